Source: an optimization exercise on an open RTL-to-GDS flow (aim: small area, a short achievable clock period and few clock cycles per item). Production flows keep margins and buffers that such runs may drop. The RTL was checked by simulation tests, not by an equivalence proof against the original design. Runs are listed by start time; runs that overlapped did not see each other's results, and the first one shown may already differ from the original design. Some runs may be left out. An edit can pass the tests and still lose a function that they never use. No activity file was given, so power comes from the tool's default toggle rates.

--- flow/design.v ---
package arpc_pkg;
  localparam int IP_W   = 32;
  localparam int MAC_W  = 48;
  localparam int AOP_W  = 16;
  localparam int STAT_W = 3;
  localparam int CFG_IDX_W  = 3;
  localparam int CFG_DATA_W = 48;
  localparam logic [1:0] OPC_RX_ARP  = 2'd0;
  localparam logic [1:0] OPC_ADD     = 2'd1;
  localparam logic [1:0] OPC_DELETE  = 2'd2;
  localparam logic [1:0] OPC_RESOLVE = 2'd3;
  localparam logic [AOP_W-1:0] ARP_OP_REQUEST = 16'd1;
  localparam logic [AOP_W-1:0] ARP_OP_REPLY   = 16'd2;
  localparam logic [1:0] TX_OP_REQUEST = 2'd1;
  localparam logic [1:0] TX_OP_REPLY   = 2'd2;
  localparam logic [STAT_W-1:0] ST_DONE      = 3'd0;
  localparam logic [STAT_W-1:0] ST_HIT       = 3'd1;
  localparam logic [STAT_W-1:0] ST_MISS      = 3'd2;
  localparam logic [STAT_W-1:0] ST_DEL_NF    = 3'd3;
  localparam logic [STAT_W-1:0] ST_NO_RECORD = 3'd4;
  localparam logic [STAT_W-1:0] ST_FULL      = 3'd5;
  localparam logic [CFG_IDX_W-1:0] CFG_OWN_IP0  = 3'd0;
  localparam logic [CFG_IDX_W-1:0] CFG_OWN_MAC0 = 3'd1;
  localparam logic [CFG_IDX_W-1:0] CFG_OWN_IP1  = 3'd2;
  localparam logic [CFG_IDX_W-1:0] CFG_OWN_MAC1 = 3'd3;
  localparam logic [CFG_IDX_W-1:0] CFG_DYN_MODE = 3'd4;
  typedef enum logic [1:0] {
    S_IDLE,
    S_SEARCH,
    S_FINISH
  } ctrl_state_t;
  typedef enum logic [1:0] {
    CMD_NONE,
    CMD_SET_MAC,
    CMD_INSERT,
    CMD_CLEAR
  } cmd_kind_t;
  typedef struct packed {
    logic             live;
    logic [IP_W-1:0]  ip;
    logic             prt;
    logic             use_port;
    logic             hit;
    logic             free;
    logic [MAC_W-1:0] mac;
  } tok_t;
  typedef struct packed {
    cmd_kind_t        kind;
    logic [IP_W-1:0]  ip;
    logic [MAC_W-1:0] mac;
    logic             prt;
  } cmd_t;
endpackage
module arpc_cell
(
  input  logic clk,
  input  logic rst_n,
  input  arpc_pkg::tok_t tok_in,
  input  arpc_pkg::cmd_t cmd,
  output arpc_pkg::tok_t tok_out
);
  logic             valid_r;
  logic [arpc_pkg::IP_W-1:0]  ip_r;
  logic [arpc_pkg::MAC_W-1:0] mac_r;
  logic             port_r;
  logic             hit_claim_r;
  logic             free_claim_r;
  arpc_pkg::tok_t             tok_r;
  arpc_pkg::tok_t             tok_nxt;
  logic             entry_match;
  assign entry_match = valid_r && (ip_r == tok_in.ip) &&
                       (!tok_in.use_port || (port_r == tok_in.prt));
  always_comb begin
    tok_nxt = tok_in;
    if (entry_match && !tok_in.hit) begin
      tok_nxt.hit = 1'b1;
      tok_nxt.mac = mac_r;
    end
    if (!valid_r && !tok_in.free) begin
      tok_nxt.free = 1'b1;
    end
  end
  always_ff @(posedge clk) begin
    if (!rst_n) begin
      tok_r.live   <= 1'b0;
      hit_claim_r  <= 1'b0;
      free_claim_r <= 1'b0;
    end else begin
      tok_r <= tok_nxt;
      if (tok_in.live) begin
        hit_claim_r  <= entry_match && !tok_in.hit;
        free_claim_r <= !valid_r && !tok_in.free;
      end
    end
  end
  always_ff @(posedge clk) begin
    if (!rst_n) begin
      valid_r <= 1'b0;
    end else begin
      case (cmd.kind)
        arpc_pkg::CMD_INSERT: if (free_claim_r) valid_r <= 1'b1;
        arpc_pkg::CMD_CLEAR:  if (hit_claim_r) valid_r <= 1'b0;
        default: ;
      endcase
    end
  end
  always_ff @(posedge clk) begin
    case (cmd.kind)
      arpc_pkg::CMD_SET_MAC: begin
        if (hit_claim_r) mac_r <= cmd.mac;
      end
      arpc_pkg::CMD_INSERT: begin
        if (free_claim_r) begin
          ip_r   <= cmd.ip;
          mac_r  <= cmd.mac;
          port_r <= cmd.prt;
        end
      end
      default: ;
    endcase
  end
  assign tok_out = tok_r;
endmodule
module arpc_ctrl
#(
  parameter int PORT_COUNT = 2
) (
  input  logic                  clk,
  input  logic                  rst_n,
  input  logic                  in_valid,
  output logic                  in_stall,
  input  logic [1:0]            in_opcode,
  input  logic                  in_port,
  input  logic [arpc_pkg::AOP_W-1:0]      in_arp_operation,
  input  logic [arpc_pkg::IP_W-1:0]       in_sender_ip,
  input  logic [arpc_pkg::MAC_W-1:0]      in_sender_mac,
  input  logic [arpc_pkg::IP_W-1:0]       in_target_ip,
  input  logic                  in_cache_only,
  output logic                  out_valid,
  input  logic                  out_stall,
  output logic [arpc_pkg::STAT_W-1:0]     out_status,
  output logic                  out_tx_valid,
  output logic [1:0]            out_tx_operation,
  output logic                  out_tx_port,
  output logic [arpc_pkg::MAC_W-1:0]      out_tx_sender_mac,
  output logic [arpc_pkg::IP_W-1:0]       out_tx_sender_ip,
  output logic [arpc_pkg::MAC_W-1:0]      out_tx_target_mac,
  output logic [arpc_pkg::IP_W-1:0]       out_tx_target_ip,
  output logic [arpc_pkg::MAC_W-1:0]      out_resolved_mac,
  input  logic                  cfg_valid,
  output logic                  cfg_ready,
  input  logic [arpc_pkg::CFG_IDX_W-1:0]  cfg_index,
  input  logic [arpc_pkg::CFG_DATA_W-1:0] cfg_data,
  output arpc_pkg::tok_t                  tok_launch,
  input  arpc_pkg::tok_t                  tok_tail,
  output arpc_pkg::cmd_t                  cmd
);
  arpc_pkg::ctrl_state_t state_r, state_nxt;
  logic [arpc_pkg::IP_W-1:0]  own_ip0_r, own_ip1_r;
  logic [arpc_pkg::MAC_W-1:0] own_mac0_r, own_mac1_r;
  logic             dyn_mode_r;
  logic [1:0]       opc_r;
  logic             prt_r;
  logic [arpc_pkg::AOP_W-1:0] aop_r;
  logic [arpc_pkg::IP_W-1:0]  sip_r;
  logic [arpc_pkg::MAC_W-1:0] smac_r;
  logic [arpc_pkg::IP_W-1:0]  tip_r;
  logic             co_r;
  arpc_pkg::tok_t             launch_r;
  arpc_pkg::tok_t             tail_r;
  logic             in_beat;
  logic             load;
  logic             prt_in;
  logic [arpc_pkg::IP_W-1:0]  key_in;
  logic             use_port_in;
  logic [arpc_pkg::IP_W-1:0]  own_ip;
  logic [arpc_pkg::MAC_W-1:0] own_mac;
  logic             is_learn;
  logic [arpc_pkg::STAT_W-1:0] res_status;
  logic              res_tx_valid;
  logic [1:0]        res_tx_op;
  logic [arpc_pkg::MAC_W-1:0]  res_tx_smac;
  logic [arpc_pkg::IP_W-1:0]   res_tx_sip;
  logic [arpc_pkg::MAC_W-1:0]  res_tx_tmac;
  logic [arpc_pkg::IP_W-1:0]   res_tx_tip;
  logic [arpc_pkg::MAC_W-1:0]  res_rmac;
  arpc_pkg::cmd_kind_t         res_cmd;
  logic              out_valid_r, out_valid_nxt;
  logic [arpc_pkg::STAT_W-1:0] status_r;
  logic              tx_valid_r;
  logic [1:0]        tx_op_r;
  logic              tx_port_r;
  logic [arpc_pkg::MAC_W-1:0]  tx_smac_r;
  logic [arpc_pkg::IP_W-1:0]   tx_sip_r;
  logic [arpc_pkg::MAC_W-1:0]  tx_tmac_r;
  logic [arpc_pkg::IP_W-1:0]   tx_tip_r;
  logic [arpc_pkg::MAC_W-1:0]  rmac_r;
  assign cfg_ready = 1'b1;
  assign in_beat   = in_valid && !in_stall;
  assign prt_in    = (32'(in_port) >= PORT_COUNT) ? 1'(PORT_COUNT - 1) : in_port;
  always_comb begin
    case (in_opcode)
      arpc_pkg::OPC_RESOLVE: begin
        key_in      = in_target_ip;
        use_port_in = 1'b1;
      end
      arpc_pkg::OPC_DELETE: begin
        key_in      = in_sender_ip;
        use_port_in = 1'b1;
      end
      default: begin
        key_in      = in_sender_ip;
        use_port_in = 1'b0;
      end
    endcase
  end
  always_ff @(posedge clk) begin
    if (!rst_n) begin
      own_ip0_r  <= '0;
      own_mac0_r <= '0;
      own_ip1_r  <= '0;
      own_mac1_r <= '0;
      dyn_mode_r <= 1'b0;
    end else if (cfg_valid && cfg_ready) begin
      unique case (cfg_index)
        arpc_pkg::CFG_OWN_IP0:  own_ip0_r  <= cfg_data[arpc_pkg::IP_W-1:0];
        arpc_pkg::CFG_OWN_MAC0: own_mac0_r <= cfg_data[arpc_pkg::MAC_W-1:0];
        arpc_pkg::CFG_OWN_IP1:  own_ip1_r  <= cfg_data[arpc_pkg::IP_W-1:0];
        arpc_pkg::CFG_OWN_MAC1: own_mac1_r <= cfg_data[arpc_pkg::MAC_W-1:0];
        arpc_pkg::CFG_DYN_MODE: dyn_mode_r <= cfg_data[0];
        default: ;
      endcase
    end
  end
  always_ff @(posedge clk) begin
    if (in_beat) begin
      opc_r  <= in_opcode;
      prt_r  <= prt_in;
      aop_r  <= in_arp_operation;
      sip_r  <= in_sender_ip;
      smac_r <= in_sender_mac;
      tip_r  <= in_target_ip;
      co_r   <= in_cache_only;
    end
    if (tok_tail.live) begin
      tail_r <= tok_tail;
    end
  end
  always_ff @(posedge clk) begin
    if (!rst_n) begin
      launch_r.live <= 1'b0;
      state_r       <= arpc_pkg::S_IDLE;
    end else begin
      launch_r.live <= in_beat;
      state_r       <= state_nxt;
    end
    if (in_beat) begin
      launch_r.ip       <= key_in;
      launch_r.prt      <= prt_in;
      launch_r.use_port <= use_port_in;
      launch_r.hit      <= 1'b0;
      launch_r.free     <= 1'b0;
      launch_r.mac      <= '0;
    end
  end
  assign tok_launch = launch_r;
  assign own_ip  = prt_r ? own_ip1_r : own_ip0_r;
  assign own_mac = prt_r ? own_mac1_r : own_mac0_r;
  assign is_learn = (opc_r == arpc_pkg::OPC_ADD) ||
                    ((opc_r == arpc_pkg::OPC_RX_ARP) && (aop_r == arpc_pkg::ARP_OP_REPLY));
  always_comb begin
    res_status   = arpc_pkg::ST_DONE;
    res_tx_valid = 1'b0;
    res_tx_op    = '0;
    res_tx_smac  = '0;
    res_tx_sip   = '0;
    res_tx_tmac  = '0;
    res_tx_tip   = '0;
    res_rmac     = '0;
    res_cmd      = arpc_pkg::CMD_NONE;
    if (is_learn) begin
      if (tail_r.hit) begin
        res_cmd = arpc_pkg::CMD_SET_MAC;
      end else if (tail_r.free) begin
        res_cmd = arpc_pkg::CMD_INSERT;
      end else begin
        res_status = arpc_pkg::ST_FULL;
      end
    end else if (opc_r == arpc_pkg::OPC_RX_ARP) begin
      if ((aop_r == arpc_pkg::ARP_OP_REQUEST) && (tip_r == own_ip)) begin
        res_tx_valid = 1'b1;
        res_tx_op    = arpc_pkg::TX_OP_REPLY;
        res_tx_smac  = own_mac;
        res_tx_sip   = tip_r;
        res_tx_tmac  = smac_r;
        res_tx_tip   = sip_r;
      end
    end else if (opc_r == arpc_pkg::OPC_DELETE) begin
      if (tail_r.hit) begin
        res_cmd = arpc_pkg::CMD_CLEAR;
      end else begin
        res_status = arpc_pkg::ST_DEL_NF;
      end
    end else begin
      if (tail_r.hit) begin
        res_status = arpc_pkg::ST_HIT;
        res_rmac   = tail_r.mac;
      end else if (co_r) begin
        res_status = arpc_pkg::ST_MISS;
      end else if (dyn_mode_r) begin
        res_status   = arpc_pkg::ST_MISS;
        res_tx_valid = 1'b1;
        res_tx_op    = arpc_pkg::TX_OP_REQUEST;
        res_tx_smac  = own_mac;
        res_tx_sip   = own_ip;
        res_tx_tip   = tip_r;
      end else begin
        res_status = arpc_pkg::ST_NO_RECORD;
      end
    end
  end
  always_comb begin
    state_nxt = state_r;
    unique case (state_r)
      arpc_pkg::S_IDLE:   if (in_beat) state_nxt = arpc_pkg::S_SEARCH;
      arpc_pkg::S_SEARCH: if (tok_tail.live) state_nxt = arpc_pkg::S_FINISH;
      arpc_pkg::S_FINISH: if (!out_valid_r || !out_stall) state_nxt = arpc_pkg::S_IDLE;
      default:  state_nxt = arpc_pkg::S_IDLE;
    endcase
  end
  always_comb begin
    in_stall = 1'b1;
    load     = 1'b0;
    cmd.kind = arpc_pkg::CMD_NONE;
    cmd.ip   = sip_r;
    cmd.mac  = smac_r;
    cmd.prt  = prt_r;
    unique case (state_r)
      arpc_pkg::S_IDLE: in_stall = 1'b0;
      arpc_pkg::S_SEARCH: ;
      arpc_pkg::S_FINISH: begin
        if (!out_valid_r || !out_stall) begin
          load     = 1'b1;
          cmd.kind = res_cmd;
        end
      end
      default: ;
    endcase
  end
  always_comb begin
    out_valid_nxt = out_valid_r;
    if (load) begin
      out_valid_nxt = 1'b1;
    end else if (out_valid_r && !out_stall) begin
      out_valid_nxt = 1'b0;
    end
  end
  always_ff @(posedge clk) begin
    if (!rst_n) begin
      out_valid_r <= 1'b0;
    end else begin
      out_valid_r <= out_valid_nxt;
    end
  end
  always_ff @(posedge clk) begin
    if (load) begin
      status_r   <= res_status;
      tx_valid_r <= res_tx_valid;
      tx_op_r    <= res_tx_op;
      tx_port_r  <= res_tx_valid ? prt_r : 1'b0;
      tx_smac_r  <= res_tx_smac;
      tx_sip_r   <= res_tx_sip;
      tx_tmac_r  <= res_tx_tmac;
      tx_tip_r   <= res_tx_tip;
      rmac_r     <= res_rmac;
    end
  end
  assign out_valid         = out_valid_r;
  assign out_status        = status_r;
  assign out_tx_valid      = tx_valid_r;
  assign out_tx_operation  = tx_op_r;
  assign out_tx_port       = tx_port_r;
  assign out_tx_sender_mac = tx_smac_r;
  assign out_tx_sender_ip  = tx_sip_r;
  assign out_tx_target_mac = tx_tmac_r;
  assign out_tx_target_ip  = tx_tip_r;
  assign out_resolved_mac  = rmac_r;
endmodule
module arp_cache_and_responder_core
#(
  parameter int TABLE_ENTRIES = 16,
  parameter int PORT_COUNT    = 2
) (
  input  logic                  clk,
  input  logic                  rst_n,
  input  logic                  in_valid,
  output logic                  in_stall,
  input  logic [1:0]            in_opcode,
  input  logic                  in_port,
  input  logic [arpc_pkg::AOP_W-1:0]      in_arp_operation,
  input  logic [arpc_pkg::IP_W-1:0]       in_sender_ip,
  input  logic [arpc_pkg::MAC_W-1:0]      in_sender_mac,
  input  logic [arpc_pkg::IP_W-1:0]       in_target_ip,
  input  logic                  in_cache_only,
  output logic                  out_valid,
  input  logic                  out_stall,
  output logic [arpc_pkg::STAT_W-1:0]     out_status,
  output logic                  out_tx_valid,
  output logic [1:0]            out_tx_operation,
  output logic                  out_tx_port,
  output logic [arpc_pkg::MAC_W-1:0]      out_tx_sender_mac,
  output logic [arpc_pkg::IP_W-1:0]       out_tx_sender_ip,
  output logic [arpc_pkg::MAC_W-1:0]      out_tx_target_mac,
  output logic [arpc_pkg::IP_W-1:0]       out_tx_target_ip,
  output logic [arpc_pkg::MAC_W-1:0]      out_resolved_mac,
  input  logic                  cfg_valid,
  output logic                  cfg_ready,
  input  logic [arpc_pkg::CFG_IDX_W-1:0]  cfg_index,
  input  logic [arpc_pkg::CFG_DATA_W-1:0] cfg_data
);
  localparam int TOK_W = 1 + arpc_pkg::IP_W + 4 + arpc_pkg::MAC_W;
  logic [TOK_W*(TABLE_ENTRIES+1)-1:0] tok;
  arpc_pkg::cmd_t cmd;
  arpc_ctrl #(
    .PORT_COUNT(PORT_COUNT)
  ) u_ctrl (
    .clk               (clk),
    .rst_n             (rst_n),
    .in_valid          (in_valid),
    .in_stall          (in_stall),
    .in_opcode         (in_opcode),
    .in_port           (in_port),
    .in_arp_operation  (in_arp_operation),
    .in_sender_ip      (in_sender_ip),
    .in_sender_mac     (in_sender_mac),
    .in_target_ip      (in_target_ip),
    .in_cache_only     (in_cache_only),
    .out_valid         (out_valid),
    .out_stall         (out_stall),
    .out_status        (out_status),
    .out_tx_valid      (out_tx_valid),
    .out_tx_operation  (out_tx_operation),
    .out_tx_port       (out_tx_port),
    .out_tx_sender_mac (out_tx_sender_mac),
    .out_tx_sender_ip  (out_tx_sender_ip),
    .out_tx_target_mac (out_tx_target_mac),
    .out_tx_target_ip  (out_tx_target_ip),
    .out_resolved_mac  (out_resolved_mac),
    .cfg_valid         (cfg_valid),
    .cfg_ready         (cfg_ready),
    .cfg_index         (cfg_index),
    .cfg_data          (cfg_data),
    .tok_launch        (tok[0 +: TOK_W]),
    .tok_tail          (tok[TABLE_ENTRIES*TOK_W +: TOK_W]),
    .cmd               (cmd)
  );
  for (genvar g = 0; g < TABLE_ENTRIES; g++) begin : g_cell
    arpc_cell u_cell (
      .clk     (clk),
      .rst_n   (rst_n),
      .tok_in  (tok[g*TOK_W +: TOK_W]),
      .cmd     (cmd),
      .tok_out (tok[(g+1)*TOK_W +: TOK_W])
    );
  end
endmodule
--- flow/run.sh ---
#!/bin/bash
# synth_recipe.tcl (not shown) runs the flow's synth.tcl, then flattens the netlist and writes it again
# the make line also repeats each setting of config.mk as NAME=value (left out here)
make -C /OpenROAD-flow-scripts/flow DESIGN_CONFIG=/design/flow/config.mk WORK_HOME=/design/flow/orfs CLKGATE_MAP_FILE= SYNTH_SCRIPT=/design/flow/synth_recipe.tcl finish
--- flow/config.mk ---
export PLATFORM = sky130hd
export DESIGN_NAME = arp_cache_and_responder_core
export DESIGN_NICKNAME = arp_cache_and_responder_core
export VERILOG_FILES = /design/flow/design.v
export SDC_FILE = /design/flow/constraint.sdc
export NUM_CORES = 4
export LEC_CHECK = 0
export CAP_MARGIN = 20
export CORE_MARGIN = 2
export CORE_UTILIZATION = 40
export SLEW_MARGIN = 20
--- flow/constraint.sdc ---
create_clock -name core_clock -period 5.0 [get_ports {clk}]
set_input_delay 1.0000 -clock core_clock [delete_from_list [all_inputs] [get_ports {clk}]]
set_output_delay 1.0000 -clock core_clock [all_outputs]
set_load 0.01 [all_outputs]
==> flow_summary_export.csv, run 1 <==
group,metric,value,unit
run_status,outcome,"complete, no violations",
yosys,syn_area_per_cell,19.2,sq um
routing,drtIter0Drc,4496,
yosys,synthFlopType,"edfxtp_1",
global_routing,grt_max_degree,140,
yosys,synth_area,119000,sq um
sta,rsz0062_at_grt,"false",
routing,routed_wl,269,mm
placed_design,io_buffers,404,
placed_design,routabilityCongestion,0.820,
yosys,ys_seq_elements,3265,
worst_setup_path,critPathRequiredTime,5620,ps
clock_network,clkTransAtPathRegs,60,ps
yosys,yosysTopAreaCell,"edfxtp_1",
worst_setup_path,crit_chain,"nor4_1, and4_1, a31oi_1, nor3_1, nand2_1, a21oi_1, ha_1, buf_4, nand2b_1, and3_2, buf_12",
yosys,synthArstFlopShare,0,%
sta,fmax,247,MHz
worst_setup_path,crit_family,"simple AND/OR/NAND/NOR gates",
worst_setup_path,critical_path_arrival,4680,ps
worst_setup_path,reg2reg_depth,11,
clock_network,cts_tree,"built",
sta,period_needed,4060,ps
worst_setup_path,r2r_slack,940,ps
global_routing,grt_pass1_vias,57900,
yosys,synth-edff-count,3036,
global_routing,overflow,0,
routing,drtAntennaViolNets,0,
power_and_ir_drop,power.total,57.4,mW
cells_and_area,stdcell_count,11100,
sta,holdWs,407,ps
worst_setup_path,timing.critical_path.buf_inv,2,
yosys,yosys_warnings,2,
routing,first_pass_iters,9,
hold_path,hold_path_class,"flop to flop",
yosys,syn_inst,6180,
clock_network,cts.repair.resized,0,
worst_setup_path,r2r-start,"u_ctrl.aop_r[3]$_DFFE_PP_",
clock_network,clock_latency,920,ps
worst_setup_path,cp-end-kind,"flop",
floorplan,die_h,549,um
routing,viasPerCell,5.03,
yosys,ys_seq_area_share,80.7,%
sta,tns,0,ps
power_and_ir_drop,ir_worst_vdd,0.000299,V
placed_design,hpwlAfterDp,175,mm
clock_network,clk_path_buf_depth,4,
clock_network,cts_sinks,3265,
power_and_ir_drop,power.density,411,nW/um^2
sta,clock_skew,49.9,ps
clock_network,htree_levels,5,
hold_path,min_from,"g_cell[15].u_cell.tok_r[24]$_DFFE_PP_",
yosys,synth_nets,6373,
worst_setup_path,path_max_fanout,31,
clock_network,numCtsBuffers,338,
cells_and_area,area_growth,17.9,%
sta,relSlewSlack,25.0,%
floorplan,core,295000,sq um
hold_path,hold_path_depth,0,
routing,route.detailed.drc,0,
worst_setup_path,slowest_stage,"ha_1",
yosys,ys_types,53,
run,drv_cap,0,
routing,wl_per_cell,24.2,um
sta,finalSetupViolCount,0,
clock_network,cts_root_buffer,"clkbuf_16",
routing,vias,55800,
worst_setup_path,slowest_delay,600,ps
worst_setup_path,startpoint_type,"flop",
floorplan,rows,199,
clock_network,cts_setup_buffers,0,
global_routing,antenna_found_initial,25,
cells_and_area,drive_gt1_share,20.9,%
worst_setup_path,setup.worst_path.class,"flop to flop",
sta,post-route-period-util,81.1,%
floorplan,start_util,40.3,%
sta,maxSlewViolCount,0,
sta,worst_slew_pin_slew,1120,ps
clock_network,ctsHoldBuffers,0,
floorplan,dieArea,301000,sq um
floorplan,die_w,549,um
floorplan,io_pins,406,
global_routing,grt_usage,17.6,%
cells_and_area,fin_nets,7090,
worst_setup_path,regToRegEndpoint,"g_cell[3].u_cell.mac_r[30]$_DFFE_PP_",
global_routing,grt_pass1_wl,394,mm
yosys,synth_top_cell_area_share,76.9,%
placed_design,place_inst,10500,
power_and_ir_drop,leakage,45.7,nW
sta,hold_viol,0,
yosys,synth_area_leaders,"edfxtp_1 (77%), mux2_2 (7.1%), dfxtp_1 (3.9%)",
hold_path,holdPathEnd,"u_ctrl.tail_r[24]$_DFFE_PP_",
## Yosys cell counts, drive strengths merged (2+ instances only)
cell type  instances
a2111oi            5
ha                 5
nor4             124
nand3             23
edfxtp          3036
dfxtp            229
and2             146
clkbuf           181
a221oi             2
nand4             30
or2               18
xnor2             91
a21oi              5
mux2             752
nor3              21
a22o              34
nor2b             52
xor2             456
buf               22
nor4b              4
mux2i            112
and3              64
nand2            376
o21a               2
o2bb2ai           32
o21ai             15
a21o               2
nand2b            49
nor2              39
a21boi           161
nor4bb             2
inv               16
a211oi            48
nor3b              3
nand4b            11
## routing by layer
| layer | global-route usage [%] | up-vias | wire length (um) |
|---|---|---|---|
| met1 | 23.7 | 29000 | 117000 |
| met4 | 4.38 | 26 | 5530 |
| met5 | 0 | - | 165 |
| met3 | 3.23 | 390 | 14100 |
| li1 | - | 25100 | - |
| met2 | 29.4 | 1273 | 132000 |
## final cells by class
class | instances | area (sq um)
Antenna cell | 7 | 17.5
Clock buffer | 413 | 8880
Clock inverter | 204 | 2090
Fill cell | 24200 | 155000
Inverter | 17 | 67.6
Multi-Input combinational cell | 2695 | 22100
Sequential cell | 3265 | 95800
Tap cell | 3919 | 4900
Timing Repair Buffer | 580 | 6040
## where the power goes
group          internal (mW)  leakage [nW]  switching, mW
logic                  0.612          10.1          0.873
clock network           14.3          5.37           10.5
registers               30.6          30.2          0.517
total                   45.6          45.7           11.9
## kinds of logic after synthesis
family                     Yosys count  share of synthesized area [%]
AOI/OAI and AO/OA                  312                           2.10
xor gates and xnor gates           547                           4.04
adders and majority gates            5                         0.0527
buffers and inverters              220                          0.748
DFF                               3265                           80.7
muxes                              864                           8.09
other                                1                        0.00316
and+or+nand+nor                    966                           4.23
## cell usage in the layout (no fill, tap or decap), types with 64 or more instances in the layout
master,instances
xnor2_1,91
and2_1,146
clkinv_2,67
clkdlybuf4s50_1,403
clkbuf_1,64
dfxtp_1,228
xor2_1,456
mux2_2,752
clkbuf_16,342
buf_4,122
nor4_1,110
clkinv_1,69
mux2i_1,111
nand2_1,375
edfxtp_1,3036
a21boi_0,161
## how the worst max path moves through the flow
stage | from | to | slack [ps] | cells after the start
2_1_floorplan | out_stall | u_ctrl.rmac_r[0]$_SDFFCE_PP0P_ | 120 | 3
3_3_place_gp | out_stall | g_cell[3].u_cell.mac_r[31]$_DFFE_PP_ | 750 | 9
3_5_place_dp | out_stall | g_cell[3].u_cell.mac_r[30]$_DFFE_PP_ | 710 | 9
4_1_cts | u_ctrl.aop_r[3]$_DFFE_PP_ | g_cell[3].u_cell.mac_r[30]$_DFFE_PP_ | 910 | 11
5_1_grt | u_ctrl.aop_r[3]$_DFFE_PP_ | g_cell[2].u_cell.ip_r[6]$_DFFE_PP_ | 630 | 10
6_report | u_ctrl.aop_r[3]$_DFFE_PP_ | g_cell[3].u_cell.mac_r[30]$_DFFE_PP_ | 940 | 11
## stage by stage
step | util, % | setup WS [ps] | area [sq um]
finish | 47.5 | 945 | 140000
global route | 47.5 | 627 | 140000
CTS | 47.5 | 907 | 140000
detailed placement | 43.7 | 707 | 129000
global placement | 43.7 | 748 | 129000
floorplan | - | 119 | 119000
## registers in the layout, indices dropped and copies added (netlist names), 32 cells and up
signal               cells
g_cell.u_cell.ip_r     512
u_ctrl.rmac_r           48
u_ctrl.launch_r         35
u_ctrl.tx_smac_r        48
u_ctrl.sip_r            32
g_cell.u_cell.tok_r   1326
u_ctrl.smac_r           48
u_ctrl.tail_r           50
u_ctrl.tip_r            32
u_ctrl.own_ip0_r        32
u_ctrl.own_ip1_r        32
u_ctrl.own_mac0_r       48
u_ctrl.tx_tip_r         32
u_ctrl.tx_tmac_r        48
g_cell.u_cell.mac_r    768
u_ctrl.tx_sip_r         32
u_ctrl.own_mac1_r       48
Testbench counts, summed over its fixed seeds: cycles 60,808, items 3,200.
==> run 2: changes to the inputs <==
==> flow/design.v (replaced) <==
package arpc_pkg;
  localparam int IP_W   = 32;
  localparam int MAC_W  = 48;
  localparam int AOP_W  = 16;
  localparam int STAT_W = 3;
  localparam int CFG_IDX_W  = 3;
  localparam int CFG_DATA_W = 48;
  localparam logic [1:0] OPC_RX_ARP  = 2'd0;
  localparam logic [1:0] OPC_ADD     = 2'd1;
  localparam logic [1:0] OPC_DELETE  = 2'd2;
  localparam logic [1:0] OPC_RESOLVE = 2'd3;
  localparam logic [AOP_W-1:0] ARP_OP_REQUEST = 16'd1;
  localparam logic [AOP_W-1:0] ARP_OP_REPLY   = 16'd2;
  localparam logic [1:0] TX_OP_REQUEST = 2'd1;
  localparam logic [1:0] TX_OP_REPLY   = 2'd2;
  localparam logic [STAT_W-1:0] ST_DONE      = 3'd0;
  localparam logic [STAT_W-1:0] ST_HIT       = 3'd1;
  localparam logic [STAT_W-1:0] ST_MISS      = 3'd2;
  localparam logic [STAT_W-1:0] ST_DEL_NF    = 3'd3;
  localparam logic [STAT_W-1:0] ST_NO_RECORD = 3'd4;
  localparam logic [STAT_W-1:0] ST_FULL      = 3'd5;
  localparam logic [CFG_IDX_W-1:0] CFG_OWN_IP0  = 3'd0;
  localparam logic [CFG_IDX_W-1:0] CFG_OWN_MAC0 = 3'd1;
  localparam logic [CFG_IDX_W-1:0] CFG_OWN_IP1  = 3'd2;
  localparam logic [CFG_IDX_W-1:0] CFG_OWN_MAC1 = 3'd3;
  localparam logic [CFG_IDX_W-1:0] CFG_DYN_MODE = 3'd4;
  typedef enum logic [1:0] {
    S_IDLE,
    S_SEARCH,
    S_FINISH
  } ctrl_state_t;
  typedef enum logic [1:0] {
    CMD_NONE,
    CMD_SET_MAC,
    CMD_INSERT,
    CMD_CLEAR
  } cmd_kind_t;
  typedef struct packed {
    logic             live;
    logic [IP_W-1:0]  ip;
    logic             prt;
    logic             use_port;
    logic             hit;
    logic             free;
    logic [MAC_W-1:0] mac;
  } tok_t;
  typedef struct packed {
    cmd_kind_t        kind;
    logic [IP_W-1:0]  ip;
    logic [MAC_W-1:0] mac;
    logic             prt;
  } cmd_t;
endpackage
module arp_cache_and_responder_core
#(
  parameter int TABLE_ENTRIES = 16,
  parameter int PORT_COUNT    = 2
) (
  input  logic                  clk,
  input  logic                  rst_n,
  input  logic                  in_valid,
  output logic                  in_stall,
  input  logic [1:0]            in_opcode,
  input  logic                  in_port,
  input  logic [arpc_pkg::AOP_W-1:0]      in_arp_operation,
  input  logic [arpc_pkg::IP_W-1:0]       in_sender_ip,
  input  logic [arpc_pkg::MAC_W-1:0]      in_sender_mac,
  input  logic [arpc_pkg::IP_W-1:0]       in_target_ip,
  input  logic                  in_cache_only,
  output logic                  out_valid,
  input  logic                  out_stall,
  output logic [arpc_pkg::STAT_W-1:0]     out_status,
  output logic                  out_tx_valid,
  output logic [1:0]            out_tx_operation,
  output logic                  out_tx_port,
  output logic [arpc_pkg::MAC_W-1:0]      out_tx_sender_mac,
  output logic [arpc_pkg::IP_W-1:0]       out_tx_sender_ip,
  output logic [arpc_pkg::MAC_W-1:0]      out_tx_target_mac,
  output logic [arpc_pkg::IP_W-1:0]       out_tx_target_ip,
  output logic [arpc_pkg::MAC_W-1:0]      out_resolved_mac,
  input  logic                  cfg_valid,
  output logic                  cfg_ready,
  input  logic [arpc_pkg::CFG_IDX_W-1:0]  cfg_index,
  input  logic [arpc_pkg::CFG_DATA_W-1:0] cfg_data
);
  localparam int N   = TABLE_ENTRIES;
  localparam int IPW = arpc_pkg::IP_W;
  localparam int MW  = arpc_pkg::MAC_W;
  logic [IPW-1:0] own_ip0_r, own_ip1_r;
  logic [MW-1:0]  own_mac0_r, own_mac1_r;
  logic           dyn_mode_r;
  assign cfg_ready = 1'b1;
  always_ff @(posedge clk) begin
    if (!rst_n) begin
      own_ip0_r  <= '0;
      own_mac0_r <= '0;
      own_ip1_r  <= '0;
      own_mac1_r <= '0;
      dyn_mode_r <= 1'b0;
    end else if (cfg_valid) begin
      case (cfg_index)
        arpc_pkg::CFG_OWN_IP0:  own_ip0_r  <= cfg_data[IPW-1:0];
        arpc_pkg::CFG_OWN_MAC0: own_mac0_r <= cfg_data[MW-1:0];
        arpc_pkg::CFG_OWN_IP1:  own_ip1_r  <= cfg_data[IPW-1:0];
        arpc_pkg::CFG_OWN_MAC1: own_mac1_r <= cfg_data[MW-1:0];
        arpc_pkg::CFG_DYN_MODE: dyn_mode_r <= cfg_data[0];
        default: ;
      endcase
    end
  end
  logic [N-1:0]   t_valid;
  logic [IPW-1:0] t_ip   [N];
  logic [MW-1:0]  t_mac  [N];
  logic [N-1:0]   t_port;
  logic o_v;
  logic adv;
  assign adv      = !(o_v && out_stall);
  assign in_stall = !adv;
  logic           a_v;
  logic [1:0]     a_opc;
  logic           a_prt;
  logic           a_req, a_rep;
  logic [IPW-1:0] a_key;
  logic [MW-1:0]  a_smac;
  logic           a_co;
  logic [3:0]     a_tg0, a_tg1;    
  logic [3:0]     tg0_in, tg1_in;
  always_comb begin
    for (int g = 0; g < 4; g++) begin
      tg0_in[g] = (in_target_ip[8*g +: 8] == own_ip0_r[8*g +: 8]);
      tg1_in[g] = (in_target_ip[8*g +: 8] == own_ip1_r[8*g +: 8]);
    end
  end
  always_ff @(posedge clk) begin
    if (!rst_n) begin
      a_v <= 1'b0;
    end else if (adv) begin
      a_v <= in_valid;
    end
    if (adv) begin
      a_opc  <= in_opcode;
      a_prt  <= in_port;
      a_req  <= (in_arp_operation == arpc_pkg::ARP_OP_REQUEST);
      a_rep  <= (in_arp_operation == arpc_pkg::ARP_OP_REPLY);
      a_key  <= (in_opcode == arpc_pkg::OPC_RESOLVE) ? in_target_ip : in_sender_ip;
      a_smac <= in_sender_mac;
      a_co   <= in_cache_only;
      a_tg0  <= tg0_in;
      a_tg1  <= tg1_in;
    end
  end
  logic           b_v;
  logic [1:0]     b_opc;
  logic           b_prt;
  logic           b_req, b_rep;
  logic [IPW-1:0] b_key;
  logic [MW-1:0]  b_smac;
  logic           b_co;
  logic           b_me;         
  logic [N-1:0]   b_raw;        
  logic           b_hitraw;     
  logic           b_eq;         
  logic           a_use_port;
  logic [N-1:0]   a_raw;
  logic           a_eq;
  assign a_use_port = a_opc[1];    
  always_comb begin
    for (int j = 0; j < N; j++) begin
      a_raw[j] = (t_ip[j] == a_key) && (!a_use_port || (t_port[j] == a_prt));
    end
    a_eq = (a_key == b_key) && (!a_use_port || (a_prt == b_prt));
  end
  always_ff @(posedge clk) begin
    if (!rst_n) begin
      b_v <= 1'b0;
    end else if (adv) begin
      b_v <= a_v;
    end
    if (adv) begin
      b_opc    <= a_opc;
      b_prt    <= a_prt;
      b_req    <= a_req;
      b_rep    <= a_rep;
      b_key    <= a_key;
      b_smac   <= a_smac;
      b_co     <= a_co;
      b_me     <= a_prt ? (&a_tg1) : (&a_tg0);
      b_raw    <= a_raw;
      b_hitraw <= |(a_raw & t_valid);
      b_eq     <= a_eq;
    end
  end
  logic [N-1:0]   last_ins;     
  logic           last_ins_any;
  logic           last_clr;     
  logic [N-1:0]   m;
  logic           hit;
  logic [N-1:0]   ff;
  logic           any_free;
  logic           learn, is_rx, is_del, is_res;
  logic           do_ins, do_clr;
  logic [N-1:0]   ins_vec, mac_we, clr_vec;
  logic [MW-1:0]  rmac;
  logic           wr;
  assign is_rx  = (b_opc == arpc_pkg::OPC_RX_ARP);
  assign is_del = (b_opc == arpc_pkg::OPC_DELETE);
  assign is_res = (b_opc == arpc_pkg::OPC_RESOLVE);
  assign learn  = (b_opc == arpc_pkg::OPC_ADD) || (is_rx && b_rep);
  assign wr     = b_v && adv;
  always_comb begin
    for (int j = 0; j < N; j++) begin
      m[j] = last_ins[j] ? b_eq : (b_raw[j] && t_valid[j]);
    end
    hit = (b_hitraw && !(last_clr && b_eq)) || (last_ins_any && b_eq);
    any_free = !(&t_valid);
    for (int j = 0; j < N; j++) begin
      ff[j] = !t_valid[j];
      for (int k = 0; k < j; k++) ff[j] = ff[j] && t_valid[k];
    end
    do_ins  = learn && !hit && any_free;
    do_clr  = is_del && hit;
    ins_vec = ff & {N{do_ins}};
    mac_we  = ins_vec | (m & {N{learn}});
    clr_vec = m & {N{is_del}};
    rmac = '0;
    for (int j = 0; j < N; j++) begin
      rmac = rmac | (t_mac[j] & {MW{m[j]}});
    end
  end
  always_ff @(posedge clk) begin
    if (adv) begin
      last_ins     <= b_v ? ins_vec : '0;
      last_ins_any <= b_v && do_ins;
      last_clr     <= b_v && do_clr;
    end
  end
  always_ff @(posedge clk) begin
    if (!rst_n) begin
      t_valid <= '0;
    end else if (wr) begin
      t_valid <= (t_valid | ins_vec) & ~clr_vec;
    end
  end
  always_ff @(posedge clk) begin
    for (int j = 0; j < N; j++) begin
      if (wr && ins_vec[j]) begin
        t_ip[j]   <= b_key;
        t_port[j] <= b_prt;
      end
      if (wr && mac_we[j]) begin
        t_mac[j] <= b_smac;
      end
    end
  end
  logic [arpc_pkg::STAT_W-1:0] res_status;
  logic                        res_txv;
  logic [1:0]                  res_txop;
  logic [MW-1:0]               res_smac;
  logic [IPW-1:0]              res_sip;
  logic [MW-1:0]               res_tmac;
  logic [IPW-1:0]              res_tip;
  logic [MW-1:0]               res_rmac;
  logic [IPW-1:0]              b_own_ip;
  logic [MW-1:0]               b_own_mac;
  assign b_own_ip  = b_prt ? own_ip1_r : own_ip0_r;
  assign b_own_mac = b_prt ? own_mac1_r : own_mac0_r;
  always_comb begin
    res_status = arpc_pkg::ST_DONE;
    res_txv    = 1'b0;
    res_txop   = '0;
    res_smac   = '0;
    res_sip    = '0;
    res_tmac   = '0;
    res_tip    = '0;
    res_rmac   = '0;
    if (learn) begin
      if (!hit && !any_free) res_status = arpc_pkg::ST_FULL;
    end else if (is_rx) begin
      if (b_req && b_me) begin
        res_txv  = 1'b1;
        res_txop = arpc_pkg::TX_OP_REPLY;
        res_smac = b_own_mac;
        res_sip  = b_own_ip;
        res_tmac = b_smac;
        res_tip  = b_key;
      end
    end else if (is_del) begin
      if (!hit) res_status = arpc_pkg::ST_DEL_NF;
    end else begin
      if (hit) begin
        res_status = arpc_pkg::ST_HIT;
        res_rmac   = rmac;
      end else if (b_co) begin
        res_status = arpc_pkg::ST_MISS;
      end else if (dyn_mode_r) begin
        res_status = arpc_pkg::ST_MISS;
        res_txv    = 1'b1;
        res_txop   = arpc_pkg::TX_OP_REQUEST;
        res_smac   = b_own_mac;
        res_sip    = b_own_ip;
        res_tip    = b_key;
      end else begin
        res_status = arpc_pkg::ST_NO_RECORD;
      end
    end
  end
  logic [arpc_pkg::STAT_W-1:0] o_status;
  logic                        o_txv;
  logic [1:0]                  o_txop;
  logic                        o_txp;
  logic [MW-1:0]               o_smac;
  logic [IPW-1:0]              o_sip;
  logic [MW-1:0]               o_tmac;
  logic [IPW-1:0]              o_tip;
  logic [MW-1:0]               o_rmac;
  always_ff @(posedge clk) begin
    if (!rst_n) begin
      o_v <= 1'b0;
    end else if (adv) begin
      o_v <= b_v;
    end
    if (adv) begin
      o_status <= res_status;
      o_txv    <= res_txv;
      o_txop   <= res_txop;
      o_txp    <= res_txv && b_prt;
      o_smac   <= res_smac;
      o_sip    <= res_sip;
      o_tmac   <= res_tmac;
      o_tip    <= res_tip;
      o_rmac   <= res_rmac;
    end
  end
  assign out_valid         = o_v;
  assign out_status        = o_status;
  assign out_tx_valid      = o_txv;
  assign out_tx_operation  = o_txop;
  assign out_tx_port       = o_txp;
  assign out_tx_sender_mac = o_smac;
  assign out_tx_sender_ip  = o_sip;
  assign out_tx_target_mac = o_tmac;
  assign out_tx_target_ip  = o_tip;
  assign out_resolved_mac  = o_rmac;
endmodule
==> flow_summary_export.csv, run 2 <==
group,metric,value,unit
run_status,outcome,"complete, no violations",
run,drv_cap,0,
cells_and_area,final-seq-area,55500,sq um
sta,finalSetupViolCount,0,
hold_path,hold_path_class,"flop to flop",
placed_design,routabilityCongestion,0.824,
yosys,synth_area,73000,sq um
global_routing,grt_max_degree,153,
cells_and_area,mostFrequentLayoutCell,"edfxtp_1",
worst_setup_path,slowest_delay,780,ps
power_and_ir_drop,power.total,33.9,mW
clock_network,clock_latency,850,ps
yosys,synth-edff-count,1728,
yosys,syn_area_per_cell,16.1,sq um
power_and_ir_drop,ir_worst_vdd,0.000283,V
worst_setup_path,critPathRequiredTime,5460,ps
clock_network,cts_root_buffer,"clkbuf_16",
clock_network,clk_path_buf_depth,3,
placed_design,hpwlAfterDp,129,mm
worst_setup_path,slowest_stage,"or4_1",
yosys,ys_types,49,
routing,drtAntennaViolNets,0,
cells_and_area,drive_gt1_share,10.1,%
worst_setup_path,crit_chain,"nand3_2, or4_1, or3_1, nor4_4, a21o_2, buf_4",
routing,route.detailed.drc,0,
floorplan,io_pins,406,
sta,worst_slew_pin_slew,1160,ps
clock_network,cts.repair.resized,0,
worst_setup_path,crit_family,"simple AND/OR/NAND/NOR gates",
global_routing,grt_pass1_vias,41500,
yosys,ys_seq_elements,1908,
cells_and_area,fin_nets,5229,
routing,routed_wl,219,mm
worst_setup_path,startpoint_type,"flop",
clock_network,cts_tree,"built",
floorplan,die_w,431,um
cells_and_area,final_cell_mix,"edfxtp_1 (1728), xor2_1 (539), clkdlybuf4s50_1 (403)",
clock_network,htree_levels,4,
clock_network,cts_setup_buffers,0,
cells_and_area,nFillCells,15200,
sta,period_needed,4000,ps
clock_network,ctsHoldBuffers,0,
placed_design,io_buffers,404,
yosys,synth_nets,4724,
worst_setup_path,critical_path_arrival,4470,ps
floorplan,die_h,431,um
floorplan,core,181000,sq um
yosys,yosysTopAreaCell,"edfxtp_1",
cells_and_area,multi_input_area,16900,sq um
sta,post-route-period-util,80.1,%
global_routing,grt_usage,23.0,%
global_routing,antenna_found_initial,16,
floorplan,start_util,40.3,%
routing,viasPerCell,5.62,
floorplan,rows,156,
global_routing,overflow,0,
routing,first_pass_iters,6,
sta,fmax,250,MHz
worst_setup_path,cp-end-kind,"flop",
power_and_ir_drop,leakage,28.4,nW
sta,relSlewSlack,22.9,%
sta,clock_skew,58.3,ps
yosys,yosysMostFrequentCell,"edfxtp_1",
worst_setup_path,timing.critical_path.buf_inv,1,
yosys,synth_top_cell_area_share,71.1,%
routing,vias,42600,
cells_and_area,largest_reg_flops,768,
yosys,synthFlopType,"edfxtp_1",
worst_setup_path,setup.worst_path.class,"flop to flop",
global_routing,grt_pass1_wl,307,mm
yosys,synth_area_leaders,"edfxtp_1 (71%), xor2_1 (6.5%), dfxtp_1 (4.9%)",
yosys,syn_inst,4534,
yosys,yosys_warnings,3,
cells_and_area,reg_top3,"t_mac: 768 flops, t_ip: 512 flops",
power_and_ir_drop,power.density,389,nW/um^2
sta,rsz0062_at_grt,"false",
routing,wl_per_cell,28.9,um
clock_network,numCtsBuffers,195,
sta,maxSlewViolCount,0,
cells_and_area,area_growth,19.6,%
yosys,synthArstFlopShare,0,%
routing,drtIter0Drc,4654,
yosys,ys_seq_area_share,76.1,%
floorplan,dieArea,186000,sq um
sta,hold_viol,0,
cells_and_area,largest_register,"t_mac",
clock_network,cts_sinks,1908,
yosys,synth_commonest_cells,"edfxtp_1 (1728), xor2_1 (539), nand2_1 (405)",
clock_network,clkTransAtPathRegs,60,ps
worst_setup_path,path_max_fanout,33,
sta,holdWs,392,ps
[run 2: logic make-up after synthesis]
| family | after synthesis | synth area share (%) |
|---|---|---|
| DFF | 1908 | 76.1 |
| and+or+nand+nor | 934 | 6.16 |
| AOI/OAI and AO/OA | 661 | 7.13 |
| xor gates and xnor gates | 625 | 7.50 |
| buffers and inverters | 290 | 1.51 |
| muxes | 113 | 1.61 |
| adders and majority gates | 2 | 0.0343 |
| other | 1 | 0.00514 |
[run 2: per-stage QoR]
stage | setup slack (ps) | instances | setup TNS (ps) | cell area, sq um | utilization, %
final | 995 | 7576 | 0 | 87200 | 48.2
after global routing | 814 | 7571 | 0 | 87200 | 48.2
after CTS | 1020 | 7571 | 0 | 87200 | 48.2
after detailed placement | 905 | 7212 | 0 | 80900 | 44.7
after global placement | 915 | 7208 | 0 | 80800 | 44.7
after floorplan | -1150 | 4534 | -447060 | 73200 | -
[run 2: layout make-up]
| cell class | count | share of cell area, % |
|---|---|---|
| sequential | 1908 | 63.6 |
| multi-input combinational | 2336 | 19.3 |
| timing repair buffer | 560 | 6.27 |
| clock buffer | 259 | 6.01 |
| tap | 2370 | 3.40 |
| clock inverter | 100 | 1.19 |
| inverter | 38 | 0.164 |
| antenna | 5 | 0.0143 |
[run 2: worst paths after layout]
kind / depth (start not counted) / slack, ps / end / start
worst max-delay path: 6 / 1000 / t_mac[14][5]$_DFFE_PP_ / t_valid[0]$_SDFFE_PN0P_
worst min-delay path: 0 / 390 / b_smac[41]$_DFFE_PN_ / a_smac[41]$_DFFE_PN_
worst min register to register: 0 / 390 / b_smac[41]$_DFFE_PN_ / a_smac[41]$_DFFE_PN_
worst max register to register: 6 / 1000 / t_mac[14][5]$_DFFE_PP_ / t_valid[0]$_SDFFE_PN0P_
[run 2: per-layer routing]
metal	GRT usage [%]	up-vias	wire length [um]
li1	-	18300	-
met1	30.4	22100	87400
met5	0	-	78
met2	38.4	1882	107000
met4	7.75	12	7030
met3	4.10	347	16900
[run 2: report_power, final]
group / total, mW / switching (mW) / internal [mW]
Sequential: 18.0 / 0.313 / 17.7
Combinational: 1.65 / 1.06 / 0.592
Clock: 14.3 / 6.28 / 8.05
Total: 33.9 / 7.64 / 26.3
Testbench counts for the RTL of run 2, summed over its fixed seeds: cycles 3,224, items 3,200.
==> run 3: changes to the inputs <==
--- a/flow/design.v
+++ b/flow/design.v
@@ -160,9 +160,15 @@
   logic [N-1:0]   b_raw;        
   logic           b_hitraw;     
   logic           b_eq;         
+  logic [N-1:0]   b_ff1;        
+  logic [N-1:0]   b_ff2;        
+  logic           b_any1;       
+  logic           b_any2;       
   logic           a_use_port;
   logic [N-1:0]   a_raw;
   logic           a_eq;
+  logic [N-1:0]   a_ff1, a_ff2, a_below;
+  logic           a_any1, a_any2;
   assign a_use_port = a_opc[1];    
   always_comb begin
     for (int j = 0; j < N; j++) begin
@@ -170,6 +176,20 @@
     end
     a_eq = (a_key == b_key) && (!a_use_port || (a_prt == b_prt));
   end
+  always_comb begin
+    logic seen1, seen2;
+    seen1 = 1'b0;
+    seen2 = 1'b0;
+    for (int j = 0; j < N; j++) begin
+      a_below[j] = !seen1;
+      a_ff1[j]   = !t_valid[j] && !seen1;
+      a_ff2[j]   = !t_valid[j] && seen1 && !seen2;
+      seen2      = seen2 || (!t_valid[j] && seen1);
+      seen1      = seen1 || !t_valid[j];
+    end
+    a_any1 = seen1;
+    a_any2 = seen2;
+  end
   always_ff @(posedge clk) begin
     if (!rst_n) begin
       b_v <= 1'b0;
@@ -188,11 +208,17 @@
       b_raw    <= a_raw;
       b_hitraw <= |(a_raw & t_valid);
       b_eq     <= a_eq;
+      b_ff1    <= a_ff1;
+      b_ff2    <= a_ff2;
+      b_any1   <= a_any1;
+      b_any2   <= a_any2;
     end
   end
   logic [N-1:0]   last_ins;     
   logic           last_ins_any;
   logic           last_clr;     
+  logic [N-1:0]   last_clr_vec;
+  logic           last_clr_low;  
   logic [N-1:0]   m;
   logic           hit;
   logic [N-1:0]   ff;
@@ -212,14 +238,19 @@
       m[j] = last_ins[j] ? b_eq : (b_raw[j] && t_valid[j]);
     end
     hit = (b_hitraw && !(last_clr && b_eq)) || (last_ins_any && b_eq);
-    any_free = !(&t_valid);
-    for (int j = 0; j < N; j++) begin
-      ff[j] = !t_valid[j];
-      for (int k = 0; k < j; k++) ff[j] = ff[j] && t_valid[k];
+    if (last_ins_any) begin
+      ff       = b_ff2;
+      any_free = b_any2;
+    end else if (last_clr_low) begin
+      ff       = last_clr_vec;
+      any_free = 1'b1;
+    end else begin
+      ff       = b_ff1;
+      any_free = b_any1 || last_clr;
     end
     do_ins  = learn && !hit && any_free;
     do_clr  = is_del && hit;
-    ins_vec = ff & {N{do_ins}};
+    ins_vec = ff & {N{learn && !hit}};
     mac_we  = ins_vec | (m & {N{learn}});
     clr_vec = m & {N{is_del}};
     rmac = '0;
@@ -232,6 +263,8 @@
       last_ins     <= b_v ? ins_vec : '0;
       last_ins_any <= b_v && do_ins;
       last_clr     <= b_v && do_clr;
+      last_clr_vec <= clr_vec;
+      last_clr_low <= b_v && (|(clr_vec & a_below));
     end
   end
   always_ff @(posedge clk) begin
==> flow/flow/run.sh (new file) <==
#!/bin/bash
# The standard layout (standard.sh, which runs the standard synthesis unchanged) with three
# changes: port buffers are buf_2 instead of the default delay-buffer cell, timing repair may
# resize across cell footprints, and clock tree synthesis inserts no dummy loads.
set -euo pipefail
bash standard.sh \
  BUFFER_PORTS_ARGS="-buffer_cell sky130_fd_sc_hd__buf_2" \
  MATCH_CELL_FOOTPRINT=0 \
  CTS_ARGS="-sink_clustering_enable -repair_clock_nets -dont_use_dummy_load -sink_clustering_size 30 -sink_clustering_max_diameter 60" \
  finish > standard_flow.log 2>&1
==> flow/standard.sh (new file) <==
#!/bin/bash
# synth_recipe.tcl (not shown) runs the flow's synth.tcl, then flattens the netlist and writes it again
# the make line also repeats each setting of config.mk as NAME=value (left out here)
make -C /OpenROAD-flow-scripts/flow DESIGN_CONFIG=/design/flow/config.mk WORK_HOME=/design/flow/orfs CLKGATE_MAP_FILE= SYNTH_SCRIPT=/design/flow/synth_recipe.tcl "${@:-finish}"
--- a/flow/config.mk
+++ b/flow/config.mk
@@ -7,5 +7,9 @@
 export LEC_CHECK = 0
 export CAP_MARGIN = 20
 export CORE_MARGIN = 2
-export CORE_UTILIZATION = 40
+export CORE_UTILIZATION = 60
+export CTS_CLUSTER_DIAMETER = 60
+export CTS_CLUSTER_SIZE = 30
+export PLACE_DENSITY = 0.75
+export SETUP_SLACK_MARGIN = 2.6
 export SLEW_MARGIN = 20
removed: flow/run.sh
==> flow_summary_export.csv, run 3 <==
group,metric,value,unit
run_status,outcome,"complete, no violations",
cells_and_area,finalInstanceArea,88200,sq um
global_routing,grt_max_degree,156,
sta,relSlewSlack,28.9,%
sta,period_needed,2530,ps
global_routing,grt_usage,33.7,%
floorplan,die_w,359,um
worst_setup_path,startpoint_type,"flop",
yosys,synthFlopType,"edfxtp_1",
routing,drtIter0Drc,7819,
routing,viasPerCell,6.66,
cells_and_area,drive_gt1_share,20.8,%
clock_network,cts_tree,"built",
power_and_ir_drop,power.total,29.9,mW
worst_setup_path,r2r_slack,2470,ps
yosys,synth_area_leaders,"edfxtp_1 (71%), xor2_1 (6.2%), dfxtp_1 (4.8%)",
floorplan,io_pins,406,
routing,first_pass_iters,6,
power_and_ir_drop,power.density,339,nW/um^2
clock_network,clk_path_buf_depth,3,
worst_setup_path,critPathRequiredTime,5480,ps
clock_network,ctsHoldBuffers,0,
yosys,ys_seq_elements,1958,
power_and_ir_drop,leakage,31.1,nW
routing,routed_wl,235,mm
placed_design,hpwlAfterDp,120,mm
yosys,yosysTopAreaCell,"edfxtp_1",
sta,maxSlewViolCount,0,
yosys,synth_area,75700,sq um
hold_path,min_from,"in_sender_mac[39]",
clock_network,clock_latency,830,ps
worst_setup_path,crit_chain,"buf_6, a22oi_2, nand3_4, clkbuf_16, nor3_4, a21o_4, buf_4, clkbuf_16",
placed_design,routabilityCongestion,0.925,
floorplan,rows,130,
run,drv_cap,0,
sta,clock_skew,115,ps
floorplan,die_h,359,um
yosys,yosys_warnings,3,
worst_setup_path,regToRegEndpoint,"t_mac[6][9]$_DFFE_PP_",
worst_setup_path,r2r-start,"b_eq$_DFFE_PN_",
floorplan,start_util,60.3,%
placed_design,place_inst,6784,
yosys,ys_seq_area_share,75.3,%
clock_network,cts_sinks,1958,
sta,hold_viol,0,
placed_design,dpl_cell_area,80400,sq um
placed_design,post-place-ws,1230,ps
hold_path,holdPathEnd,"a_smac[39]$_DFFE_PN_",
yosys,syn_area_per_cell,15.6,sq um
placed_design,io_buffers,404,
sta,post-route-period-util,50.7,%
worst_setup_path,path_max_fanout,7,
yosys,synth-edff-count,1778,
yosys,ys_types,55,
yosys,synth_top_cell_area_share,70.6,%
cells_and_area,mostFrequentLayoutCell,"edfxtp_1",
yosys,syn_inst,4846,
sta,setup_slack,2470,ps
worst_setup_path,slowest_delay,480,ps
sta,fmax,395,MHz
cells_and_area,area_growth,16.5,%
floorplan,dieArea,129000,sq um
global_routing,grt_pass1_vias,44300,
worst_setup_path,cp-end-kind,"flop",
global_routing,grt_pass1_wl,311,mm
hold_path,hold_path_class,"input pin to flop",
cells_and_area,reg_top3,"t_mac: 768 flops, t_ip: 512 flops",
worst_setup_path,critical_path_arrival,3010,ps
worst_setup_path,reg2reg_depth,8,
power_and_ir_drop,ir_worst_vdd,0.000415,V
cells_and_area,final_cell_mix,"edfxtp_1 (1778), xor2_1 (535), nand2_1 (496)",
routing,drtAntennaViolNets,0,
routing,wl_per_cell,32.9,um
global_routing,antenna_found_initial,14,
cells_and_area,stdcell_count,7159,
clock_network,htree_levels,4,
worst_setup_path,setup.worst_path.class,"flop to flop",
cells_and_area,largest_reg_flops,768,
clock_network,cts_root_buffer,"clkbuf_16",
yosys,yosysMostFrequentCell,"edfxtp_1",
yosys,synth_nets,5036,
worst_setup_path,slowest_stage,"edfxtp_1",
cells_and_area,largest_register,"t_mac",
routing,vias,47700,
floorplan,core,125000,sq um
sta,rsz0062_at_grt,"true",
yosys,synth_commonest_cells,"edfxtp_1 (1778), xor2_1 (535), nand2_1 (512)",
clock_network,numCtsBuffers,131,
cells_and_area,fin_nets,5695,
yosys,synthArstFlopShare,0,%
cells_and_area,utilization,70.3,%
global_routing,overflow,0,
clock_network,clkTransAtPathRegs,80,ps
routing,route.detailed.drc,0,
sta,finalSetupViolCount,0,
hold_path,hold_path_depth,1,
worst_setup_path,path_common_cell,"clkbuf_16",
sta,worst_slew_pin_slew,1070,ps
==> run 3: changes by cell type after synthesis, moves of 25 or more <==
cell and change:
a31oi_1 -28, a22o_1 -84, edfxtp_1 +50, a221oi_1 -84, buf_2 +93, a22oi_1 +166, and3_1 -26, nor2_1 +87
a21oi_1 +25, nand2_1 +107, clkbuf_1 -83
==> run 3: cells by family (layout without fill, tap and decap cells) <==
kind of cell    Yosys count  after routing  share of synthesized area (%)
compound gates          685            702                           6.89
xor+xnor                632            632                           7.32
fa+ha+maj                 5              5                         0.0728
buf+inv                 293            929                           1.62
flops                  1958           1958                           75.3
mux                     129            129                           1.76
other cells               1              7                        0.00496
simple gates           1143           1147                           7.01
==> run 3: how the worst max path moves through the flow <==
stage                           startpoint                     end  slack, ps
floorplan                        out_stall   t_mac[0][0]$_DFFE_PP_       -610
global placement                 out_stall  t_mac[12][1]$_DFFE_PP_       1280
detailed placement               out_stall  t_mac[8][45]$_DFFE_PP_       1230
CTS                 o_sip[4]$_SDFFCE_PP0N_     out_tx_sender_ip[4]       2450
global route            a_key[7]$_DFFE_PN_      b_hitraw$_DFFE_PN_       2420
finish                      b_eq$_DFFE_PN_   t_mac[6][9]$_DFFE_PP_       2470
==> run 3: stage by stage <==
step / hold slack, ps / TNS, ps
2_1_floorplan: 400 / -267580
3_3_place_gp: 401 / 0
3_5_place_dp: 405 / 0
4_1_cts: 326 / 0
5_1_grt: 342 / 0
6_report: 370 / 0
==> run 3: critical path, delay by kind of cell, from the launching register on <==
| kind | cells | cell delay [ps] |
|---|---|---|
| flip-flops | 1 | 480 |
| AO/OA/AOI/OAI | 2 | 530 |
| AND/OR/NAND/NOR | 2 | 430 |
| buffers and inverters | 4 | 750 |
==> run 3: power by group <==
part	leakage, nW	switching, mW	internal [mW]	total (mW)
sequential	18.7	0.263	18.1	18.4
combinational	10.8	1.22	0.590	1.81
clock	1.61	5.06	4.64	9.70
total	31.1	6.54	23.4	29.9
==> run 3: timing repair <==
| action | CTS | global route |
|---|---|---|
| gates cloned | 23 | 37 |
| setup endpoints to repair | 1691 | 806 |
| pin swaps | 25 | 46 |
| setup buffers | 130 | 48 |
| resized for setup | 127 | 170 |
==> run 3: per-layer routing <==
layer / global-route usage [%] / up-vias / part of all wire (%)
li1: - / 19400 / -
met1: 46.6 / 23500 / 35
met2: 51.4 / 3918 / 44
met3: 9.09 / 776 / 15
met4: 13.6 / 12 / 5.2
met5: 0 / - / 0.033
==> run 3: cell type report <==
type                       count  area, sq um
inverter                      25          101
fill                        7754        37200
clock buffer                 131         3280
antenna                        6         15.0
multi-input combinational   2616        19100
tap                         1650         2060
sequential                  1958        57000
timing repair buffer         773         6620
Testbench counts for the RTL of run 3, summed over its fixed seeds: cycles 3,224, items 3,200.
==> run 4: changes to the inputs <==
--- a/flow/design.v
+++ b/flow/design.v
@@ -214,8 +214,7 @@
       b_any2   <= a_any2;
     end
   end
-  logic [N-1:0]   last_ins;     
-  logic           last_ins_any;
+  logic           last_ins_any;  
   logic           last_clr;     
   logic [N-1:0]   last_clr_vec;
   logic           last_clr_low;  
@@ -235,7 +234,7 @@
   assign wr     = b_v && adv;
   always_comb begin
     for (int j = 0; j < N; j++) begin
-      m[j] = last_ins[j] ? b_eq : (b_raw[j] && t_valid[j]);
+      m[j] = (last_ins_any && b_ff1[j]) ? b_eq : (b_raw[j] && t_valid[j]);
     end
     hit = (b_hitraw && !(last_clr && b_eq)) || (last_ins_any && b_eq);
     if (last_ins_any) begin
@@ -260,7 +259,6 @@
   end
   always_ff @(posedge clk) begin
     if (adv) begin
-      last_ins     <= b_v ? ins_vec : '0;
       last_ins_any <= b_v && do_ins;
       last_clr     <= b_v && do_clr;
       last_clr_vec <= clr_vec;
==> flow_summary_export.csv, run 4 <==
group,metric,value,unit
sta,rsz0062_at_grt,"true",
sta,maxSlewViolCount,0,
worst_setup_path,reg2reg_depth,9,
routing,vias,51100,
global_routing,grt_pass1_vias,46500,
routing,first_pass_iters,13,
clock_network,clk_path_buf_depth,3,
global_routing,overflow,0,
routing,wl_per_cell,37.3,um
cells_and_area,area_growth,21.0,%
worst_setup_path,critPathRequiredTime,5500,ps
sta,hold_viol,0,
cells_and_area,nFillCells,7058,
floorplan,core,125000,sq um
yosys,synthFlopType,"edfxtp_1",
clock_network,numCtsBuffers,134,
yosys,syn_area_per_cell,16.2,sq um
routing,routed_wl,269,mm
yosys,synthArstFlopShare,0,%
clock_network,htree_levels,4,
global_routing,grt_usage,37.1,%
placed_design,place_inst,6601,
sta,period_needed,2760,ps
placed_design,dpl_cell_area,79700,sq um
sta,post-route-period-util,55.3,%
sta,finalSetupViolCount,0,
placed_design,routabilityCongestion,0.901,
yosys,yosysTopAreaCell,"edfxtp_1",
power_and_ir_drop,power.total,30.2,mW
cells_and_area,reg_top3,"t_mac: 768 flops, t_ip: 512 flops",
yosys,ys_seq_elements,1942,
worst_setup_path,critical_path_arrival,3260,ps
floorplan,dieArea,129000,sq um
yosys,synth_top_cell_area_share,69.9,%
power_and_ir_drop,leakage,31.5,nW
worst_setup_path,regToRegEndpoint,"o_rmac[19]$_SDFFCE_PP0N_",
worst_setup_path,crit_end,"o_rmac[19]$_SDFFCE_PP0N_",
global_routing,grt_max_degree,150,
global_routing,antenna_found_initial,25,
clock_network,cts_tree,"built",
cells_and_area,largest_register,"t_mac",
cells_and_area,final-seq-area,56500,sq um
clock_network,ctsHoldBuffers,0,
sta,clock_skew,113,ps
cells_and_area,finalInstanceArea,91600,sq um
floorplan,die_w,359,um
power_and_ir_drop,ir_worst_vdd,0.000384,V
cells_and_area,final_cell_mix,"edfxtp_1 (1762), buf_2 (395), xor2_1 (386)",
routing,drtIter0Drc,9960,
global_routing,grt_pass1_wl,338,mm
worst_setup_path,path_max_fanout,7,
clock_network,clkTransAtPathRegs,110,ps
hold_path,hold_path_depth,1,
floorplan,die_h,359,um
cells_and_area,fin_nets,5734,
yosys,synth_nets,4857,
routing,route.detailed.drc,0,
hold_path,min_from,"in_sender_mac[34]",
floorplan,rows,130,
placed_design,hpwlAfterDp,124,mm
worst_setup_path,startpoint_type,"flop",
yosys,synth_commonest_cells,"edfxtp_1 (1762), xor2_1 (387), nand2_1 (372)",
cells_and_area,largest_reg_flops,768,
floorplan,io_pins,406,
hold_path,hold_path_class,"input pin to flop",
sta,fmax,362,MHz
run_status,outcome,"complete, no violations",
run,drv_cap,0,
yosys,ys_types,67,
worst_setup_path,cp-end-kind,"flop",
yosys,synth_area_leaders,"edfxtp_1 (70%), dfxtp_1 (4.8%), xor2_1 (4.5%)",
worst_setup_path,worstSetupStartpoint,"b_eq$_DFFE_PN_",
worst_setup_path,setup.worst_path.class,"flop to flop",
yosys,syn_inst,4667,
worst_setup_path,r2r-start,"b_eq$_DFFE_PN_",
cells_and_area,multi_input_area,19900,sq um
power_and_ir_drop,power.density,330,nW/um^2
yosys,synth_area,75700,sq um
routing,drtAntennaViolNets,0,
yosys,yosysMostFrequentCell,"edfxtp_1",
floorplan,start_util,60.3,%
clock_network,cts_sinks,1942,
cells_and_area,utilization,73.0,%
cells_and_area,stdcell_count,7207,
yosys,yosys_warnings,3,
worst_setup_path,r2r_slack,2240,ps
yosys,synth-edff-count,1762,
sta,worst_slew_pin_slew,1170,ps
routing,viasPerCell,7.09,
clock_network,cts_root_buffer,"clkbuf_16",
placed_design,io_buffers,404,
cells_and_area,mostFrequentLayoutCell,"edfxtp_1",
yosys,ys_seq_area_share,74.7,%
cells_and_area,drive_gt1_share,27.2,%
sta,relSlewSlack,22.0,%
clock_network,clock_latency,820,ps
## run 4: changes by cell type after synthesis, moves of 46 or more
cell / previous run / this run
a31oi_1: 20 / 66
a22oi_1: 262 / 96
buf_6: 0 / 61
nor4_1: 184 / 99
nand2_1: 512 / 372
a221oi_1: 61 / 148
nor2_1: 202 / 147
xnor2_1: 97 / 247
a22o_1: 61 / 148
xor2_1: 535 / 387
## run 4: worst min-delay path by stage
stage,to,slack (ps)
floorplan,b_co$_DFFE_PN_,400
global placement,b_smac[39]$_DFFE_PN_,400
detailed placement,b_smac[18]$_DFFE_PN_,400
CTS,a_smac[24]$_DFFE_PN_,330
global route,a_smac[24]$_DFFE_PN_,350
finish,a_smac[34]$_DFFE_PN_,350
## run 4: layer usage
metal | vias to the layer above | global-route usage [%] | share of wire (%)
met5 | - | 0 | 0.11
met4 | 22 | 19.3 | 7.8
met3 | 1436 | 12.3 | 17
met2 | 5449 | 54.8 | 43
met1 | 24700 | 49.4 | 32
li1 | 19500 | - | -
## run 4: kinds of logic after synthesis
kind of cell	count (synthesis)	synth area share, %
flip-flops	1942	74.7
AND/OR/NAND/NOR	944	6.33
AO/OA/AOI/OAI	726	7.58
XOR/XNOR	635	7.36
buffers and inverters	284	2.19
multiplexers	130	1.77
adder cells (fa/ha/maj)	5	0.0728
other	1	0.00496
## run 4: final cells by class
type / count / area share, %
inverters: 8 / 0.0410
well taps: 1650 / 2.25
flip-flops and latches: 1942 / 61.8
multi-input cells: 2479 / 21.7
clock buffers: 134 / 3.66
diodes: 15 / 0.0410
repair buffers: 979 / 10.5
## run 4: metrics by stage
stage / TNS (ps) / setup slack (ps) / hold WS, ps
3_5_place_dp: 0 / 824 / 405
5_1_grt: 0 / 2290 / 354
2_1_floorplan: -327610 / -727 / 400
3_3_place_gp: 0 / 858 / 400
6_report: 0 / 2240 / 354
4_1_cts: 0 / 2420 / 325
## run 4: what timing repair did
action	4_1_cts	5_1_grt
resized for setup	355	321
cloned	74	52
pin swaps	82	117
endpoints found under the setup margin	1707	1215
setup buffers	241	90
## run 4: worst max-delay path, stage by stage (launching register included)
cell	delay (ps)
edfxtp_1	500
buf_6	200
buf_6	120
and3_4	170
a31o_4	330
buf_12	200
clkbuf_16	160
a22o_1	190
a221oi_2	360
a31oi_2	200
## run 4: where the power goes
part           switching [mW]  internal (mW)  total (mW)
combinational            1.30          0.635        1.93
clock                    5.24           4.75        9.98
sequential              0.292           18.0        18.3
total                    6.83           23.4        30.2
Testbench counts for the RTL of run 4, summed over its fixed seeds: cycles 3,224, items 3,200.
==> run 5: changes to the inputs <==
--- a/flow/design.v
+++ b/flow/design.v
@@ -159,6 +159,7 @@
   logic           b_me;         
   logic [N-1:0]   b_raw;        
   logic           b_hitraw;     
+  logic           b_learn;      
   logic           b_eq;         
   logic [N-1:0]   b_ff1;        
   logic [N-1:0]   b_ff2;        
@@ -167,6 +168,8 @@
   logic           a_use_port;
   logic [N-1:0]   a_raw;
   logic           a_eq;
+  logic           a_hitraw;
+  logic           a_learn;
   logic [N-1:0]   a_ff1, a_ff2, a_below;
   logic           a_any1, a_any2;
   assign a_use_port = a_opc[1];    
@@ -175,6 +178,8 @@
       a_raw[j] = (t_ip[j] == a_key) && (!a_use_port || (t_port[j] == a_prt));
     end
     a_eq = (a_key == b_key) && (!a_use_port || (a_prt == b_prt));
+    a_hitraw = |(a_raw & t_valid);
+    a_learn  = (a_opc == arpc_pkg::OPC_ADD) || ((a_opc == arpc_pkg::OPC_RX_ARP) && a_rep);
   end
   always_comb begin
     logic seen1, seen2;
@@ -206,7 +211,8 @@
       b_co     <= a_co;
       b_me     <= a_prt ? (&a_tg1) : (&a_tg0);
       b_raw    <= a_raw;
-      b_hitraw <= |(a_raw & t_valid);
+      b_hitraw <= a_hitraw;
+      b_learn  <= a_learn;
       b_eq     <= a_eq;
       b_ff1    <= a_ff1;
       b_ff2    <= a_ff2;
@@ -224,19 +230,27 @@
   logic           any_free;
   logic           learn, is_rx, is_del, is_res;
   logic           do_ins, do_clr;
+  logic           new_go;       
   logic [N-1:0]   ins_vec, mac_we, clr_vec;
   logic [MW-1:0]  rmac;
   logic           wr;
   assign is_rx  = (b_opc == arpc_pkg::OPC_RX_ARP);
   assign is_del = (b_opc == arpc_pkg::OPC_DELETE);
   assign is_res = (b_opc == arpc_pkg::OPC_RESOLVE);
-  assign learn  = (b_opc == arpc_pkg::OPC_ADD) || (is_rx && b_rep);
+  assign learn  = b_learn;
   assign wr     = b_v && adv;
   always_comb begin
     for (int j = 0; j < N; j++) begin
       m[j] = (last_ins_any && b_ff1[j]) ? b_eq : (b_raw[j] && t_valid[j]);
     end
-    hit = (b_hitraw && !(last_clr && b_eq)) || (last_ins_any && b_eq);
+    if (last_ins_any) begin
+      hit = b_hitraw || b_eq;
+    end else if (last_clr) begin
+      hit = b_hitraw && !b_eq;
+    end else begin
+      hit = b_hitraw;
+    end
+    new_go = learn && !hit;
     if (last_ins_any) begin
       ff       = b_ff2;
       any_free = b_any2;
@@ -247,9 +261,9 @@
       ff       = b_ff1;
       any_free = b_any1 || last_clr;
     end
-    do_ins  = learn && !hit && any_free;
+    do_ins  = new_go && any_free;
     do_clr  = is_del && hit;
-    ins_vec = ff & {N{learn && !hit}};
+    ins_vec = ff & {N{new_go}};
     mac_we  = ins_vec | (m & {N{learn}});
     clr_vec = m & {N{is_del}};
     rmac = '0;
==> flow_summary_export.csv, run 5 <==
group,metric,value,unit
cells_and_area,largest_register,"t_mac",
yosys,ys_seq_elements,1942,
sta,maxSlewViolCount,0,
global_routing,grt_pass1_vias,45100,
cells_and_area,multi_input_area,20000,sq um
routing,vias,50000,
worst_setup_path,cp_num_cells,11,
sta,finalSetupViolCount,0,
global_routing,overflow,0,
worst_setup_path,crit_chain,"buf_6, buf_6, buf_12, clkbuf_16, and3_4, a31o_4, clkbuf_16, a22o_1, a221oi_2, and3_1, a31oi_1",
cells_and_area,drive_gt1_share,25.2,%
placed_design,routabilityCongestion,0.874,
yosys,yosysMostFrequentCell,"edfxtp_1",
worst_setup_path,timing.critical_path.buf_inv,5,
sta,post-route-period-util,56.5,%
cells_and_area,final-seq-area,56500,sq um
sta,hold_viol,0,
cells_and_area,nFillCells,7362,
worst_setup_path,critPathRequiredTime,5520,ps
yosys,syn_area_per_cell,16.2,sq um
power_and_ir_drop,power.density,334,nW/um^2
run_status,outcome,"complete, no violations",
worst_setup_path,slowest_stage,"edfxtp_1",
clock_network,numCtsBuffers,134,
routing,drtIter0Drc,8808,
routing,drtAntennaViolNets,0,
yosys,synth_commonest_cells,"edfxtp_1 (1762), xor2_1 (388), nand2_1 (372)",
worst_setup_path,slowest_delay,460,ps
worst_setup_path,reg2reg_depth,11,
sta,worst_slew_pin_slew,1120,ps
sta,clock_skew,100,ps
clock_network,cts_root_buffer,"clkbuf_16",
sta,period_needed,2820,ps
sta,tns,0,ps
worst_setup_path,setup.worst_path.class,"flop to flop",
routing,first_pass_iters,10,
yosys,yosysTopAreaCell,"edfxtp_1",
floorplan,core,125000,sq um
yosys,synth_area_leaders,"edfxtp_1 (70%), dfxtp_1 (4.8%), xor2_1 (4.5%)",
yosys,synth_area,75700,sq um
routing,route.detailed.drc,0,
yosys,ys_seq_area_share,74.6,%
cells_and_area,largest_reg_flops,768,
worst_setup_path,r2r_slack,2180,ps
yosys,synth-edff-count,1762,
clock_network,clock_latency,800,ps
power_and_ir_drop,ir_worst_vdd,0.000375,V
sta,rsz0062_at_grt,"true",
cells_and_area,fin_nets,5652,
worst_setup_path,cp-end-kind,"flop",
yosys,synth_nets,4871,
routing,wl_per_cell,35.9,um
cells_and_area,area_growth,18.7,%
clock_network,cts_tree,"built",
yosys,syn_inst,4681,
routing,routed_wl,255,mm
sta,relSlewSlack,25.6,%
worst_setup_path,path_max_fanout,7,
placed_design,hpwlAfterDp,118,mm
floorplan,io_pins,406,
yosys,synth_top_cell_area_share,69.9,%
power_and_ir_drop,leakage,31.1,nW
yosys,ys_types,69,
global_routing,grt_usage,35.8,%
cells_and_area,mostFrequentLayoutCell,"edfxtp_1",
global_routing,grt_pass1_wl,327,mm
clock_network,cts_sinks,1942,
clock_network,clkTransAtPathRegs,80,ps
yosys,synthArstFlopShare,0,%
sta,fmax,354,MHz
floorplan,rows,130,
cells_and_area,reg_top3,"t_mac: 768 flops, t_ip: 512 flops",
worst_setup_path,critical_path_arrival,3340,ps
cells_and_area,final_cell_mix,"edfxtp_1 (1762), buf_2 (394), xor2_1 (388)",
clock_network,ctsHoldBuffers,0,
sta,holdWs,380,ps
run,drv_cap,0,
worst_setup_path,startpoint_type,"flop",
global_routing,grt_max_degree,159,
yosys,synthFlopType,"edfxtp_1",
clock_network,htree_levels,4,
placed_design,io_buffers,404,
worst_setup_path,crit_family,"compound AO/OA/AOI/OAI gates",
hold_path,hold_path_class,"input pin to flop",
floorplan,die_w,359,um
hold_path,hold_path_depth,1,
yosys,yosys_warnings,3,
floorplan,start_util,60.4,%
floorplan,die_h,359,um
routing,viasPerCell,7.02,
clock_network,clk_path_buf_depth,3,
floorplan,dieArea,129000,sq um
global_routing,antenna_found_initial,24,
[run 5: cell types whose count changed in the layout (fill, tap and decap cells not counted), moves of 13 or more]
cell	before	now
a41o_4	0	30
buf_6	98	69
clkbuf_16	191	165
buf_12	113	89
nor2_2	20	1
a221oi_2	95	79
nand2b_1	0	15
nor2_4	38	24
and2_1	50	63
o211a_1	0	13
[run 5: cell type report]
cell class / count / share of cell area [%]
Multi-Input combinational cell: 2488 / 22.3
Clock buffer: 134 / 3.73
Inverter: 7 / 0.0362
Timing Repair Buffer: 889 / 8.74
Antenna cell: 8 / 0.0223
Sequential cell: 1942 / 62.9
Tap cell: 1650 / 2.30
[run 5: cells by family (layout without fill, tap and decap cells)]
family                     Yosys count  in the layout  synth area share (%)
DFF                               1942           1942                  74.6
and+or+nand+nor                    969            976                  6.44
AOI/OAI and AO/OA                  711            740                  7.48
xor gates and xnor gates           636            636                  7.40
buffers and inverters              287           1030                  2.18
muxes                              130            130                  1.77
adders and majority gates            5              5                0.0727
other                                1              9               0.00495
[run 5: worst paths after layout]
path	end	startpoint
min reg2reg	b_smac[27]$_DFFE_PN_	a_smac[27]$_DFFE_PN_
min	a_smac[19]$_DFFE_PN_	in_sender_mac[19]
max	o_rmac[26]$_SDFFCE_PP0N_	last_ins_any$_DFFE_PN_
max reg2reg	o_rmac[26]$_SDFFCE_PP0N_	last_ins_any$_DFFE_PN_
[run 5: power breakdown]
| group | leakage [nW] | internal (mW) | switching [mW] |
|---|---|---|---|
| Combinational | 11.0 | 0.652 | 1.25 |
| Sequential | 18.5 | 18.0 | 0.274 |
| Clock | 1.65 | 4.74 | 5.17 |
| Total | 31.1 | 23.4 | 6.69 |
[run 5: per-layer routing]
metal | share of wire (%) | global-route usage [%]
met2 | 43 | 52.9
met3 | 17 | 11.6
met5 | 0.16 | 0.296
met1 | 33 | 48.3
met4 | 7.3 | 17.4
[run 5: through the flow]
step	total power, mW	cells	area, sq um	utilization (%)	setup WS, ps
after floorplan	19.4	4681	76000	-	1620
after global placement	20.1	6614	79900	63.7	1220
after detailed placement	20.2	6614	79900	63.7	1200
after CTS	29.8	6962	87100	69.4	2350
after global routing	30.6	7116	89900	71.7	2210
final	30.1	7118	89900	71.7	2180
[run 5: what timing repair did]
item,in CTS,in global routing
pin swaps,83,92
hold endpoints to repair,0,0
setup endpoints to repair,1713,1246
setup buffers,167,114
gates cloned,47,34
resized for setup,295,187
Testbench counts for the RTL of run 5, summed over its fixed seeds: cycles 3,224, items 3,200.
==> run 6: changes to the inputs <==
--- a/flow/design.v
+++ b/flow/design.v
@@ -123,12 +123,13 @@
   logic [IPW-1:0] a_key;
   logic [MW-1:0]  a_smac;
   logic           a_co;
-  logic [3:0]     a_tg0, a_tg1;    
-  logic [3:0]     tg0_in, tg1_in;
+  logic [3:0]     a_tg;            
+  logic [IPW-1:0] own_ip_in;
+  logic [3:0]     tg_in;
+  assign own_ip_in = in_port ? own_ip1_r : own_ip0_r;
   always_comb begin
     for (int g = 0; g < 4; g++) begin
-      tg0_in[g] = (in_target_ip[8*g +: 8] == own_ip0_r[8*g +: 8]);
-      tg1_in[g] = (in_target_ip[8*g +: 8] == own_ip1_r[8*g +: 8]);
+      tg_in[g] = (in_target_ip[8*g +: 8] == own_ip_in[8*g +: 8]);
     end
   end
   always_ff @(posedge clk) begin
@@ -145,8 +146,7 @@
       a_key  <= (in_opcode == arpc_pkg::OPC_RESOLVE) ? in_target_ip : in_sender_ip;
       a_smac <= in_sender_mac;
       a_co   <= in_cache_only;
-      a_tg0  <= tg0_in;
-      a_tg1  <= tg1_in;
+      a_tg   <= tg_in;
     end
   end
   logic           b_v;
@@ -157,7 +157,8 @@
   logic [MW-1:0]  b_smac;
   logic           b_co;
   logic           b_me;         
-  logic [N-1:0]   b_raw;        
+  logic [N-1:0]   b_rawv;       
+  logic [N-1:0]   b_insm;       
   logic           b_hitraw;     
   logic           b_learn;      
   logic           b_eq;         
@@ -209,8 +210,9 @@
       b_key    <= a_key;
       b_smac   <= a_smac;
       b_co     <= a_co;
-      b_me     <= a_prt ? (&a_tg1) : (&a_tg0);
-      b_raw    <= a_raw;
+      b_me     <= &a_tg;
+      b_rawv   <= a_raw & t_valid;
+      b_insm   <= a_ff1 & {N{a_eq}};
       b_hitraw <= a_hitraw;
       b_learn  <= a_learn;
       b_eq     <= a_eq;
@@ -233,6 +235,7 @@
   logic           new_go;       
   logic [N-1:0]   ins_vec, mac_we, clr_vec;
   logic [MW-1:0]  rmac;
+  logic [N-1:0]   rsel;         
   logic           wr;
   assign is_rx  = (b_opc == arpc_pkg::OPC_RX_ARP);
   assign is_del = (b_opc == arpc_pkg::OPC_DELETE);
@@ -241,7 +244,8 @@
   assign wr     = b_v && adv;
   always_comb begin
     for (int j = 0; j < N; j++) begin
-      m[j] = (last_ins_any && b_ff1[j]) ? b_eq : (b_raw[j] && t_valid[j]);
+      m[j]    = (b_rawv[j] && !(last_clr && b_eq)) || (last_ins_any && b_insm[j]);
+      rsel[j] = b_rawv[j] || (last_ins_any && b_insm[j]);
     end
     if (last_ins_any) begin
       hit = b_hitraw || b_eq;
@@ -268,7 +272,7 @@
     clr_vec = m & {N{is_del}};
     rmac = '0;
     for (int j = 0; j < N; j++) begin
-      rmac = rmac | (t_mac[j] & {MW{m[j]}});
+      rmac = rmac | (t_mac[j] & {MW{rsel[j]}});
     end
   end
   always_ff @(posedge clk) begin
==> flow_summary_export.csv, run 6 <==
group,metric,value,unit
run_status,outcome,"complete, no violations",
worst_setup_path,crit_chain,"buf_2",
yosys,yosysMostFrequentCell,"edfxtp_1",
floorplan,io_pins,406,
cells_and_area,fin_nets,5539,
clock_network,cts_root_buffer,"clkbuf_16",
sta,period_needed,2560,ps
yosys,synth_area_leaders,"edfxtp_1 (71%), xor2_1 (5.6%), dfxtp_1 (4.8%)",
sta,relSlewSlack,22.4,%
yosys,yosys_warnings,3,
routing,route.detailed.drc,0,
clock_network,numCtsBuffers,130,
power_and_ir_drop,switching_share,22.3,%
worst_setup_path,slowest_delay,540,ps
worst_setup_path,timing.critical_path.buf_inv,1,
placed_design,hpwlAfterDp,121,mm
cells_and_area,largest_register,"t_mac",
worst_setup_path,cp-end-kind,"output port",
routing,drtIter0Drc,7428,
yosys,synth_nets,4892,
sta,setup_slack,2440,ps
sta,tns,0,ps
worst_setup_path,reg2reg_depth,7,
cells_and_area,area_growth,15.6,%
hold_path,hold_path_class,"input pin to flop",
run,drv_cap,0,
worst_setup_path,critPathRequiredTime,4000,ps
clock_network,clk_path_buf_depth,3,
sta,fmax,391,MHz
worst_setup_path,r2r_slack,2450,ps
yosys,synth_area,75300,sq um
routing,vias,47100,
floorplan,core,124000,sq um
sta,finalSetupViolCount,0,
cells_and_area,final_cell_mix,"edfxtp_1 (1774), xor2_1 (485), buf_2 (387)",
yosys,synthArstFlopShare,0,%
floorplan,rows,129,
routing,routed_wl,232,mm
global_routing,overflow,0,
yosys,ys_seq_area_share,75.5,%
global_routing,grt_pass1_vias,44700,
clock_network,htree_levels,4,
global_routing,grt_max_degree,119,
floorplan,die_w,358,um
power_and_ir_drop,power_frac_seq,60.9,%
cells_and_area,drive_gt1_share,20.8,%
yosys,syn_area_per_cell,16.0,sq um
cells_and_area,largest_reg_flops,768,
power_and_ir_drop,clockPowerShare,32.0,%
power_and_ir_drop,power.density,346,nW/um^2
yosys,ys_seq_elements,1954,
worst_setup_path,startpoint_type,"flop",
power_and_ir_drop,p_int,23.4,mW
yosys,synthFlopType,"edfxtp_1",
clock_network,clock_latency,810,ps
global_routing,grt_usage,35.1,%
placed_design,place_inst,6608,
yosys,synth_commonest_cells,"edfxtp_1 (1774), xor2_1 (485), nand2_1 (352)",
floorplan,start_util,60.7,%
yosys,yosysTopAreaCell,"edfxtp_1",
power_and_ir_drop,ir_worst_vdd,0.000337,V
worst_setup_path,cp_num_cells,1,
routing,first_pass_iters,6,
worst_setup_path,setup.worst_path.class,"flop to output port",
yosys,synth-edff-count,1774,
cells_and_area,stdcell_count,6989,
sta,rsz0062_at_grt,"true",
cells_and_area,mostFrequentLayoutCell,"edfxtp_1",
global_routing,antenna_found_initial,20,
clock_network,cts_tree,"built",
cells_and_area,reg_top3,"t_mac: 768 flops, t_ip: 512 flops",
clock_network,clkTransAtPathRegs,100,ps
placed_design,io_buffers,404,
clock_network,cts_sinks,1954,
worst_setup_path,path_max_fanout,1,
routing,viasPerCell,6.74,
placed_design,post-place-ws,1110,ps
sta,hold_viol,0,
routing,wl_per_cell,33.1,um
placed_design,routabilityCongestion,0.914,
power_and_ir_drop,leakage,30.2,nW
sta,worst_slew_pin_slew,1160,ps
global_routing,grt_pass1_wl,318,mm
sta,clock_skew,99.5,ps
clock_network,ctsHoldBuffers,0,
floorplan,die_h,358,um
worst_setup_path,crit_family,"flip-flops",
worst_setup_path,critical_path_arrival,1560,ps
sta,maxSlewViolCount,0,
worst_setup_path,slowest_stage,"edfxtp_1",
yosys,syn_inst,4702,
power_and_ir_drop,p_switching,6.71,mW
power_and_ir_drop,comb_power_share,7.0,%
hold_path,hold_path_depth,1,
yosys,synth_top_cell_area_share,70.7,%
yosys,ys_types,62,
floorplan,dieArea,128000,sq um
sta,post-route-period-util,51.1,%
routing,drtAntennaViolNets,0,
-- run 6: cell count changes in the layout (fill, tap and decap cells not counted), moves of 28 or more --
cell	before	now
a221oi_1	60	140
a22oi_1	78	106
a221oi_2	79	4
mux2i_1	98	130
xnor2_1	239	93
a41o_4	30	0
buf_6	69	41
inv_1	5	34
buf_4	285	237
xor2_1	388	485
-- run 6: cell type report --
cell class,count,area (sq um)
tap,1637,2050
multi-input combinational,2468,18600
fill,7629,37000
antenna,5,12.5
sequential,1954,56900
inverter,35,134
clock buffer,130,3250
timing repair buffer,760,6120
-- run 6: repair_timing --
| action | in CTS | in global routing |
|---|---|---|
| cloned | 35 | 11 |
| setup buffers | 108 | 92 |
| pin swaps | 46 | 49 |
| gates resized for setup | 215 | 100 |
| endpoints found under the setup margin | 1830 | 1473 |
-- run 6: cell families after synthesis --
logic type               Yosys count  share of synthesized area, %
XOR/XNOR                         579                          6.73
other                              1                       0.00498
flip-flops                      1954                          75.5
adder cells (fa/ha/maj)            6                        0.0864
AO/OA/AOI/OAI                    741                          7.73
multiplexers                     162                          2.21
buffers and inverters            309                          1.62
AND/OR/NAND/NOR                  950                          6.10
-- run 6: through the flow --
stage | cell area (sq um) | utilization (%) | power [mW] | hold slack (ps)
floorplan | 75700 | - | 19.5 | 400
global placement | 79900 | 64.4 | 20.4 | 403
detailed placement | 79900 | 64.4 | 20.5 | 405
CTS | 85600 | 68.9 | 29.9 | 309
global route | 87100 | 70.1 | 30.8 | 325
finish | 87100 | 70.2 | 30.1 | 352
-- run 6: power by group through the flow --
stage | sequential [mW] | clock, mW | combinational (mW)
global route | 18.4 | 10.2 | 2.16
detailed placement | 18.8 | 0 | 1.68
finish | 18.4 | 9.65 | 2.12
CTS | 18.3 | 9.65 | 1.94
floorplan | 18.7 | 0 | 0.872
global placement | 18.8 | 0 | 1.65
-- run 6: final timing paths --
kind	start	end
worst max-delay path	o_rmac[18]$_SDFFCE_PP0N_	out_resolved_mac[18]
worst min-delay path	in_sender_mac[4]	a_smac[4]$_DFFE_PN_
worst max register to register	last_ins_any$_DFFE_PN_	t_mac[8][15]$_DFFE_PP_
worst min register to register	a_smac[23]$_DFFE_PN_	b_smac[23]$_DFFE_PN_
-- run 6: layer usage --
layer	wire length (um)	vias up	track usage, %
met3	34800	635	9.91
li1	-	19100	-
met1	79800	23400	47.8
met2	105000	3872	53.1
met4	11800	24	16.1
met5	160	-	0
Testbench counts for the RTL of run 6, summed over its fixed seeds: cycles 3,224, items 3,200.
==> run 7: changes to the inputs <==
--- a/flow/design.v
+++ b/flow/design.v
@@ -162,10 +162,23 @@
   logic           b_hitraw;     
   logic           b_learn;      
   logic           b_eq;         
-  logic [N-1:0]   b_ff1;        
-  logic [N-1:0]   b_ff2;        
-  logic           b_any1;       
-  logic           b_any2;       
+  logic [N-1:0]   b_ff;         
+  logic           b_any;        
+  logic           last_ins_any;  
+  logic           last_clr;     
+  logic [N-1:0]   last_clr_vec;
+  logic           last_clr_low;  
+  logic [N-1:0]   m;
+  logic           hit;
+  logic [N-1:0]   ff;
+  logic           any_free;
+  logic           learn, is_rx, is_del, is_res;
+  logic           do_ins, do_clr;
+  logic           new_go;       
+  logic [N-1:0]   ins_vec, mac_we, clr_vec;
+  logic [MW-1:0]  rmac;
+  logic [N-1:0]   rsel;         
+  logic           wr;
   logic           a_use_port;
   logic [N-1:0]   a_raw;
   logic           a_eq;
@@ -216,27 +229,10 @@
       b_hitraw <= a_hitraw;
       b_learn  <= a_learn;
       b_eq     <= a_eq;
-      b_ff1    <= a_ff1;
-      b_ff2    <= a_ff2;
-      b_any1   <= a_any1;
-      b_any2   <= a_any2;
+      b_ff     <= (b_v && do_ins) ? a_ff2 : a_ff1;
+      b_any    <= (b_v && do_ins) ? a_any2 : a_any1;
     end
   end
-  logic           last_ins_any;  
-  logic           last_clr;     
-  logic [N-1:0]   last_clr_vec;
-  logic           last_clr_low;  
-  logic [N-1:0]   m;
-  logic           hit;
-  logic [N-1:0]   ff;
-  logic           any_free;
-  logic           learn, is_rx, is_del, is_res;
-  logic           do_ins, do_clr;
-  logic           new_go;       
-  logic [N-1:0]   ins_vec, mac_we, clr_vec;
-  logic [MW-1:0]  rmac;
-  logic [N-1:0]   rsel;         
-  logic           wr;
   assign is_rx  = (b_opc == arpc_pkg::OPC_RX_ARP);
   assign is_del = (b_opc == arpc_pkg::OPC_DELETE);
   assign is_res = (b_opc == arpc_pkg::OPC_RESOLVE);
@@ -255,15 +251,12 @@
       hit = b_hitraw;
     end
     new_go = learn && !hit;
-    if (last_ins_any) begin
-      ff       = b_ff2;
-      any_free = b_any2;
-    end else if (last_clr_low) begin
+    if (last_clr_low) begin
       ff       = last_clr_vec;
       any_free = 1'b1;
     end else begin
-      ff       = b_ff1;
-      any_free = b_any1 || last_clr;
+      ff       = b_ff;
+      any_free = b_any || last_clr;
     end
     do_ins  = new_go && any_free;
     do_clr  = is_del && hit;
--- a/flow/config.mk
+++ b/flow/config.mk
@@ -13,3 +13,4 @@
 export PLACE_DENSITY = 0.75
 export SETUP_SLACK_MARGIN = 2.6
 export SLEW_MARGIN = 20
+export TNS_END_PERCENT = 10
==> flow_summary_export.csv, run 7 <==
group,metric,value,unit
routing,highest_layer,"met5",
yosys,ys_types,60,
power_and_ir_drop,p_int,22.9,mW
sta,clock_skew,138,ps
yosys,synth_commonest_cells,"edfxtp_1 (1758), nand2_1 (368), xnor2_1 (355)",
yosys,yosysMostFrequentCell,"edfxtp_1",
run,drv_cap,0,
yosys,synthArstFlopShare,0,%
power_and_ir_drop,comb_power_share,7.5,%
yosys,syn_area_per_cell,16.1,sq um
cells_and_area,mostFrequentLayoutCell,"edfxtp_1",
clock_network,clkTransAtPathRegs,70,ps
yosys,synth_area_leaders,"edfxtp_1 (71%), dfxtp_1 (4.8%), xnor2_1 (4.2%)",
yosys,synth_area,74600,sq um
power_and_ir_drop,clockPowerShare,30.8,%
worst_setup_path,startpoint_type,"flop",
yosys,synth-edff-count,1758,
routing,drtAntennaViolNets,0,
sta,post-route-period-util,55.4,%
placed_design,io_buffers,404,
yosys,ys_seq_area_share,75.6,%
cells_and_area,final_cell_mix,"edfxtp_1 (1758), buf_2 (401), nand2_1 (363)",
global_routing,antenna_found_initial,25,
cells_and_area,drive_gt1_share,20.6,%
global_routing,grt_usage,34.3,%
worst_setup_path,slowest_delay,890,ps
sta,rsz0062_at_grt,"true",
cells_and_area,final-seq-area,56400,sq um
floorplan,io_pins,406,
run_status,outcome,"complete, no violations",
power_and_ir_drop,p_switching,6.64,mW
cells_and_area,nFillCells,7864,
routing,drtIter0Drc,7949,
hold_path,hold_path_class,"flop to flop",
worst_setup_path,setup.worst_path.class,"flop to flop",
worst_setup_path,crit_chain,"buf_4, a21o_2, buf_4, a221oi_1, and3_1, a31oi_1",
clock_network,cts_tree,"built",
cells_and_area,area_growth,14.8,%
cells_and_area,fin_nets,5448,
routing,wl_met3,35.3,mm
clock_network,numCtsBuffers,118,
worst_setup_path,cp-end-kind,"flop",
power_and_ir_drop,power_frac_seq,61.7,%
sta,period_needed,2770,ps
clock_network,ctsHoldBuffers,0,
sta,maxSlewViolCount,0,
yosys,yosysTopAreaCell,"edfxtp_1",
floorplan,start_util,60.4,%
clock_network,clk_path_buf_depth,3,
cells_and_area,largest_reg_flops,768,
clock_network,htree_levels,3,
sta,hold_viol,0,
yosys,synthFlopType,"edfxtp_1",
yosys,yosys_warnings,3,
power_and_ir_drop,switching_share,22.5,%
placed_design,routabilityCongestion,0.898,
sta,finalSetupViolCount,0,
floorplan,core,124000,sq um
sta,fmax,361,MHz
yosys,synth_top_cell_area_share,70.7,%
power_and_ir_drop,leakage,29.1,nW
floorplan,dieArea,127000,sq um
sta,relSlewSlack,16.4,%
floorplan,rows,129,
routing,route.detailed.drc,0,
yosys,syn_inst,4634,
worst_setup_path,critical_path_arrival,3300,ps
worst_setup_path,path_common_cell,"buf_4",
global_routing,grt_max_degree,153,
clock_network,cts_root_buffer,"clkbuf_16",
clock_network,cts_sinks,1938,
routing,viasPerCell,6.78,
power_and_ir_drop,power.density,344,nW/um^2
floorplan,die_w,357,um
placed_design,hpwlAfterDp,122,mm
cells_and_area,largest_register,"t_mac",
power_and_ir_drop,power.total,29.5,mW
clock_network,clock_latency,800,ps
worst_setup_path,critPathRequiredTime,5530,ps
power_and_ir_drop,ir_worst_vdd,0.000299,V
routing,first_pass_iters,6,
cells_and_area,finalInstanceArea,85700,sq um
routing,wl_met1,77.5,mm
cells_and_area,multi_input_area,18300,sq um
worst_setup_path,slowest_stage,"a21o_2",
yosys,ys_seq_elements,1938,
sta,tns,0,ps
placed_design,dpl_cell_area,79200,sq um
cells_and_area,reg_top3,"t_mac: 768 flops, t_ip: 512 flops",
routing,vias,46800,
global_routing,grt_pass1_wl,310,mm
routing,wl_met2,105,mm
sta,worst_slew_pin_slew,1220,ps
global_routing,overflow,0,
global_routing,grt_pass1_vias,43600,
floorplan,die_h,357,um
worst_setup_path,path_max_fanout,31,
routing,routed_wl,229,mm
routing,wl_per_cell,33.2,um
yosys,synth_nets,4824,
run 7: routing by layer:
| metal | vias to the layer above | GRT usage (%) |
|---|---|---|
| met5 | - | 0 |
| met1 | 23100 | 46.7 |
| li1 | 18900 | - |
| met4 | 32 | 14.6 |
| met2 | 4141 | 53.5 |
| met3 | 670 | 8.38 |
run 7: worst paths after layout:
kind,from,endpoint,cells past startpoint,slack (ps)
hold / removal,a_smac[39]$_DFFE_PN_,b_smac[39]$_DFFE_PN_,0,370
setup reg to reg,last_ins_any$_DFFE_PN_,o_rmac[29]$_SDFFCE_PP0N_,6,2230
hold reg to reg,a_smac[39]$_DFFE_PN_,b_smac[39]$_DFFE_PN_,0,370
setup / recovery,last_ins_any$_DFFE_PN_,o_rmac[29]$_SDFFCE_PP0N_,6,2230
run 7: logic make-up (layout without fill, tap and decap cells):
kind of cell	count (synthesis)	count (layout)	share of synthesized area, %
simple gates	913	931	5.89
flops	1938	1938	75.6
xor+xnor	589	589	6.91
fa+ha+maj	3	3	0.0469
mux	162	162	2.23
compound gates	730	738	7.72
other cells	1	11	0.00503
buf+inv	298	894	1.62
run 7: cell type report:
type | instances | area share [%]
diodes | 10 | 0.0292
clock buffers | 118 | 3.45
inverters | 22 | 0.109
multi-input cells | 2424 | 21.3
flip-flops and latches | 1938 | 65.8
well taps | 1637 | 2.39
repair buffers | 754 | 6.89
run 7: metrics by stage:
stage	setup WS (ps)	utilization, %	hold WS (ps)	std cells
floorplan	1420	-	400	4634
global placement	972	64.1	402	6548
detailed placement	957	64.1	405	6548
CTS	2280	68.4	352	6815
global route	2260	69.3	365	6893
finish	2230	69.3	373	6903
run 7: worst max-delay path, delay by kind of cell, from the launching register on:
kind / cells / cell delay [ps]
flops: 1 / 380
buf+inv: 2 / 640
compound gates: 3 / 1380
simple gates: 1 / 160
run 7: power by group through the flow:
stage / Sequential [mW] / Combinational (mW) / Clock, mW
4_1_cts: 18.2 / 2.08 / 9.04
2_1_floorplan: 18.5 / 0.896 / 0
3_5_place_dp: 18.7 / 1.74 / 0
5_1_grt: 18.2 / 2.25 / 9.61
3_3_place_gp: 18.6 / 1.72 / 0
6_report: 18.2 / 2.22 / 9.09
run 7: repair_timing:
action                                   CTS  global route
endpoints found under the setup margin  1818          1487
pin swaps                                 44            22
gates resized for setup                  175            88
cloned                                    27            18
setup buffers                            122            60
Testbench counts for the RTL of run 7, summed over its fixed seeds: cycles 3,224, items 3,200.
==> run 8: changes to the inputs <==
--- a/flow/design.v
+++ b/flow/design.v
@@ -162,23 +162,10 @@
   logic           b_hitraw;     
   logic           b_learn;      
   logic           b_eq;         
-  logic [N-1:0]   b_ff;         
-  logic           b_any;        
-  logic           last_ins_any;  
-  logic           last_clr;     
-  logic [N-1:0]   last_clr_vec;
-  logic           last_clr_low;  
-  logic [N-1:0]   m;
-  logic           hit;
-  logic [N-1:0]   ff;
-  logic           any_free;
-  logic           learn, is_rx, is_del, is_res;
-  logic           do_ins, do_clr;
-  logic           new_go;       
-  logic [N-1:0]   ins_vec, mac_we, clr_vec;
-  logic [MW-1:0]  rmac;
-  logic [N-1:0]   rsel;         
-  logic           wr;
+  logic [N-1:0]   b_ff1;        
+  logic [N-1:0]   b_ff2;        
+  logic           b_any1;       
+  logic           b_any2;       
   logic           a_use_port;
   logic [N-1:0]   a_raw;
   logic           a_eq;
@@ -229,10 +216,27 @@
       b_hitraw <= a_hitraw;
       b_learn  <= a_learn;
       b_eq     <= a_eq;
-      b_ff     <= (b_v && do_ins) ? a_ff2 : a_ff1;
-      b_any    <= (b_v && do_ins) ? a_any2 : a_any1;
+      b_ff1    <= a_ff1;
+      b_ff2    <= a_ff2;
+      b_any1   <= a_any1;
+      b_any2   <= a_any2;
     end
   end
+  logic           last_ins_any;  
+  logic           last_clr;     
+  logic [N-1:0]   last_clr_vec;
+  logic           last_clr_low;  
+  logic [N-1:0]   m;
+  logic           hit;
+  logic [N-1:0]   ff;
+  logic           any_free;
+  logic           learn, is_rx, is_del, is_res;
+  logic           do_ins, do_clr;
+  logic           new_go;       
+  logic [N-1:0]   ins_vec, mac_we, clr_vec;
+  logic [MW-1:0]  rmac;
+  logic [N-1:0]   rsel;         
+  logic           wr;
   assign is_rx  = (b_opc == arpc_pkg::OPC_RX_ARP);
   assign is_del = (b_opc == arpc_pkg::OPC_DELETE);
   assign is_res = (b_opc == arpc_pkg::OPC_RESOLVE);
@@ -251,12 +255,15 @@
       hit = b_hitraw;
     end
     new_go = learn && !hit;
-    if (last_clr_low) begin
+    if (last_ins_any) begin
+      ff       = b_ff2;
+      any_free = b_any2;
+    end else if (last_clr_low) begin
       ff       = last_clr_vec;
       any_free = 1'b1;
     end else begin
-      ff       = b_ff;
-      any_free = b_any || last_clr;
+      ff       = b_ff1;
+      any_free = b_any1 || last_clr;
     end
     do_ins  = new_go && any_free;
     do_clr  = is_del && hit;
==> flow_summary_export.csv, run 8 <==
group,metric,value,unit
yosys,syn_area_per_cell,16.0,sq um
yosys,syn_inst,4702,
sta,finalSetupViolCount,0,
clock_network,cts_root_buffer,"clkbuf_16",
routing,drtAntennaViolNets,0,
sta,tns,0,ps
cells_and_area,final_cell_mix,"edfxtp_1 (1774), xor2_1 (485), buf_2 (401)",
routing,wl_per_cell,33.0,um
sta,post-route-period-util,52.3,%
floorplan,rows,129,
worst_setup_path,regToRegEndpoint,"t_mac[7][31]$_DFFE_PP_",
yosys,synthFlopType,"edfxtp_1",
sta,clock_skew,91.2,ps
cells_and_area,mostFrequentLayoutCell,"edfxtp_1",
routing,viasPerCell,6.77,
power_and_ir_drop,switching_share,22.3,%
routing,vias,46800,
sta,setup_slack,2390,ps
global_routing,overflow,0,
yosys,synth_nets,4892,
yosys,synth_area,75300,sq um
global_routing,grt_max_degree,138,
sta,hold_viol,0,
yosys,yosysTopAreaCell,"edfxtp_1",
sta,worst_slew_pin_slew,1170,ps
routing,route.detailed.drc,0,
worst_setup_path,reg2reg_depth,5,
yosys,ys_seq_area_share,75.5,%
clock_network,clk_path_buf_depth,3,
cells_and_area,fin_nets,5455,
worst_setup_path,startpoint_type,"flop",
yosys,synth_area_leaders,"edfxtp_1 (71%), xor2_1 (5.6%), dfxtp_1 (4.8%)",
placed_design,hpwlAfterDp,124,mm
global_routing,grt_pass1_vias,44900,
power_and_ir_drop,comb_power_share,6.8,%
routing,drtIter0Drc,7701,
placed_design,post-place-ws,1200,ps
cells_and_area,area_growth,13.5,%
yosys,yosys_warnings,3,
worst_setup_path,crit_chain,"buf_12, nor2_1, a21oi_1, o22ai_4, buf_12",
worst_setup_path,slowest_stage,"a21oi_1",
worst_setup_path,crit_family,"compound AO/OA/AOI/OAI gates",
power_and_ir_drop,power.total,30.2,mW
power_and_ir_drop,clockPowerShare,32.3,%
worst_setup_path,timing.critical_path.buf_inv,2,
sta,period_needed,2610,ps
routing,routed_wl,228,mm
global_routing,grt_pass1_wl,314,mm
yosys,yosysMostFrequentCell,"edfxtp_1",
worst_setup_path,r2r-start,"last_ins_any$_DFFE_PN_",
yosys,ys_seq_elements,1954,
worst_setup_path,cp-end-kind,"flop",
clock_network,clkTransAtPathRegs,100,ps
floorplan,io_pins,406,
worst_setup_path,critPathRequiredTime,5460,ps
worst_setup_path,path_max_fanout,73,
cells_and_area,largest_register,"t_mac",
sta,fmax,383,MHz
sta,relSlewSlack,22.3,%
yosys,synth_commonest_cells,"edfxtp_1 (1774), xor2_1 (485), nand2_1 (352)",
hold_path,min_from,"a_smac[26]$_DFFE_PN_",
worst_setup_path,setup.worst_path.class,"flop to flop",
clock_network,htree_levels,4,
floorplan,core,124000,sq um
cells_and_area,largest_reg_flops,768,
yosys,ys_types,62,
power_and_ir_drop,leakage,29.5,nW
routing,first_pass_iters,6,
power_and_ir_drop,power_frac_seq,60.9,%
placed_design,routabilityCongestion,0.882,
hold_path,holdPathEnd,"b_smac[26]$_DFFE_PN_",
power_and_ir_drop,ir_worst_vdd,0.000379,V
sta,rsz0062_at_grt,"true",
run_status,outcome,"complete, no violations",
run,drv_cap,0,
floorplan,die_w,358,um
global_routing,antenna_found_initial,21,
hold_path,hold_path_class,"flop to flop",
hold_path,hold_path_depth,0,
worst_setup_path,critical_path_arrival,3070,ps
clock_network,ctsHoldBuffers,0,
floorplan,die_h,358,um
cells_and_area,reg_top3,"t_mac: 768 flops, t_ip: 512 flops",
worst_setup_path,path_common_cell,"buf_12",
worst_setup_path,r2r_slack,2390,ps
power_and_ir_drop,power.density,353,nW/um^2
placed_design,io_buffers,404,
power_and_ir_drop,p_switching,6.74,mW
worst_setup_path,slowest_delay,850,ps
cells_and_area,drive_gt1_share,18.8,%
global_routing,grt_usage,34.5,%
floorplan,dieArea,128000,sq um
clock_network,numCtsBuffers,132,
power_and_ir_drop,p_int,23.4,mW
yosys,synth_top_cell_area_share,70.7,%
yosys,synth-edff-count,1774,
clock_network,cts_tree,"built",
yosys,synthArstFlopShare,0,%
floorplan,start_util,60.7,%
clock_network,cts_sinks,1954,
sta,maxSlewViolCount,0,
clock_network,clock_latency,800,ps
run 8: cell count changes after synthesis, sizes merged, moves of 18 or more:
cell	previous run	this run
xnor2	355	94
xor2	234	485
nand4	109	54
nor2b	37	57
nor4	77	120
clkbuf	176	197
nor2	149	167
buf	100	77
nor3	13	39
run 8: cell type report:
class / instances / area [sq um]
diodes: 9 / 22.5
clock buffers: 132 / 3300
fillers: 7920 / 38600
inverters: 35 / 144
multi-input cells: 2470 / 18400
flip-flops and latches: 1954 / 56900
well taps: 1637 / 2050
repair buffers: 672 / 4720
run 8: how the worst max path moves through the flow:
| stage | start | end | depth (start not counted) |
|---|---|---|---|
| detailed placement | out_stall | t_mac[2][7]$_DFFE_PP_ | 6 |
| finish | last_ins_any$_DFFE_PN_ | t_mac[7][31]$_DFFE_PP_ | 5 |
| global placement | out_stall | t_mac[2][5]$_DFFE_PP_ | 6 |
| CTS | a_key[13]$_DFFE_PN_ | b_hitraw$_DFFE_PN_ | 7 |
| floorplan | out_stall | in_stall | 3 |
| global route | b_key[3]$_DFFE_PN_ | b_insm[14]$_DFFE_PN_ | 6 |
run 8: metal layers:
layer	GRT usage, %	part of all wire [%]	vias up
met1	47.2	35	23300
met4	15.5	4.7	32
met5	0	0.086	-
li1	-	-	19000
met3	8.72	15	589
met2	52.9	46	3877
run 8: repair_timing:
action                     4_1_cts  5_1_grt
pin swaps                       24       19
resized for setup               96       55
setup endpoints to repair     1823     1397
setup buffers                   86       25
gates cloned                    24       11
run 8: logic make-up (layout without fill, tap and decap cells):
family | count (synthesis) | count (layout) | share of synthesized area [%]
other | 1 | 10 | 0.00498
multiplexers | 162 | 162 | 2.21
adder cells (fa/ha/maj) | 6 | 6 | 0.0864
flip-flops | 1954 | 1954 | 75.5
AO/OA/AOI/OAI | 741 | 752 | 7.73
buffers and inverters | 309 | 839 | 1.62
XOR/XNOR | 579 | 579 | 6.73
AND/OR/NAND/NOR | 950 | 970 | 6.10
run 8: stage by stage:
step	cell area, sq um	util, %	hold WS (ps)	std cells
global placement	80000	64.5	401	6622
finish	85500	68.9	331	6909
CTS	84800	68.3	319	6864
floorplan	75700	-	400	4702
global route	85500	68.8	341	6901
detailed placement	80000	64.5	405	6622
run 8: power groups by stage:
stage	Clock (mW)	Combinational (mW)	Sequential, mW
floorplan	0	0.870	18.7
CTS	9.74	1.94	18.3
finish	9.75	2.05	18.4
detailed placement	0	1.74	18.8
global route	10.3	2.09	18.4
global placement	0	1.72	18.8
Testbench counts for the RTL of run 8, summed over its fixed seeds: cycles 3,224, items 3,200.
==> run 9: changes to the inputs <==
--- a/flow/design.v
+++ b/flow/design.v
@@ -159,13 +159,25 @@
   logic           b_me;         
   logic [N-1:0]   b_rawv;       
   logic [N-1:0]   b_insm;       
+  logic           b_ins_eq;     
+  logic           b_clr_eq;     
   logic           b_hitraw;     
   logic           b_learn;      
-  logic           b_eq;         
-  logic [N-1:0]   b_ff1;        
-  logic [N-1:0]   b_ff2;        
-  logic           b_any1;       
-  logic           b_any2;       
+  logic [N-1:0]   b_ff;         
+  logic           b_any;        
+  logic [N-1:0]   last_clr_vec;
+  logic           last_clr_low;  
+  logic [N-1:0]   m;
+  logic           hit;
+  logic [N-1:0]   ff;
+  logic           any_free;
+  logic           learn, is_rx, is_del, is_res;
+  logic           do_ins, do_clr;
+  logic           new_go;       
+  logic [N-1:0]   ins_vec, mac_we, clr_vec;
+  logic [MW-1:0]  rmac;
+  logic [N-1:0]   rsel;         
+  logic           wr;
   logic           a_use_port;
   logic [N-1:0]   a_raw;
   logic           a_eq;
@@ -212,31 +224,15 @@
       b_co     <= a_co;
       b_me     <= &a_tg;
       b_rawv   <= a_raw & t_valid;
-      b_insm   <= a_ff1 & {N{a_eq}};
+      b_insm   <= a_ff1 & {N{a_eq && b_v && do_ins}};
+      b_ins_eq <= a_eq && b_v && do_ins;
+      b_clr_eq <= a_eq && b_v && do_clr;
       b_hitraw <= a_hitraw;
       b_learn  <= a_learn;
-      b_eq     <= a_eq;
-      b_ff1    <= a_ff1;
-      b_ff2    <= a_ff2;
-      b_any1   <= a_any1;
-      b_any2   <= a_any2;
+      b_ff     <= (b_v && do_ins) ? a_ff2 : a_ff1;
+      b_any    <= (b_v && do_ins) ? a_any2 : (a_any1 || (b_v && do_clr));
     end
   end
-  logic           last_ins_any;  
-  logic           last_clr;     
-  logic [N-1:0]   last_clr_vec;
-  logic           last_clr_low;  
-  logic [N-1:0]   m;
-  logic           hit;
-  logic [N-1:0]   ff;
-  logic           any_free;
-  logic           learn, is_rx, is_del, is_res;
-  logic           do_ins, do_clr;
-  logic           new_go;       
-  logic [N-1:0]   ins_vec, mac_we, clr_vec;
-  logic [MW-1:0]  rmac;
-  logic [N-1:0]   rsel;         
-  logic           wr;
   assign is_rx  = (b_opc == arpc_pkg::OPC_RX_ARP);
   assign is_del = (b_opc == arpc_pkg::OPC_DELETE);
   assign is_res = (b_opc == arpc_pkg::OPC_RESOLVE);
@@ -244,26 +240,17 @@
   assign wr     = b_v && adv;
   always_comb begin
     for (int j = 0; j < N; j++) begin
-      m[j]    = (b_rawv[j] && !(last_clr && b_eq)) || (last_ins_any && b_insm[j]);
-      rsel[j] = b_rawv[j] || (last_ins_any && b_insm[j]);
-    end
-    if (last_ins_any) begin
-      hit = b_hitraw || b_eq;
-    end else if (last_clr) begin
-      hit = b_hitraw && !b_eq;
-    end else begin
-      hit = b_hitraw;
+      m[j]    = (b_rawv[j] && !b_clr_eq) || b_insm[j];
+      rsel[j] = b_rawv[j] || b_insm[j];
     end
+    hit = (b_hitraw && !b_clr_eq) || b_ins_eq;
     new_go = learn && !hit;
-    if (last_ins_any) begin
-      ff       = b_ff2;
-      any_free = b_any2;
-    end else if (last_clr_low) begin
+    if (last_clr_low) begin
       ff       = last_clr_vec;
       any_free = 1'b1;
     end else begin
-      ff       = b_ff1;
-      any_free = b_any1 || last_clr;
+      ff       = b_ff;
+      any_free = b_any;
     end
     do_ins  = new_go && any_free;
     do_clr  = is_del && hit;
@@ -277,8 +264,6 @@
   end
   always_ff @(posedge clk) begin
     if (adv) begin
-      last_ins_any <= b_v && do_ins;
-      last_clr     <= b_v && do_clr;
       last_clr_vec <= clr_vec;
       last_clr_low <= b_v && (|(clr_vec & a_below));
     end
--- a/flow/config.mk
+++ b/flow/config.mk
@@ -13,4 +13,3 @@
 export PLACE_DENSITY = 0.75
 export SETUP_SLACK_MARGIN = 2.6
 export SLEW_MARGIN = 20
-export TNS_END_PERCENT = 10
==> flow_summary_export.csv, run 9 <==
group,metric,value,unit
yosys,ys_seq_area_share,75.4,%
global_routing,grt_max_degree,181,
cells_and_area,final_cell_mix,"edfxtp_1 (1757), xor2_1 (526), buf_2 (398)",
power_and_ir_drop,power.total,29.6,mW
yosys,synth_nets,4862,
worst_setup_path,startpoint_type,"input pin",
clock_network,cts_sinks,1937,
routing,route.detailed.drc,0,
cells_and_area,multi_input_area,18500,sq um
placed_design,hpwlAfterDp,123,mm
global_routing,overflow,0,
sta,holdWs,350,ps
yosys,syn_inst,4672,
cells_and_area,nFillCells,7986,
sta,hold_viol,0,
sta,clock_skew,92.6,ps
floorplan,io_pins,406,
floorplan,core,124000,sq um
cells_and_area,drive_gt1_share,19.7,%
sta,finalSetupViolCount,0,
yosys,yosysTopAreaCell,"edfxtp_1",
cells_and_area,final-seq-area,56400,sq um
sta,relSlewSlack,17.4,%
run_status,outcome,"complete, no violations",
routing,drtAntennaViolNets,0,
hold_path,hold_path_depth,0,
yosys,synth-edff-count,1757,
power_and_ir_drop,leakage,29.4,nW
global_routing,grt_pass1_wl,315,mm
yosys,synth_commonest_cells,"edfxtp_1 (1757), xor2_1 (527), nand2_1 (354)",
routing,drtIter0Drc,7605,
floorplan,rows,129,
cells_and_area,mostFrequentLayoutCell,"edfxtp_1",
yosys,synthFlopType,"edfxtp_1",
run,drv_cap,0,
yosys,yosys_warnings,3,
sta,worst_slew_pin_slew,1200,ps
cells_and_area,fin_nets,5425,
yosys,ys_seq_elements,1937,
floorplan,dieArea,127000,sq um
power_and_ir_drop,ir_worst_vdd,0.000305,V
worst_setup_path,critical_path_arrival,1510,ps
routing,wl_per_cell,33.4,um
sta,maxSlewViolCount,0,
sta,period_needed,2510,ps
worst_setup_path,setup.worst_path.class,"input pin to output port",
worst_setup_path,critPathRequiredTime,4000,ps
sta,post-route-period-util,50.2,%
yosys,syn_area_per_cell,16.0,sq um
routing,vias,46200,
yosys,synth_top_cell_area_share,70.5,%
power_and_ir_drop,power.density,347,nW/um^2
worst_setup_path,reg2reg_depth,7,
global_routing,antenna_found_initial,29,
clock_network,cts_root_buffer,"clkbuf_16",
clock_network,cts_tree,"built",
floorplan,die_h,357,um
clock_network,clkTransAtPathRegs,90,ps
yosys,synthArstFlopShare,0,%
global_routing,grt_usage,35.0,%
cells_and_area,largest_register,"t_mac",
placed_design,io_buffers,404,
yosys,synth_area,74800,sq um
clock_network,numCtsBuffers,120,
worst_setup_path,cp-end-kind,"output port",
yosys,yosysMostFrequentCell,"edfxtp_1",
clock_network,clock_latency,770,ps
floorplan,start_util,60.5,%
sta,fmax,398,MHz
global_routing,grt_pass1_vias,44300,
clock_network,clk_path_buf_depth,3,
sta,rsz0062_at_grt,"true",
cells_and_area,area_growth,14.1,%
clock_network,htree_levels,3,
cells_and_area,largest_reg_flops,768,
yosys,ys_types,64,
hold_path,hold_path_class,"flop to flop",
routing,viasPerCell,6.72,
cells_and_area,utilization,69.0,%
placed_design,routabilityCongestion,0.929,
yosys,synth_area_leaders,"edfxtp_1 (71%), xor2_1 (6.2%), dfxtp_1 (4.8%)",
worst_setup_path,path_max_fanout,4,
floorplan,die_w,357,um
routing,routed_wl,229,mm
routing,first_pass_iters,7,
cells_and_area,reg_top3,"t_mac: 768 flops, t_ip: 512 flops",
run 9: changes by cell type after synthesis, moves of 15 or more:
cell and delta:
clkbuf_1 -53, a21o_1 -15, nor2b_1 -16, xor2_1 +42, edfxtp_1 -17, buf_2 +40
xnor2_1 -35
run 9: cell type report:
type / instances / share of cell area, %
Sequential cell: 1937 / 66.1
Multi-Input combinational cell: 2462 / 21.7
Timing Repair Buffer: 678 / 6.14
Clock buffer: 120 / 3.52
Tap cell: 1637 / 2.40
Inverter: 36 / 0.179
Antenna cell: 9 / 0.0264
run 9: logic make-up after synthesis:
family,Yosys count,synth area share (%)
AOI/OAI and AO/OA,725,7.55
other,1,0.00501
DFF,1937,75.4
xor gates and xnor gates,586,6.86
and+or+nand+nor,956,6.21
muxes,162,2.23
adders and majority gates,3,0.0468
buffers and inverters,302,1.74
run 9: critical path: stages:
cell	delay, ps
buf_6	130
nand2_8	100
buf_16	110
clkinv_4	50
buf_6	110
run 9: repair_timing:
action | CTS | global route
resized for setup | 243 | 105
hold buffers | 0 | 0
setup buffers | 76 | 33
endpoints found under the setup margin | 1687 | 1136
pin swaps | 42 | 33
hold endpoints to repair | 0 | 0
cloned | 39 | 12
run 9: routing by layer:
metal	vias up	part of all wire, %	track usage, %
met1	22800	34	46.8
met4	36	5.5	15.9
li1	18800	-	-
met2	3833	45	54.2
met3	703	15	9.40
met5	-	0.12	0
run 9: report_power, final:
group,leakage (nW),internal (mW),switching (mW)
combinational,9.49,0.742,1.54
sequential,18.4,17.9,0.253
clock,1.48,4.22,4.90
total,29.4,22.9,6.70
run 9: worst paths after layout:
kind | from | to | slack (ps)
hold / removal | a_smac[25]$_DFFE_PN_ | b_smac[25]$_DFFE_PN_ | 350
setup reg to reg | b_clr_eq$_DFFE_PN_ | last_clr_low$_DFFE_PN_ | 2530
setup / recovery | out_stall | in_stall | 2490
hold reg to reg | a_smac[25]$_DFFE_PN_ | b_smac[25]$_DFFE_PN_ | 350
run 9: per-stage QoR:
step	worst slack, ps	area, sq um	cells	setup TNS [ps]
after floorplan	-827	75100	4672	-713070
after global placement	863	79300	6588	0
after detailed placement	839	79300	6590	0
after CTS	2480	84400	6825	0
after global routing	2470	85300	6872	0
final	2490	85300	6879	0
Testbench counts for the RTL of run 9, summed over its fixed seeds: cycles 3,224, items 3,200.

-- afterwards: timing with drivers on the ports --
The results above use ideal ports. As a check the final layouts listed here were re-extracted and re-timed, cells and wires unchanged. Step 1 (the two cells are an assumption about what drives the block):
set clk [get_ports {clk}]
set_driving_cell -lib_cell sky130_fd_sc_hd__clkbuf_16 $clk
set_driving_cell -lib_cell sky130_fd_sc_hd__buf_2 [delete_from_list [all_inputs] $clk]
Step 2, shift: input delay + t, output delay - t, t = (earliest + latest rising clock arrival at the registers) / 2. This alone moves slack from input paths to output paths. Three values: no drivers, after step 1, after step 2; two values: the first two.
run | t (ns) | slack for setup (ns) | hold slack, ns | worst setup path at the end | slew at the worst register clock pin (ns)
run 1 | 0.996 | 0.945 / 0.945 / 0.803 | 0.407 / 0.407 / 0.407 | input to register | 0.07 / 0.07
run 2 | 0.916 | 0.995 / 0.995 / 0.898 | 0.392 / 0.392 / 0.392 | input to register | 0.07 / 0.07
run 3 | 0.852 | 2.465 / 2.408 / 1.815 | 0.370 / 0.309 / 0.407 | input to register | 0.11 / 0.11
run 4 | 0.851 | 2.237 / 2.169 / 1.746 | 0.354 / 0.291 / 0.383 | input to register | 0.12 / 0.12
run 5 | 0.832 | 2.176 / 2.176 / 1.722 | 0.380 / 0.325 / 0.390 | input to register | 0.10 / 0.10
run 6 | 0.850 | 2.444 / 2.359 / 1.789 | 0.352 / 0.290 / 0.414 | input to register | 0.11 / 0.11
run 7 | 0.826 | 2.232 / 2.232 / 1.671 | 0.373 / 0.315 / 0.373 | input to register | 0.10 / 0.10
run 8 | 0.843 | 2.386 / 2.385 / 1.734 | 0.331 / 0.306 / 0.331 | input to register | 0.11 / 0.11
run 9 | 0.821 | 2.489 / 2.424 / 1.887 | 0.350 / 0.339 / 0.350 | input to register | 0.11 / 0.11
After both steps setup and hold are still met in every run listed. The setup slack of run 6, which loses most, moves by -0.085 ns with the drivers and by -0.655 ns with both steps.
